From an optimization exercise on the open Yosys and OpenROAD flow, aimed at a short achievable clock period and few clock cycles per item; shortcuts taken in it are not production practice.
The RTL was checked by simulation tests, not by an equivalence proof against the original design.
Runs are listed by start time; runs that overlapped did not see each other's results, and the first one shown may already differ from the original design.
Some runs may be left out. An edit can pass the tests and still lose a function that they never use.
Power is estimated from default activity; no workload was simulated.

==> design.v <==
package rv_pkg;
    typedef logic [32-1:0] word_t;
    typedef logic [$clog2(32)-1:0] reg_addr_t;
    typedef enum logic [2:0] {
        ALU_ADD = 3'd0,
        ALU_SUB = 3'd1,
        ALU_AND = 3'd2,
        ALU_OR  = 3'd3,
        ALU_SLT = 3'd5
    } alu_op_e;
    typedef enum logic [1:0] {
        RES_ALU = 2'd0,
        RES_MEM = 2'd1,
        RES_PC4 = 2'd2
    } result_src_e;
    typedef enum logic [1:0] {
        IMM_I = 2'd0,
        IMM_S = 2'd1,
        IMM_B = 2'd2,
        IMM_J = 2'd3
    } imm_src_e;
    typedef enum logic [1:0] {
        FWD_REG = 2'd0,
        FWD_WB  = 2'd1,
        FWD_MEM = 2'd2
    } fwd_sel_e;
endpackage
`timescale 1ns/1ps
module rv_add #(
    parameter int W = 32
) (
    input  logic [W-1:0] a,
    input  logic [W-1:0] b,
    input  logic         cin,
    output logic [W-1:0] s
);
    localparam int LV = $clog2(W);
    logic [W-1:0] g [LV+1];
    logic [W-1:0] p [LV+1];
    logic [W-1:0] x;
    assign x = a ^ b;
    always_comb begin
        g[0] = a & b;
        p[0] = x;
        g[0][0] = (a[0] & b[0]) | (x[0] & cin);
        for (int l = 0; l < LV; l++) begin
            for (int i = 0; i < W; i++) begin
                if (i >= (1 << l)) begin
                    g[l+1][i] = g[l][i] | (p[l][i] & g[l][i-(1<<l)]);
                    p[l+1][i] = p[l][i] & p[l][i-(1<<l)];
                end else begin
                    g[l+1][i] = g[l][i];
                    p[l+1][i] = p[l][i];
                end
            end
        end
        s[0] = x[0] ^ cin;
        for (int i = 1; i < W; i++) begin
            s[i] = x[i] ^ g[LV][i-1];
        end
    end
endmodule
`timescale 1ns/1ps
module rv_core (
    input  logic              clk,
    input  logic              rst,
    output rv_pkg::word_t     imem_addr,
    input  rv_pkg::word_t     imem_data,
    output logic              wb_valid,
    output rv_pkg::reg_addr_t wb_rd,
    output rv_pkg::word_t     wb_data
);
    localparam int AW = $clog2(64);
    localparam int NB = 4;       
    logic [31:0] regs [1:31];
    logic [31:0] dmem [64];
    logic [31:0] pc_f;
    logic        v_d;
    logic        pred_d;         
    logic        hit1_d, hit2_d;  
    logic        byp1_d, byp2_d;  
    logic [31:0] ir_d, pc_d, pc4_d, rv1_d, rv2_d;
    logic [NB-1:0] bt_v;
    logic [29:0]   bt_tag [NB];
    logic [31:0]   bt_tgt [NB];
    logic [$clog2(NB)-1:0] bt_ptr;
    logic        v_e;
    logic        wen_e;          
    logic        st_e, br_e;
    logic        sub_e;          
    logic        s_and_e, s_or_e, s_slt_e, s_ld_e, s_sum_e;
    logic        fwd_a_e, fwd_b_e, fwd_s_e;
    logic [31:0] op_a_e, op_b_e, st_d_e, tgt_e;
    logic [AW-1:0] ea_e;
    logic [4:0]  rd_e;
    logic [6:0]  opc;
    logic [2:0]  f3;
    logic [4:0]  rs1, rs2, rd;
    logic        is_r, is_i, is_ld, is_st, is_br, is_jal;
    logic        wen_d;
    assign opc = ir_d[6:0];
    assign f3  = ir_d[14:12];
    assign rs1 = ir_d[19:15];
    assign rs2 = ir_d[24:20];
    assign rd  = ir_d[11:7];
    assign is_r   = (opc == 7'b0110011);
    assign is_i   = (opc == 7'b0010011);
    assign is_ld  = (opc == 7'b0000011);
    assign is_st  = (opc == 7'b0100011);
    assign is_br  = (opc == 7'b1100011);
    assign is_jal = (opc == 7'b1101111);
    assign wen_d  = (is_r | is_i | is_ld | is_jal) && rd != 5'd0;
    logic [4:0]  rs1_f, rs2_f;
    logic [31:0] rf1_f, rf2_f;
    logic        hit1_f, hit2_f, byp1_f, byp2_f;
    assign rs1_f = imem_data[19:15];
    assign rs2_f = imem_data[24:20];
    always_comb begin
        if (rs1_f == 5'd0)                    rf1_f = '0;
        else if (wb_valid && wb_rd == rs1_f)  rf1_f = wb_data;
        else                                  rf1_f = regs[rs1_f];
        if (rs2_f == 5'd0)                    rf2_f = '0;
        else if (wb_valid && wb_rd == rs2_f)  rf2_f = wb_data;
        else                                  rf2_f = regs[rs2_f];
        hit1_f = v_d && wen_d && rd == rs1_f;
        hit2_f = v_d && wen_d && rd == rs2_f;
        byp1_f = v_e && wen_e && rd_e == rs1_f;
        byp2_f = v_e && wen_e && rd_e == rs2_f;
    end
    logic        bt_hit;
    logic [31:0] bt_npc;
    logic [31:0] pc4_f;
    rv_add #(.W(30)) u_pc4 (.a(pc_f[31:2]), .b(30'd1), .cin(1'b0), .s(pc4_f[31:2]));
    assign pc4_f[1:0] = pc_f[1:0];
    always_comb begin
        bt_hit = 1'b0;
        bt_npc = '0;
        for (int i = 0; i < NB; i++) begin
            if (bt_v[i] && bt_tag[i] == pc_f[31:2]) begin
                bt_hit = 1'b1;
                bt_npc = bt_npc | bt_tgt[i];
            end
        end
    end
    logic [31:0] imm_i, imm_s, imm_b, imm_j;
    logic [31:0] val1, val2;
    logic        sub_d, s_and_d, s_or_d, s_slt_d, s_sum_d;
    logic [31:0] op_a_d, op_b_d;
    logic [7:0]  ea_d;
    logic [31:0] btgt_d, jtgt_d, tgt_d;
    logic        eq_d;
    logic        br_late_d;      
    logic        jmp_d;          
    logic        bad_pred_d;     
    logic        redir_d, stall_d, redir_e;
    assign imm_i = {{20{ir_d[31]}}, ir_d[31:20]};
    assign imm_s = {{20{ir_d[31]}}, ir_d[31:25], ir_d[11:7]};
    assign imm_b = {{20{ir_d[31]}}, ir_d[7], ir_d[30:25], ir_d[11:8], 1'b0};
    assign imm_j = {{12{ir_d[31]}}, ir_d[19:12], ir_d[20], ir_d[30:21], 1'b0};
    rv_add #(.W(32)) u_btgt (.a(pc_d), .b(imm_b), .cin(1'b0), .s(btgt_d));
    rv_add #(.W(32)) u_jtgt (.a(pc_d), .b(imm_j), .cin(1'b0), .s(jtgt_d));
    rv_add #(.W(8))  u_ea   (.a(val1[7:0]), .b(is_st ? imm_s[7:0] : imm_i[7:0]), .cin(1'b0),
                             .s(ea_d));
    always_comb begin
        val1    = byp1_d ? wb_data : rv1_d;
        val2    = byp2_d ? wb_data : rv2_d;
        case ({byp1_d, byp2_d})
            2'b00:   eq_d = (rv1_d == rv2_d);
            2'b01:   eq_d = (rv1_d == wb_data);
            2'b10:   eq_d = (wb_data == rv2_d);
            default: eq_d = 1'b1;
        endcase
        s_slt_d = (is_r | is_i) && f3 == 3'b010;
        s_or_d  = (is_r | is_i) && f3 == 3'b110;
        s_and_d = (is_r | is_i) && f3 == 3'b111;
        sub_d   = s_slt_d | (is_r && f3 == 3'b000 && ir_d[30]);
        s_sum_d = ~(s_slt_d | s_or_d | s_and_d | is_ld);
        op_a_d  = is_jal ? pc_d : val1;
        if (is_i | is_ld)  op_b_d = imm_i;
        else if (is_st)    op_b_d = imm_s;
        else if (is_jal)   op_b_d = 32'd4;
        else               op_b_d = val2;
        jmp_d   = is_jal | (is_br & rs1 == rs2);
        br_late_d  = is_br & (hit1_d | hit2_d) & ~jmp_d;
        bad_pred_d = pred_d & ~jmp_d;
        redir_d = v_d & ((jmp_d & ~pred_d) | bad_pred_d
                         | (is_br & ~hit1_d & ~hit2_d & eq_d));
        tgt_d   = bad_pred_d ? pc4_d : is_jal ? jtgt_d : btgt_d;
    end
    assign stall_d = v_d & (is_ld | is_st) & hit1_d;
    logic [31:0] a, bx, sum, res, ld_data, st_data;
    logic        slt, eq_e;
    rv_add #(.W(32)) u_alu (.a(a), .b(bx), .cin(sub_e), .s(sum));
    always_comb begin
        a       = fwd_a_e ? wb_data : op_a_e;
        bx      = fwd_b_e ? (wb_data ^ {32{sub_e}}) : op_b_e;
        slt     = (a[31] ^ ~bx[31]) ? a[31] : sum[31];
        case ({fwd_a_e, fwd_b_e})
            2'b00:   eq_e = (op_a_e == op_b_e);
            2'b01:   eq_e = (op_a_e == wb_data);
            2'b10:   eq_e = (wb_data == op_b_e);
            default: eq_e = 1'b1;
        endcase
        ld_data = dmem[ea_e];
        st_data = fwd_s_e ? wb_data : st_d_e;
        res     = ({32{s_and_e}} & (a & bx))
                | ({32{s_or_e}}  & (a | bx))
                | ({32{s_slt_e}} & {31'd0, slt})
                | ({32{s_ld_e}}  & ld_data)
                | ({32{s_sum_e}} & sum);
    end
    assign redir_e = v_e & br_e & eq_e;
    logic [31:0] npc, npc_seq;
    always_comb begin
        if (stall_d)       npc_seq = pc_f;
        else if (bt_hit)   npc_seq = bt_npc;
        else               npc_seq = pc4_f;
        if (redir_e)       npc = tgt_e;
        else if (redir_d)  npc = tgt_d;
        else               npc = npc_seq;
    end
    assign imem_addr = pc_f;
    logic bt_ins;
    assign bt_ins = v_d && jmp_d && !pred_d && !redir_e;
    always_ff @(posedge clk or posedge rst) begin
        if (rst) begin
            pc_f     <= '0;
            v_d      <= 1'b0;
            pred_d   <= 1'b0;
            bt_v     <= '0;
            bt_ptr   <= '0;
            v_e      <= 1'b0;
            wb_valid <= 1'b0;
        end else begin
            pc_f     <= npc;
            v_d      <= ~(redir_e | redir_d) & (v_d | ~stall_d);
            if (!stall_d) begin
                pred_d <= bt_hit;
            end
            if (bt_ins) begin
                bt_v[bt_ptr] <= 1'b1;
                bt_ptr       <= bt_ptr + 1'b1;
            end
            v_e      <= v_d & ~redir_e & ~stall_d;
            wb_valid <= v_e & wen_e;
        end
    end
    always_ff @(posedge clk) begin
        if (stall_d) begin
            rv1_d  <= val1;
            rv2_d  <= val2;
            hit1_d <= 1'b0;
            hit2_d <= 1'b0;
            byp1_d <= hit1_d;
            byp2_d <= hit2_d;
        end else begin
            ir_d   <= imem_data;
            pc_d   <= pc_f;
            pc4_d  <= pc4_f;
            rv1_d  <= rf1_f;
            rv2_d  <= rf2_f;
            hit1_d <= hit1_f;
            hit2_d <= hit2_f;
            byp1_d <= byp1_f;
            byp2_d <= byp2_f;
        end
    end
    always_ff @(posedge clk) begin
        if (bt_ins) begin
            bt_tag[bt_ptr] <= pc_d[31:2];
            bt_tgt[bt_ptr] <= tgt_d;
        end
    end
    always_ff @(posedge clk) begin
        wen_e   <= wen_d;
        st_e    <= is_st;
        br_e    <= br_late_d;
        sub_e   <= sub_d;
        s_and_e <= s_and_d;
        s_or_e  <= s_or_d;
        s_slt_e <= s_slt_d;
        s_ld_e  <= is_ld;
        s_sum_e <= s_sum_d;
        fwd_a_e <= hit1_d & ~is_jal;
        fwd_b_e <= hit2_d & (is_r | is_br);
        fwd_s_e <= hit2_d;
        op_a_e  <= op_a_d;
        op_b_e  <= sub_d ? ~op_b_d : op_b_d;
        st_d_e  <= val2;
        ea_e    <= ea_d[AW+1:2];
        tgt_e   <= btgt_d;
        rd_e    <= rd;
    end
    always_ff @(posedge clk) begin
        wb_rd   <= rd_e;
        wb_data <= res;
    end
    always_ff @(posedge clk) begin
        if (v_e && st_e) begin
            dmem[ea_e] <= st_data;
        end
    end
    always_ff @(posedge clk or posedge rst) begin
        if (rst) begin
            for (int i = 1; i < 32; i++) begin
                regs[i] <= '0;
            end
        end else if (wb_valid) begin
            regs[wb_rd] <= wb_data;
        end
    end
endmodule
==> run.sh <==
#!/bin/bash
# synth_recipe.tcl (not shown) runs the flow's synth.tcl, then flattens the netlist and writes it again
# the make line also repeats each setting of config.mk as NAME=value (left out here)
make -C /OpenROAD-flow-scripts/flow DESIGN_CONFIG=/design/flow/config.mk WORK_HOME=/design/flow/orfs CLKGATE_MAP_FILE= SYNTH_SCRIPT=/design/flow/synth_recipe.tcl finish
==> config.mk <==
export PLATFORM = sky130hd
export DESIGN_NAME = rv_core
export DESIGN_NICKNAME = rv_core
export VERILOG_FILES = /design/flow/design.v
export SDC_FILE = /design/flow/constraint.sdc
export NUM_CORES = 4
export LEC_CHECK = 0
export ABC_CLOCK_PERIOD_IN_PS = 3000
export CAP_MARGIN = 20
export CELL_PAD_IN_SITES_DETAIL_PLACEMENT = 1
export CELL_PAD_IN_SITES_GLOBAL_PLACEMENT = 2
export CORE_MARGIN = 2
export CORE_UTILIZATION = 35
export SETUP_SLACK_MARGIN = 5
export SLEW_MARGIN = 20
==> constraint.sdc <==
create_clock -name core_clock -period 8.0 [get_ports {clk}]
set_input_delay 1.6000 -clock core_clock [delete_from_list [all_inputs] [get_ports {clk}]]
set_output_delay 1.6000 -clock core_clock [all_outputs]
set_load 0.01 [all_outputs]
==> summary.md, run 1 <==
| Metric | Value |
|---|---|
| Fraction of registers with async set/reset | `28.1%` |
| DP Wirelength | `458000 microns` |
| Port bufs | `103` |
| Crit-path cells | `xor2_1 -> nor4_1 -> nand4_1 -> or3_1 -> o311ai_4 -> buf_6 -> nand3_4 -> buf_12 -> buf_8 -> nand3_4 -> o22a_1 -> o221a_1` |
| Root Driver | `clkbuf_16` |
| Most Crowded Layer GR | `met2` |
| Syn_area_per_cell | `14.2 sq um` |
| Hold Vio Cnt, Final | `0` |
| Mapped Cells | `11000` |
| Most common cell after layout, fill and taps aside | `edfxtp_1` |
| GRT met2 Usage | `52.2%` |
| Cell Area, Synth | `0.156 sq mm` |
| Max-Slew Margin vs Limit | `13.3%` |
| Largest net degree at the start of global routing | `142` |
| XOR/XNOR Fraction of Synth Area | `2.49%` |
| Critical path required time | `8.91 ns` |
| Tot Pwr | `45.1 mW` |
| P&R area growth vs syn | `29.1%` |
| GP Congestion | `0.969` |
| Total gr overflow | `0` |
| Period minus WS final | `3.88 ns` |
| Critical path's top delay family | `simple AND/OR/NAND/NOR gates` |
| Initial DRC count | `17500` |
| Post-synth top flop | `edfxtp_1` |
| Fill cells | `43400` |
| Total Die Area | `0.451 sq mm` |
| Post-synthesis simple-gate area fraction | `5.02%` |
| Crit path capture type | `register` |
| Post-synthesis adder-cell area fraction | `1.08%` |
| Mapped Nets | `11200` |
| Drt total wl | `821000 microns` |
| Crit-path slowest cell | `dfxtp_1` |
| Initial DRT Pass Iterations | `13` |
| Max VDD drop | `227 uV` |
| CP startpoint kind | `register` |
| CP Max Fanout | `6` |
| Hold_buf cts | `0` |
| Period utilization | `48.5%` |
| Die X-Extent | `672 microns` |
| I/O pins | `104` |
| Final setup vio count | `0` |
| Num rows | `245` |
| RSZ-0062 raised after global routing | `yes` |
| Worst-margin pin slew | `1.26 ns` |
| Clk sinks | `3680` |
| Data arrival, critical path | `4.79 ns` |
| Post-synth EDFFs | `2390` |
| Crit Path Class | `reg -> reg` |
| Crit path largest cell delay | `0.91 ns` |
| Multi-input gate area | `0.0566 sq mm` |
| First-pass GRT wire length | `1050000 microns` |
| Max Buffers Root-to-Sink | `4` |
| Initial Util | `35.1%` |
| CTS tree | `built` |
| CTS Buf Count | `407` |
| Fraction of layout cells with a size suffix above 1 | `35.2%` |
| Max Clock Skew | `0.117 ns` |
| Later-pin clock latency in the skew report | `1.06 ns` |
| Final nets | `12400` |
| Path type of the worst min-delay path | `reg -> reg` |
| Lkg Pwr | `73.1 nW` |
| Met1 Usage GRT | `43.8%` |
| Vias in the first global route | `117000` |
| CP bufs+invs | `3` |
| Largest family of logic cells by synthesized area | `compound AO/OA/AOI/OAI gates` |
| #FFs+latches synth | `3680` |
| Register Area | `0.103 sq mm` |
| DP Worst Slack | `1.44 ns` |
| Tot GR Track Use | `33.8%` |
| Cell Count, Final, Fillers Out | `18500` |
| Seq/Total Area, Yosys | `65.9%` |
| Die H | `672 microns` |
| Routed Antenna Nets | `0` |
| PnR worst setup slack | `4.12 ns` |
| Complex-gate fraction of the synthesized area | `14.3%` |
| Synth cell types | `99` |
| Power Dens Cells | `224 mW/mm^2` |
| Core region area | `0.444 sq mm` |
| DP Cell Count | `16600` |
| CP dominant cell by count | `nand3_4` |
| Fmax | `258 MHz` |
| Status | `complete, no violations` |
| Most frequent cells in the layout | `edfxtp_1, a22oi_1, mux2_2` |
| Routed vias | `120000` |
| Slew Limit Fails | `0` |
| GRT met3 Usage | `7.20%` |
| Wire per inst | `44.4 microns` |
| DRC | `0` |
| Initial antenna violation count | `55` |
| CTS clk-pin slew, worst paths | `0.06 ns` |
| Maxcap violations | `0` |
| H-tree lvl count | `5` |
| Post-synthesis mux area share | `8.61%` |
| Fin Setup TNS | `0 ns` |
| Synth warnings | `11` |
| Via density | `6.51` |
## synth_stat cells (118+ instances only)
cell,n,area [sq um]
mux2_2,1088,12300
dfxtp_1,256,5120
a41oi_1,148,1300
xnor2_1,324,2840
nand4_1,252,1580
o21ai_0,139,696
mux2i_1,118,1180
a22oi_1,1740,13100
ha_1,127,1590
buf_1,182,683
nand2_1,330,1240
a21oi_1,358,1790
inv_1,132,495
nand3_1,131,656
dfrtp_1,1034,25900
nor2_1,340,1280
clkbuf_1,597,2240
edfxtp_1,2390,71800
## cell families (layout without fill, tap and decap cells)
| logic type | Yosys count | in the layout |
|---|---|---|
| AO/OA/AOI/OAI | 3039 | 3039 |
| adder cells (fa/ha/maj) | 132 | 132 |
| other | 0 | 22 |
| flip-flops | 3680 | 3680 |
| AND/OR/NAND/NOR | 1505 | 1516 |
| XOR/XNOR | 440 | 440 |
| multiplexers | 1206 | 1206 |
| buffers and inverters | 1019 | 2537 |
## path summary, 6_finish.rpt
path | startpoint | end | slack (ns) | depth (start not counted)
setup / recovery | rv1_d[21]$_DFF_P_ | pc_f[28]$_DFFE_PP0P_ | 4.12 | 12
hold / removal | rd_e[0]$_DFF_P_ | wb_rd[0]$_DFF_P_ | 0.39 | 0
setup reg to reg | rv1_d[21]$_DFF_P_ | pc_f[28]$_DFFE_PP0P_ | 4.12 | 12
hold reg to reg | rd_e[0]$_DFF_P_ | wb_rd[0]$_DFF_P_ | 0.39 | 0
max in group asynchronous | rst | regs[31][17]$_DFFE_PP0P_ | 5.16 | 4
min in group asynchronous | rst | regs[6][27]$_DFFE_PP0P_ | 1.09 | 2
## report_power, final
| part | switching (mW) | internal [mW] | total, mW |
|---|---|---|---|
| clock | 8.19 | 10.6 | 18.8 |
| sequential | 0.331 | 20.5 | 20.9 |
| combinational | 3.52 | 1.94 | 5.45 |
| total | 12.0 | 33.0 | 45.1 |
## through the flow
step	cell area (sq um)	hold WS (ns)	utilization [%]
2_1_floorplan	156000	0.373	-
3_3_place_gp	166000	0.380	37.4
3_5_place_dp	166000	0.387	37.5
4_1_cts	193000	0.387	43.3
5_1_grt	201000	0.400	45.3
6_report	201000	0.387	45.3
## layout make-up
cell class	count	share of cell area [%]
multi-input cells	6333	28.1
repair buffers	1648	10.3
clock inverters	190	0.875
well taps	5928	3.68
flip-flops and latches	3680	51.2
inverters	135	0.288
repair inverters	2	0.0112
diodes	22	0.0274
clock buffers	562	5.57
## state kept, by name, indices dropped and copies added (netlist names), 2 cells and up
name	count
rd_e	5
wb_data	32
ea_e	6
pc_d	32
regs	992
dmem	2048
tgt_e	32
bt_v	4
pc_f	32
op_b_e	32
rv2_d	32
wb_rd	5
bt_ptr	2
rv1_d	32
bt_tgt	128
op_a_e	32
ir_d	32
pc4_d	30
bt_tag	120
st_d_e	32
## what timing repair did
item	CTS	global route
gates resized for setup	1625	837
setup buffers	574	362
endpoints found under the setup margin	3132	814
pin swaps	309	489
gates cloned	88	56
## layer usage
layer | up-vias | wire length [microns]
met2 | 8097 | 359000
met5 | - | 1010
met3 | 2454 | 81900
met1 | 63700 | 316000
met4 | 28 | 62900
li1 | 46200 | -
Testbench counts, summed over its fixed seeds: cycles 41,970, instrs 38,009.
==> inputs of run 2 (changes only) <==
--- a/design.v
+++ b/design.v
@@ -132,3 +132,3 @@
     logic [31:0] pc4_f;
-    rv_add #(.W(30)) u_pc4 (.a(pc_f[31:2]), .b(30'd1), .cin(1'b0), .s(pc4_f[31:2]));
+    assign pc4_f[31:2] = pc_f[31:2] + 30'd1;
     assign pc4_f[1:0] = pc_f[1:0];
@@ -159,6 +159,5 @@
     assign imm_j = {{12{ir_d[31]}}, ir_d[19:12], ir_d[20], ir_d[30:21], 1'b0};
-    rv_add #(.W(32)) u_btgt (.a(pc_d), .b(imm_b), .cin(1'b0), .s(btgt_d));
-    rv_add #(.W(32)) u_jtgt (.a(pc_d), .b(imm_j), .cin(1'b0), .s(jtgt_d));
-    rv_add #(.W(8))  u_ea   (.a(val1[7:0]), .b(is_st ? imm_s[7:0] : imm_i[7:0]), .cin(1'b0),
-                             .s(ea_d));
+    assign btgt_d = pc_d + imm_b;
+    assign jtgt_d = pc_d + imm_j;
+    assign ea_d   = val1[7:0] + (is_st ? imm_s[7:0] : imm_i[7:0]);
     always_comb begin
@@ -166,8 +165,3 @@
         val2    = byp2_d ? wb_data : rv2_d;
-        case ({byp1_d, byp2_d})
-            2'b00:   eq_d = (rv1_d == rv2_d);
-            2'b01:   eq_d = (rv1_d == wb_data);
-            2'b10:   eq_d = (wb_data == rv2_d);
-            default: eq_d = 1'b1;
-        endcase
+        eq_d    = (rv1_d == rv2_d);
         s_slt_d = (is_r | is_i) && f3 == 3'b010;
@@ -183,6 +177,6 @@
         jmp_d   = is_jal | (is_br & rs1 == rs2);
-        br_late_d  = is_br & (hit1_d | hit2_d) & ~jmp_d;
+        br_late_d  = is_br & (hit1_d | hit2_d | byp1_d | byp2_d) & ~jmp_d;
         bad_pred_d = pred_d & ~jmp_d;
         redir_d = v_d & ((jmp_d & ~pred_d) | bad_pred_d
-                         | (is_br & ~hit1_d & ~hit2_d & eq_d));
+                         | (is_br & ~hit1_d & ~hit2_d & ~byp1_d & ~byp2_d & eq_d));
         tgt_d   = bad_pred_d ? pc4_d : is_jal ? jtgt_d : btgt_d;
@@ -192,3 +186,5 @@
     logic        slt, eq_e;
-    rv_add #(.W(32)) u_alu (.a(a), .b(bx), .cin(sub_e), .s(sum));
+    logic [32:0] sum33;      
+    assign sum33 = {a[31], a} + {bx[31], bx} + {32'd0, sub_e};
+    assign sum   = sum33[31:0];
     always_comb begin
@@ -196,9 +192,6 @@
         bx      = fwd_b_e ? (wb_data ^ {32{sub_e}}) : op_b_e;
-        slt     = (a[31] ^ ~bx[31]) ? a[31] : sum[31];
-        case ({fwd_a_e, fwd_b_e})
-            2'b00:   eq_e = (op_a_e == op_b_e);
-            2'b01:   eq_e = (op_a_e == wb_data);
-            2'b10:   eq_e = (wb_data == op_b_e);
-            default: eq_e = 1'b1;
-        endcase
+        slt     = sum33[32];
+        if (fwd_a_e)       eq_e = (wb_data == op_b_e);
+        else if (fwd_b_e)  eq_e = (op_a_e == wb_data);
+        else               eq_e = (op_a_e == op_b_e);
         ld_data = dmem[ea_e];
@@ -223,3 +216,3 @@
     logic bt_ins;
-    assign bt_ins = v_d && jmp_d && !pred_d && !redir_e;
+    assign bt_ins = v_d && jmp_d && !pred_d;
     always_ff @(posedge clk or posedge rst) begin
==> summary.md, run 2 <==
| Metric | Value |
|---|---|
| Fin Setup TNS | `0 ns (unchanged)` |
| Sequential power share | `43.3% (-3.0 points)` |
| Fraction of registers with async set/reset | `28.1% (unchanged)` |
| Data arrival, critical path | `4.37 ns (-0.42 ns)` |
| CTS clk-pin slew, worst paths | `0.07 ns (about the same)` |
| Critical path's top delay family | `compound AO/OA/AOI/OAI gates` |
| Fin Hold WS | `0.386 ns (-0.000309 ns)` |
| Fraction of layout cells with a size suffix above 1 | `37.9% (+2.7 points)` |
| Critical path required time | `8.80 ns (-0.11 ns)` |
| Hold wc startpoint | `rd_e[2]$_DFF_P_` |
| Synth area leader | `edfxtp_1` |
| Num rows | `244 (-0.41%)` |
| CP startpoint kind | `register` |
| P&R area growth vs syn | `32.5%` |
| Drt total wl | `840000 microns (+2.3%)` |
| P_int | `35.3 mW (+6.8%)` |
| Initial DRC count | `16400 (-6.4%)` |
| Post-synth top flop | `edfxtp_1` |
| Initial antenna violation count | `56 (+1.8%)` |
| Cell Area, Synth | `0.155 sq mm (-0.82%)` |
| Crit Path Class | `reg -> reg` |
| Most frequent cell after synthesis | `edfxtp_1` |
| Maxcap violations | `0 (unchanged)` |
| Initial DRT Pass Iterations | `9 (-4)` |
| Reg-to-Reg Start | `sub_e$_DFF_P_` |
| CTS Buf Count | `408 (+0.25%)` |
| Worst-margin pin slew | `1.24 ns (-0.0258 ns)` |
| Tot GR Track Use | `35.4% (+1.6 points)` |
| Clk sinks | `3680 (unchanged)` |
| Max Buffers Root-to-Sink | `4 (unchanged)` |
| Root Driver | `clkbuf_16` |
| Most frequent cells in the layout | `edfxtp_1, a22oi_1, mux2_2` |
| #FFs+latches synth | `3680 (unchanged)` |
| Post-synth EDFFs | `2390 (unchanged)` |
| Mapped Nets | `11100 (-0.54%)` |
| Crit-path slowest cell | `fa_2` |
| Hold Vio Cnt, Final | `0 (unchanged)` |
| Largest net degree at the start of global routing | `160 (+13%)` |
| PnR worst setup slack | `4.43 ns (+0.310 ns)` |
| WHS Path Cells | `0 (unchanged)` |
| Period minus WS final | `3.57 ns (-0.310 ns)` |
| CP Max Fanout | `4 (-2)` |
| Crit-path cells | `buf_12 -> buf_4 -> buf_8 -> fa_2 -> inv_2 -> fa_2 -> nand2b_4 -> a21oi_4 -> o21ai_4 -> a21oi_4 -> o41ai_4 -> o21ai_2 -> buf_4 -> o41a_1 -> nand4b_1 -> o311ai_2` |
| NetSw | `13.5 mW (+12%)` |
| Max reg flops | `2048 (unchanged)` |
| Die X-Extent | `669 microns (-0.41%)` |
| Worst reg-to-reg setup slack | `4.43 ns (+0.31 ns)` |
| Wire per inst | `45.2 microns (+1.9%)` |
| DP Worst Slack | `1.43 ns (-0.0183 ns)` |
| Crit path largest cell delay | `0.41 ns (-0.50 ns)` |
| First-pass GRT wire length | `1080000 microns (+2.4%)` |
| Crit path capture type | `register` |
| Total gr overflow | `0 (unchanged)` |
| Synth warnings | `2 (-9)` |
| Die H | `669 microns (-0.41%)` |
| Most common cell after layout, fill and taps aside | `edfxtp_1` |
| Power Dens Cells | `238 mW/mm^2 (+6.2%)` |
| Path type of the worst min-delay path | `reg -> reg` |
| Slew Limit Fails | `0 (unchanged)` |
| Top post-synthesis cells by area | `edfxtp_1, dfrtp_1, mux2_2` |
| Largest registers | `dmem x2048, regs x992, bt_tgt x128` |
| Mapped Cells | `11000 (-0.48%)` |
| Vias in the first global route | `116000 (-0.89%)` |
| RSZ-0062 raised after global routing | `yes` |
| Lkg Pwr | `74.3 nW (+1.7%)` |
| DRC | `0 (unchanged)` |
| CTS tree | `built` |
| Max Clock Skew | `0.104 ns (-0.0123 ns)` |
| Fill cells | `42800 (-1.3%)` |
| Max VDD drop | `195 uV (-14%)` |
| Reg-to-Reg End | `wb_data[30]$_DFF_P_` |
| Syn_area_per_cell | `14.1 sq um (-0.34%)` |
| Status | `complete, no violations` |
| Period utilization | `44.6% (-3.9 points)` |
| Port bufs | `103 (unchanged)` |
| Combinational power share | `16.3% (+4.2 points)` |
| Tot Pwr | `48.8 mW (+8.2%)` |
| Routed Antenna Nets | `0 (unchanged)` |
| Final nets | `12400 (+0.57%)` |
| Hold Path End | `wb_rd[2]$_DFF_P_` |
| Core region area | `0.441 sq mm (-0.82%)` |
| GP Congestion | `0.951 (-1.8%)` |
| Share of Yosys cell area claimed by the top area cell type | `46.4% (+0.38 points)` |
| DP Wirelength | `454000 microns (-0.79%)` |
| Commonest cells in the netlist | `edfxtp_1, a22oi_1, mux2_2` |
| Length in cells of the worst reg-to-reg path | `16 (+4)` |
| Later-pin clock latency in the skew report | `1.05 ns (about the same)` |
| Routed vias | `120000 (-0.10%)` |
| Initial Util | `35.1% (about the same)` |
| Synth cell types | `85 (-14%)` |
| H-tree lvl count | `5 (unchanged)` |
| Max-Slew Margin vs Limit | `17.4% (+4.1 points)` |
| Fmax | `280 MHz (+8.7%)` |
| CP bufs+invs | `5 (+2)` |
| Clock power share | `40.4% (-1.2 points)` |
| Via density | `6.48 (-0.48%)` |
| Total Die Area | `0.447 sq mm (-0.82%)` |
| Final setup vio count | `0 (unchanged)` |
| I/O pins | `104 (unchanged)` |
| Biggest register | `dmem` |
| Seq/Total Area, Yosys | `66.4% (+0.54 points)` |
| Sw frac | `27.6% (+0.94 points)` |
-- run 2: changes by cell type in the layout (fill, tap and decap cells not counted), sizes merged, moves of 19 or more --
cell | before | now
clkbuf | 606 | 569
mux2 | 1088 | 1069
a22o | 93 | 227
bufbuf | 36 | 61
buf | 1543 | 1652
a41oi | 148 | 2
bufinv | 24 | 47
a221oi | 99 | 228
a22oi | 1740 | 1470
nor2 | 346 | 384
a31oi | 91 | 236
a21oi | 359 | 381
-- run 2: layout make-up --
class / count / area, sq um / share of cell area [%]
Sequential cell: 3680 / 103000 / 50.3
Multi-Input combinational cell: 6274 / 57500 / 28.1
Timing Repair Buffer: 1774 / 22600 / 11.0
Clock buffer: 531 / 11200 / 5.49
Tap cell: 5904 / 7390 / 3.61
Clock inverter: 233 / 2540 / 1.24
Inverter: 145 / 589 / 0.288
Antenna cell: 28 / 70.1 / 0.0342
Timing Repair inverter: 1 / 5.00 / 0.00244
-- run 2: cell families (layout without fill, tap and decap cells) --
group                      Yosys count  after routing  synth area share [%]
AOI/OAI and AO/OA                 3024           3024                  14.2
xor gates and xnor gates           419            419                  2.37
adders and majority gates          125            125                  1.03
buffers and inverters             1025           2684                  2.55
DFF                               3680           3680                  66.4
muxes                             1176           1176                  8.47
other                                0             28                     0
and+or+nand+nor                   1519           1530                  4.96
-- run 2: worst max path at each step --
stage / start / end / slack, ns / cells past startpoint
after floorplan: rst / bt_ptr[0]$_DFFE_PP0P_ / -7.85 / 1
after global placement: imem_data[21] / rv2_d[31]$_DFF_P_ / 1.42 / 11
after detailed placement: imem_data[21] / rv2_d[31]$_DFF_P_ / 1.43 / 11
after CTS: sub_e$_DFF_P_ / wb_data[30]$_DFF_P_ / 4.52 / 16
after global routing: sub_e$_DFF_P_ / wb_data[30]$_DFF_P_ / 4.39 / 16
final: sub_e$_DFF_P_ / wb_data[30]$_DFF_P_ / 4.43 / 16
-- run 2: metal layers --
layer / routed length, microns / share of wire [%] / vias up / GRT usage, %
met5: 385 / 0.046 / - / 0
met4: 63700 / 7.6 / 38 / 20.8
met3: 81500 / 9.7 / 2349 / 7.71
met2: 370000 / 44 / 7588 / 54.4
met1: 324000 / 39 / 64100 / 46.1
li1: - / - / 46200 / -
-- run 2: power by group through the flow --
stage / combinational [mW] / clock [mW] / sequential (mW)
CTS: 7.00 / 19.8 / 21.1
global route: 8.15 / 20.5 / 21.1
finish: 7.95 / 19.7 / 21.1
floorplan: 2.67 / 0 / 21.4
detailed placement: 4.78 / 0 / 21.8
global placement: 4.70 / 0 / 21.8
-- run 2: per-stage QoR --
step	instance area, sq um	instances	util (%)
floorplan	155000	11000	-
global placement	165000	16600	37.5
detailed placement	165000	16600	37.5
CTS	196000	18200	44.5
global route	205000	18500	46.5
finish	205000	18600	46.5
-- run 2: worst reg2reg max path: stages (launching register included) --
cell and delay (ns):
dfxtp_4 0.40, buf_12 0.16, buf_4 0.14, buf_8 0.12, fa_2 0.41, inv_2 0.07, fa_2 0.22, nand2b_4 0.15
a21oi_4 0.08, o21ai_4 0.22, a21oi_4 0.11, o41ai_4 0.35, o21ai_2 0.09, buf_4 0.15, o41a_1 0.41, nand4b_1 0.16
o311ai_2 0.12
-- run 2: repair_timing --
item / in CTS / in global routing
resized for setup: 1976 / 891
setup buffers: 712 / 329
hold buffers: 0 / 0
endpoints found under the setup margin: 3086 / 1313
pin swaps: 392 / 489
cloned: 102 / 47
Testbench counts for the RTL of run 2, summed over its fixed seeds: cycles 41,973, instrs 38,009.
==> inputs of run 3 (changes only) <==
--- a/config.mk
+++ b/config.mk
@@ -12,3 +12,3 @@
 export CORE_MARGIN = 2
-export CORE_UTILIZATION = 35
+export CORE_UTILIZATION = 50
 export SETUP_SLACK_MARGIN = 5
==> summary.md, run 3 <==
| Metric | Value |
|---|---|
| Status | `complete, no violations` |
| Maxcap violations | `0 (unchanged)` |
| Hold Vio Cnt, Final | `0 (unchanged)` |
| Drt total wl | `804000 microns (-4.3%)` |
| Period minus WS final | `3.72 ns (+0.155 ns)` |
| Top post-synthesis cells by area | `edfxtp_1, dfrtp_1, mux2_2` |
| Worst reg-to-reg setup slack | `4.28 ns (-0.15 ns)` |
| Largest net degree at the start of global routing | `179 (+12%)` |
| Synth warnings | `2 (unchanged)` |
| Hold wc startpoint | `rd_e[0]$_DFF_P_` |
| Core region area | `0.308 sq mm (-30%)` |
| CTS tree | `built` |
| Fin Setup TNS | `0 ns (unchanged)` |
| Total Die Area | `0.314 sq mm (-30%)` |
| Commonest cells in the netlist | `edfxtp_1, a22oi_1, mux2_2` |
| P&R area growth vs syn | `28.4%` |
| Max-Slew Margin vs Limit | `5.93% (-11 points)` |
| Initial antenna violation count | `91 (+63%)` |
| Reg-to-Reg Start | `rv2_d[25]$_DFF_P_` |
| Data arrival, critical path | `4.62 ns (+0.25 ns)` |
| DP Area | `0.163 sq mm (-1.6%)` |
| Total gr overflow | `0 (unchanged)` |
| Cell area after layout | `0.199 sq mm (-3.0%)` |
| Crit path capture type | `register` |
| Layout Utilization | `64.4% (+18 points)` |
| Fraction of layout cells with a size suffix above 1 | `36.1% (-1.7 points)` |
| Tot GR Track Use | `47.5% (+12 points)` |
| Tot Pwr | `47.7 mW (-2.2%)` |
| Seq/Total Area, Yosys | `66.4% (unchanged)` |
| Routed Antenna Nets | `0 (unchanged)` |
| Final nets | `12300 (-1.4%)` |
| WHS Path Cells | `0 (unchanged)` |
| Max VDD drop | `299 uV (+53%)` |
| DP Wirelength | `420000 microns (-7.4%)` |
| DP Worst Slack | `2.23 ns (+0.808 ns)` |
| GP Congestion | `1.01 (+5.7%)` |
| Post-synth top flop | `edfxtp_1` |
| Share of Yosys cell area claimed by the top area cell type | `46.4% (unchanged)` |
| Later-pin clock latency in the skew report | `1.02 ns (-0.03 ns)` |
| Biggest register | `dmem` |
| Initial Util | `50.2% (+15 points)` |
| Power Dens Cells | `240 mW/mm^2 (+0.83%)` |
| Most common cell after layout, fill and taps aside | `edfxtp_1` |
| Crit path from | `rv2_d[25]$_DFF_P_` |
| Clk sinks | `3680 (unchanged)` |
| Max Buffers Root-to-Sink | `4 (unchanged)` |
| Post-synth EDFFs | `2390 (unchanged)` |
| Vias in the first global route | `119000 (+2.2%)` |
| RSZ-0062 raised after global routing | `yes` |
| Initial DRC count | `23200 (+41%)` |
| Root Driver | `clkbuf_16` |
| Most frequent cell after synthesis | `edfxtp_1` |
| Hold_buf cts | `0 (unchanged)` |
| Cell Count, Final, Fillers Out | `16600 (-11%)` |
| First-pass GRT wire length | `1020000 microns (-4.9%)` |
| Crit Path Class | `reg -> reg` |
| Fmax | `269 MHz (-4.2%)` |
| CTS clk-pin slew, worst paths | `0.07 ns (about the same)` |
| Length in cells of the worst reg-to-reg path | `11 (-5)` |
| Fraction of registers with async set/reset | `28.1% (unchanged)` |
| Path type of the worst min-delay path | `reg -> reg` |
| Synth cell types | `85 (unchanged)` |
| DP Cell Count | `14800 (-11%)` |
| Worst-margin pin slew | `1.37 ns (+0.133 ns)` |
| Period utilization | `46.5% (+1.9 points)` |
| Max Clock Skew | `0.0959 ns (-0.00839 ns)` |
| CP Max Fanout | `18 (+14)` |
| Cell Area, Synth | `0.155 sq mm (unchanged)` |
| Lkg Pwr | `72.3 nW (-2.7%)` |
| Slew Limit Fails | `0 (unchanged)` |
| Initial DRT Pass Iterations | `14 (+5)` |
| Port bufs | `103 (unchanged)` |
| Mapped Nets | `11100 (unchanged)` |
| H-tree lvl count | `5 (unchanged)` |
| Fin Hold WS | `0.416 ns (+0.0299 ns)` |
| Mapped Cells | `11000 (unchanged)` |
| CTS Buf Count | `388 (-4.9%)` |
| CP startpoint kind | `register` |
| Most frequent cells in the layout | `edfxtp_1, a22oi_1, mux2_2` |
| Syn_area_per_cell | `14.1 sq um (unchanged)` |
| Via density | `7.57 (+17%)` |
| Critical path required time | `8.89 ns (+0.09 ns)` |
| Wire per inst | `48.4 microns (+7.0%)` |
| PnR worst setup slack | `4.28 ns (-0.155 ns)` |
| Hold Path End | `wb_rd[0]$_DFF_P_` |
| I/O pins | `104 (unchanged)` |
| Max reg flops | `2048 (unchanged)` |
| Die X-Extent | `560 microns (-16%)` |
| Die H | `560 microns (-16%)` |
| Final setup vio count | `0 (unchanged)` |
| Largest registers | `dmem x2048, regs x992, bt_tgt x128` |
| Num rows | `204 (-16%)` |
| Reg-to-Reg End | `pc_f[20]$_DFFE_PP0P_` |
| #FFs+latches synth | `3680 (unchanged)` |
| DRC | `0 (unchanged)` |
| Routed vias | `126000 (+4.6%)` |
| Synth area leader | `edfxtp_1` |
-- run 3: cell counts after synthesis --
No cell type changed its count.
-- run 3: how the worst max path moves through the flow --
stage                       endpoint  slack (ns)  cells past startpoint
6_report        pc_f[20]$_DFFE_PP0P_        4.28                     11
3_5_place_dp        rv1_d[0]$_DFF_P_        2.23                     13
5_1_grt           wb_data[2]$_DFF_P_        4.44                      9
4_1_cts                imem_addr[16]        4.66                      1
2_1_floorplan  bt_ptr[0]$_DFFE_PP0P_       -7.85                      1
3_3_place_gp        rv1_d[0]$_DFF_P_        2.21                     12
-- run 3: critical path, cell delays in order (launching register included) --
cell and delay [ns]:
dfxtp_1 0.34, xnor2_2 0.42, nand4_1 0.53, nor4_4 0.69, nand4_1 0.23, buf_6 0.21
and2_4 0.20, buf_12 0.18, nand4_1 0.11, a21oi_1 0.05, or4_4 0.53, o21ai_2 0.13
-- run 3: cells by family (layout without fill, tap and decap cells) --
logic type | count (synthesis) | after routing | share of synthesized area [%]
flip-flops | 3680 | 3680 | 66.4
AO/OA/AOI/OAI | 3024 | 3024 | 14.2
AND/OR/NAND/NOR | 1519 | 1528 | 4.96
multiplexers | 1176 | 1176 | 8.47
buffers and inverters | 1025 | 2488 | 2.55
XOR/XNOR | 419 | 419 | 2.37
adder cells (fa/ha/maj) | 125 | 125 | 1.03
other | 0 | 54 | 0
-- run 3: per-layer routing --
layer,vias up,wire (microns),GRT usage [%]
li1,45800,-,-
met1,64700,283000,61.6
met2,11700,326000,66.1
met3,3493,129000,20.5
met4,84,64200,27.2
met5,-,1860,0.843
-- run 3: timing repair --
item                       in CTS  in global routing
gates cloned                   90                 51
gates resized for setup      1747                898
pin swaps                     345                469
setup buffers                 611                324
setup endpoints to repair    2648               1344
-- run 3: power breakdown --
| group | leakage, nW | switching, mW | total (mW) | internal, mW |
|---|---|---|---|---|
| registers | 36.1 | 0.447 | 21.2 | 20.8 |
| clock network | 6.21 | 8.07 | 18.5 | 10.5 |
| logic | 30.0 | 4.92 | 7.94 | 3.03 |
| total | 72.3 | 13.4 | 47.7 | 34.2 |
-- run 3: area by class of cell --
cell class                      instances  area [sq um]
Tap cell                             4120          5150
Clock buffer                          516         10600
Antenna cell                           54           135
Multi-Input combinational cell       6272         56700
Timing Repair Buffer                 1625         20400
Inverter                              145           562
Clock inverter                        202          2160
Sequential cell                      3680        103000
Fill cell                           27500        110000
==> inputs of run 4 (changes only) <==
--- a/design.v
+++ b/design.v
@@ -179,7 +179,12 @@
         bad_pred_d = pred_d & ~jmp_d;
-        redir_d = v_d & ((jmp_d & ~pred_d) | bad_pred_d
-                         | (is_br & ~hit1_d & ~hit2_d & ~byp1_d & ~byp2_d & eq_d));
+        redir_d = v_d & (jq_d | (bq_d & eq_d));
         tgt_d   = bad_pred_d ? pc4_d : is_jal ? jtgt_d : btgt_d;
     end
-    assign stall_d = v_d & (is_ld | is_st) & hit1_d;
+    logic jmp_f;                 
+    logic jq_d;                  
+    logic bq_d;                  
+    assign jmp_f = (imem_data[6:0] == 7'b1101111)
+                 | (imem_data[6:0] == 7'b1100011 && rs1_f == rs2_f);
+    logic stall_q;               
+    assign stall_d = stall_q;
     logic [31:0] a, bx, sum, res, ld_data, st_data;
@@ -221,2 +226,3 @@
             v_d      <= 1'b0;
+            stall_q  <= 1'b0;
             pred_d   <= 1'b0;
@@ -229,2 +235,4 @@
             v_d      <= ~(redir_e | redir_d) & (v_d | ~stall_d);
+            stall_q  <= ~(redir_e | redir_d) & ~stall_d & hit1_f
+                        & (imem_data[6:0] == 7'b0000011 || imem_data[6:0] == 7'b0100011);
             if (!stall_d) begin
@@ -255,2 +263,5 @@
             hit1_d <= hit1_f;
+            jq_d   <= jmp_f ^ bt_hit;
+            bq_d   <= (imem_data[6:0] == 7'b1100011) && rs1_f != rs2_f
+                      && !hit1_f && !hit2_f && !byp1_f && !byp2_f;
             hit2_d <= hit2_f;
--- a/config.mk
+++ b/config.mk
@@ -12,3 +12,3 @@
 export CORE_MARGIN = 2
-export CORE_UTILIZATION = 50
+export CORE_UTILIZATION = 35
 export SETUP_SLACK_MARGIN = 5
==> summary.md, run 4 <==
| Metric | Value |
|---|---|
| Status | `complete, no violations` |
| P&R area growth vs syn | `27.0%` |
| Synth area leader | `edfxtp_1` |
| Crit-path cells | `and3b_4 -> buf_4 -> buf_16 -> buf_8 -> a22o_1 -> a221oi_2 -> a31oi_2 -> nor4_4 -> nand3_2 -> a221oi_2 -> o311ai_2` |
| Top post-synthesis cells by area | `edfxtp_1, dfrtp_1, mux2_2` |
| Cell area after layout | `0.197 sq mm (-1.0%)` |
| Multi-input gate area | `0.0548 sq mm (-3.4%)` |
| Final nets | `12000 (-1.9%)` |
| DP Worst Slack | `2.25 ns (+0.0133 ns)` |
| Most frequent cell after synthesis | `edfxtp_1` |
| Initial DRT Pass Iterations | `12 (-2)` |
| Fraction of registers with async set/reset | `28.1% (about the same)` |
| Total gr overflow | `0 (unchanged)` |
| Final setup vio count | `0 (unchanged)` |
| CP dominant cell by count | `a221oi_2` |
| Hold Vio Cnt, Final | `0 (unchanged)` |
| Crit-path slowest cell | `nor4_4` |
| Sequential power share | `44.2% (-0.3 points)` |
| Share of Yosys cell area claimed by the top area cell type | `46.4% (about the same)` |
| Crit path largest cell delay | `0.70 ns (about the same)` |
| Later-pin clock latency in the skew report | `1.05 ns (+0.03 ns)` |
| Root Driver | `clkbuf_16` |
| Critical path's top delay family | `simple AND/OR/NAND/NOR gates` |
| Via density | `6.51 (-14%)` |
| Port bufs | `103 (unchanged)` |
| Met3 wire len | `92700 microns (-28%)` |
| Max Clock Skew | `0.148 ns (+0.0519 ns)` |
| Initial Util | `35.1% (-15 points)` |
| Synth warnings | `2 (unchanged)` |
| Drt total wl | `805000 microns (about the same)` |
| Most common cell after layout, fill and taps aside | `edfxtp_1` |
| PnR worst setup slack | `4.59 ns (+0.309 ns)` |
| Core region area | `0.441 sq mm (+43%)` |
| Largest registers | `dmem x2048, regs x992, bt_tgt x128` |
| Max VDD drop | `196 uV (-34%)` |
| Cell Area, Synth | `0.155 sq mm (+0.12%)` |
| Maxcap violations | `0 (unchanged)` |
| Mapped Nets | `11100 (-0.49%)` |
| DP Wirelength | `440000 microns (+4.6%)` |
| Critical path required time | `8.85 ns (-0.04 ns)` |
| Fill cells | `43100 (+57%)` |
| Max Buffers Root-to-Sink | `4 (unchanged)` |
| Die H | `669 microns (+19%)` |
| Wire per inst | `44.3 microns (-8.4%)` |
| CTS Buf Count | `404 (+4.1%)` |
| DP Area | `0.165 sq mm (+1.5%)` |
| Die X-Extent | `669 microns (+19%)` |
| Max-Slew Margin vs Limit | `9.49% (+3.6 points)` |
| Mapped Cells | `10900 (-0.48%)` |
| Path type of the worst min-delay path | `reg -> reg` |
| First-pass GRT wire length | `1060000 microns (+3.2%)` |
| Tot GR Track Use | `34.6% (-13 points)` |
| Initial DRC count | `17600 (-24%)` |
| Crit path capture type | `register` |
| Vias in the first global route | `115000 (-2.9%)` |
| Num rows | `244 (+20%)` |
| Routed Antenna Nets | `0 (unchanged)` |
| H-tree lvl count | `5 (unchanged)` |
| CTS tree | `built` |
| NetSw | `13.1 mW (-2.4%)` |
| Fmax | `293 MHz (+9.1%)` |
| GP Congestion | `0.953 (-5.2%)` |
| Power Dens Cells | `243 mW/mm^2 (+1.4%)` |
| Clock power share | `40.7% (+1.9 points)` |
| Max reg flops | `2048 (unchanged)` |
| Routed vias | `118000 (-6.1%)` |
| Highest Signal Layer | `met5` |
| Fraction of layout cells with a size suffix above 1 | `33.7% (-2.4 points)` |
| Largest net degree at the start of global routing | `146 (-18%)` |
| #FFs+latches synth | `3683 (+0.082%)` |
| Clk sinks | `3683 (+0.082%)` |
| Register Area | `0.103 sq mm (about the same)` |
| Biggest register | `dmem` |
| Commonest cells in the netlist | `edfxtp_1, a22oi_1, mux2_2` |
| Lkg Pwr | `70.6 nW (-2.4%)` |
| CTS clk-pin slew, worst paths | `0.07 ns (about the same)` |
| Synth cell types | `84 (-1.2%)` |
| Crit Path Class | `reg -> reg` |
| DRC | `0 (unchanged)` |
| Post-synth EDFFs | `2392 (+0.084%)` |
| Met1 wire length | `325000 microns (+15%)` |
| Period minus WS final | `3.41 ns (-0.309 ns)` |
| Period utilization | `42.7% (-3.9 points)` |
| I/O pins | `104 (unchanged)` |
| P_int | `34.7 mW (+1.4%)` |
| RSZ-0062 raised after global routing | `yes` |
| Combinational power share | `15.2% (-1.5 points)` |
| Initial antenna violation count | `90 (-1.1%)` |
| CP startpoint kind | `register` |
| Met2 routed WL | `343000 microns (+5.2%)` |
| Data arrival, critical path | `4.26 ns (-0.36 ns)` |
| Slew Limit Fails | `0 (unchanged)` |
| Seq/Total Area, Yosys | `66.4% (about the same)` |
| CP bufs+invs | `3 (+1)` |
| Worst-margin pin slew | `1.36 ns (-0.0142 ns)` |
| CP Max Fanout | `21 (+3)` |
| Syn_area_per_cell | `14.2 sq um (+0.60%)` |
| Most frequent cells in the layout | `edfxtp_1, a22oi_1, mux2_2` |
| Total Die Area | `0.448 sq mm (+43%)` |
| Tot Pwr | `47.8 mW (+0.32%)` |
| Sw frac | `27.4% (-0.78 points)` |
| Post-synth top flop | `edfxtp_1` |
[run 4: changes by cell type after synthesis, sizes merged, moves of 49 or more]
| cell | previous run | this run |
|---|---|---|
| o21ai | 155 | 204 |
| mux2 | 1069 | 1132 |
| a221oi | 228 | 368 |
| a22oi | 1470 | 1215 |
| nand2 | 339 | 272 |
| a22o | 227 | 361 |
[run 4: per-stage QoR]
stage	instances	hold WS (ns)	TNS (ns)	utilization, %
after floorplan	10900	0.363	-8143.17	-
after detailed placement	16500	0.391	0	37.4
after global placement	16500	0.387	0	37.4
after global routing	18100	0.407	0	44.6
final	18200	0.391	0	44.6
after CTS	18000	0.396	0	43.6
[run 4: final timing paths]
path	startpoint	end	slack, ns	depth (start not counted)
setup / recovery	ea_e[0]$_DFF_P_	wb_data[30]$_DFF_P_	4.59	11
hold / removal	rd_e[0]$_DFF_P_	wb_rd[0]$_DFF_P_	0.39	0
setup reg to reg	ea_e[0]$_DFF_P_	wb_data[30]$_DFF_P_	4.59	11
hold reg to reg	rd_e[0]$_DFF_P_	wb_rd[0]$_DFF_P_	0.39	0
max in group asynchronous	rst	regs[28][13]$_DFFE_PP0P_	5.07	4
min in group asynchronous	rst	regs[1][15]$_DFFE_PP0P_	1.47	3
[run 4: kinds of logic (layout without fill, tap and decap cells)]
kind of cell    count (synthesis)  after routing  share of synthesized area (%)
compound gates               2996           2997                           14.2
xor+xnor                      424            424                           2.40
fa+ha+maj                     124            124                           1.02
buf+inv                      1026           2321                           2.55
flops                        3683           3683                           66.4
mux                          1191           1191                           8.61
other cells                     0             23                              0
simple gates                 1471           1485                           4.77
[run 4: cell type report]
type                    count  share of cell area (%)
repair buffers           1432                    8.70
multi-input cells        6221                    27.9
clock inverters           231                    1.31
flip-flops and latches   3683                    52.4
well taps                5904                    3.76
inverters                 138                   0.274
diodes                     23                  0.0293
clock buffers             520                    5.63
[run 4: power groups by stage]
stage / combinational [mW] / clock [mW] / sequential [mW]
2_1_floorplan: 2.64 / 0 / 21.3
3_3_place_gp: 4.63 / 0 / 21.7
3_5_place_dp: 4.72 / 0 / 21.7
4_1_cts: 6.67 / 19.6 / 21.1
5_1_grt: 7.45 / 20.3 / 21.1
6_report: 7.25 / 19.4 / 21.1
[run 4: repair_timing]
item	4_1_cts	5_1_grt
setup buffers	629	153
endpoints found under the setup margin	3498	883
hold buffers	0	0
gates cloned	93	22
pin swaps	302	281
resized for setup	1544	452
[run 4: routing by layer]
metal  vias up  GRT usage (%)
met1     62900           46.7
met4        68           15.1
li1      45400              -
met2      7765           50.8
met5         -          0.354
met3      2101           11.0
Testbench counts for the RTL of run 4, summed over its fixed seeds: cycles 41,673, instrs 38,009.
==> inputs of run 5 (changes only) <==
--- a/design.v
+++ b/design.v
@@ -83,3 +83,3 @@
     logic [NB-1:0] bt_v;
-    logic [29:0]   bt_tag [NB];
+    logic [9:0]    bt_tag [NB];
     logic [31:0]   bt_tgt [NB];
@@ -134,2 +134,4 @@
     assign pc4_f[1:0] = pc_f[1:0];
+    logic pc_lo_f;               
+    assign pc_lo_f = (pc_f[31:12] == 20'd0);
     always_comb begin
@@ -138,3 +140,3 @@
         for (int i = 0; i < NB; i++) begin
-            if (bt_v[i] && bt_tag[i] == pc_f[31:2]) begin
+            if (bt_v[i] && pc_lo_f && bt_tag[i] == pc_f[11:2]) begin
                 bt_hit = 1'b1;
@@ -221,3 +223,5 @@
     logic bt_ins;
-    assign bt_ins = v_d && jmp_d && !pred_d;
+    assign bt_ins = v_d && jmp_d && !pred_d && pc_d[31:12] == 20'd0;
+    logic       bt_wr;
+    logic [9:0] bt_wtag;
     always_ff @(posedge clk or posedge rst) begin
@@ -228,2 +232,3 @@
             pred_d   <= 1'b0;
+            bt_wr    <= 1'b0;
             bt_v     <= '0;
@@ -240,3 +245,4 @@
             end
-            if (bt_ins) begin
+            bt_wr    <= bt_ins & ~redir_e;
+            if (bt_wr) begin
                 bt_v[bt_ptr] <= 1'b1;
@@ -272,5 +278,6 @@
     always_ff @(posedge clk) begin
-        if (bt_ins) begin
-            bt_tag[bt_ptr] <= pc_d[31:2];
-            bt_tgt[bt_ptr] <= tgt_d;
+        bt_wtag <= pc_d[11:2];
+        if (bt_wr) begin
+            bt_tag[bt_ptr] <= bt_wtag;
+            bt_tgt[bt_ptr] <= pc_f;
         end
==> summary.md, run 5 <==
| Metric | Value |
|---|---|
| Status | `complete, no violations` |
| Seq/Total Area, Yosys | `66.3% (-0.097 points)` |
| Routed vias | `113000 (-4.0%)` |
| Critical path required time | `8.83 ns (-0.02 ns)` |
| Fmax | `275 MHz (-6.0%)` |
| Crit Path Class | `reg -> reg` |
| Initial antenna violation count | `58 (-36%)` |
| Vias in the first global route | `112000 (-2.4%)` |
| Final setup vio count | `0 (unchanged)` |
| Syn_area_per_cell | `14.2 sq um (+0.19%)` |
| Period minus WS final | `3.63 ns (+0.217 ns)` |
| Total Die Area | `0.439 sq mm (-2.0%)` |
| Reg-to-Reg Start | `sub_e$_DFF_P_` |
| Max-Slew Margin vs Limit | `12.6% (+3.1 points)` |
| CP Max Fanout | `7 (-67%)` |
| Initial Util | `35.2% (+0.076 points)` |
| Fraction of registers with async set/reset | `28.7% (+0.56 points)` |
| PnR worst setup slack | `4.37 ns (-0.217 ns)` |
| Synth warnings | `2 (unchanged)` |
| Crit path capture type | `register` |
| Hold_buf cts | `0 (unchanged)` |
| Wire per inst | `43.4 microns (-2.1%)` |
| Post-synth top flop | `edfxtp_1` |
| Drt total wl | `762000 microns (-5.3%)` |
| Lkg Pwr | `68.3 nW (-3.2%)` |
| DP Wirelength | `410000 microns (-6.8%)` |
| H-tree lvl count | `5 (unchanged)` |
| DRC | `0 (unchanged)` |
| Root Driver | `clkbuf_16` |
| Largest net degree at the start of global routing | `140 (-4.1%)` |
| Biggest register | `dmem` |
| Routed Antenna Nets | `0 (unchanged)` |
| Largest registers | `dmem x2048, regs x992, bt_tgt x128` |
| WHS Path Cells | `0 (unchanged)` |
| Core region area | `0.432 sq mm (-2.2%)` |
| CTS tree | `built` |
| Register Area | `0.101 sq mm (-2.1%)` |
| Die H | `663 microns (-0.99%)` |
| Worst reg-to-reg setup slack | `4.37 ns (-0.22 ns)` |
| Length in cells of the worst reg-to-reg path | `14 (+3)` |
| Synth cell types | `89 (+6.0%)` |
| CTS Buf Count | `394 (-2.5%)` |
| Most common cell after layout, fill and taps aside | `edfxtp_1` |
| Max Clock Skew | `0.0735 ns (-0.0743 ns)` |
| Cell Count, Final, Fillers Out | `17600 (-3.3%)` |
| Tot GR Track Use | `33.0% (-1.6 points)` |
| Power Dens Cells | `241 mW/mm^2 (-0.94%)` |
| Maxcap violations | `0 (unchanged)` |
| Max reg flops | `2048 (unchanged)` |
| Later-pin clock latency in the skew report | `1.03 ns (-0.02 ns)` |
| Mapped Nets | `10800 (-2.1%)` |
| CP startpoint kind | `register` |
| Total gr overflow | `0 (unchanged)` |
| Cell Area, Synth | `0.152 sq mm (-2.0%)` |
| Mapped Cells | `10700 (-2.2%)` |
| Slew Limit Fails | `0 (unchanged)` |
| Initial DRT Pass Iterations | `10 (-2)` |
| RSZ-0062 raised after global routing | `yes` |
| Multi-input gate area | `0.0533 sq mm (-2.7%)` |
| I/O pins | `104 (unchanged)` |
| Worst-margin pin slew | `1.31 ns (-0.0467 ns)` |
| Num rows | `241 (-1.2%)` |
| Hold Path End | `wb_rd[4]$_DFF_P_` |
| Path type of the worst min-delay path | `reg -> reg` |
| Hold Vio Cnt, Final | `0 (unchanged)` |
| Data arrival, critical path | `4.46 ns (+0.20 ns)` |
| First-pass GRT wire length | `1010000 microns (-4.8%)` |
| Reg-to-Reg End | `wb_data[31]$_DFF_P_` |
| Fill cells | `42300 (-2.0%)` |
| Clk sinks | `3614 (-1.9%)` |
| GP Congestion | `0.940 (-1.4%)` |
| Commonest cells in the netlist | `edfxtp_1, mux2_2, a22oi_1` |
| Die X-Extent | `663 microns (-0.99%)` |
| Fraction of layout cells with a size suffix above 1 | `32.8% (-0.91 points)` |
| Synth area leader | `edfxtp_1` |
| Final nets | `11700 (-3.2%)` |
| Max Buffers Root-to-Sink | `4 (unchanged)` |
| Max VDD drop | `233 uV (+19%)` |
| Via density | `6.46 (-0.78%)` |
| Share of Yosys cell area claimed by the top area cell type | `45.7% (-0.65 points)` |
| Most frequent cell after synthesis | `edfxtp_1` |
| P&R area growth vs syn | `25.7%` |
| Most frequent cells in the layout | `edfxtp_1, mux2_2, a22oi_1` |
| Period utilization | `45.4% (+2.7 points)` |
| DP Cell Count | `16000 (-2.9%)` |
| Top post-synthesis cells by area | `edfxtp_1, dfrtp_1, mux2_2` |
| Initial DRC count | `15500 (-12%)` |
| DP Worst Slack | `2.38 ns (+0.136 ns)` |
| Hold wc startpoint | `rd_e[4]$_DFF_P_` |
| CTS clk-pin slew, worst paths | `0.07 ns (about the same)` |
| Post-synth EDFFs | `2312 (-3.3%)` |
| #FFs+latches synth | `3614 (-1.9%)` |
| Port bufs | `103 (unchanged)` |
[run 5: cells by family (layout without fill, tap and decap cells)]
kind of cell | after synthesis | in the layout | synth area share, %
AO/OA/AOI/OAI | 2978 | 2979 | 14.5
XOR/XNOR | 346 | 346 | 2.00
adder cells (fa/ha/maj) | 126 | 126 | 1.06
buffers and inverters | 1004 | 2147 | 2.60
flip-flops | 3614 | 3614 | 66.3
multiplexers | 1199 | 1199 | 8.84
other | 0 | 22 | 0
AND/OR/NAND/NOR | 1412 | 1418 | 4.65
[run 5: per-layer routing]
metal / track usage, % / vias to the layer above / wire [microns]
met3: 7.33 / 2155 / 69400
met1: 42.5 / 60200 / 297000
li1: - / 44200 / -
met5: 0 / - / 116
met2: 52.2 / 6877 / 345000
met4: 17.4 / 14 / 51200
[run 5: power breakdown]
group	internal, mW	switching (mW)
combinational	2.47	3.81
clock	11.0	7.98
sequential	20.3	0.412
total	33.8	12.2
[run 5: worst max path at each step]
stage	cells past startpoint	start	to
2_1_floorplan	1	rst	bt_ptr[0]$_DFFE_PP0P_
3_3_place_gp	6	imem_data[19]	rv1_d[19]$_DFF_P_
3_5_place_dp	11	imem_data[16]	rv1_d[25]$_DFF_P_
4_1_cts	13	fwd_a_e$_DFF_P_	wb_data[31]$_DFF_P_
5_1_grt	15	wb_data[19]$_DFF_P_	wb_data[30]$_DFF_P_
6_report	14	sub_e$_DFF_P_	wb_data[31]$_DFF_P_
[run 5: worst max-delay path, stage by stage, from the launching register on]
cell,delay (ns)
dfxtp_4,0.38
buf_12,0.16
buf_4,0.13
xnor2_1,0.11
a21oi_1,0.41
ha_2,0.40
o211a_1,0.20
and3_4,0.20
o31a_4,0.33
a41oi_4,0.30
o21ai_4,0.12
a31oi_4,0.29
o311ai_4,0.17
xnor2_1,0.17
o21ai_1,0.08
[run 5: repair_timing]
action	in CTS	in global routing
setup endpoints to repair	2711	325
pin swaps	277	281
gates cloned	72	25
resized for setup	1431	479
hold endpoints to repair	0	0
setup buffers	552	156
[run 5: final cells by class]
class	instances	area share [%]
flip-flops and latches	3614	52.9
multi-input cells	6068	28.0
repair buffers	1279	8.17
clock buffers	524	5.69
well taps	5710	3.75
clock inverters	208	1.23
inverters	136	0.280
diodes	22	0.0289
[run 5: per-stage QoR]
| stage | instance area, sq um | hold WS [ns] | TNS [ns] | utilization (%) | total power, mW |
|---|---|---|---|---|---|
| final | 191000 | 0.388 | 0 | 44.2 | 46.0 |
| after global routing | 191000 | 0.395 | 0 | 44.2 | 47.1 |
| after CTS | 186000 | 0.381 | 0 | 43.2 | 45.6 |
| after detailed placement | 161000 | 0.384 | 0 | 37.4 | 25.4 |
| after global placement | 161000 | 0.378 | 0 | 37.4 | 25.4 |
| after floorplan | 152000 | 0.363 | -8165.53 | - | 23.3 |
Testbench counts for the RTL of run 5, summed over its fixed seeds: cycles 41,673, instrs 38,009.
==> inputs of run 6 (changes only) <==
--- a/design.v
+++ b/design.v
@@ -83,2 +83,3 @@
     logic [NB-1:0] bt_v;
+    logic [NB-1:0] bt_k;         
     logic [9:0]    bt_tag [NB];
@@ -130,2 +131,3 @@
     logic        bt_hit;
+    logic        bt_hitj;        
     logic [31:0] bt_npc;
@@ -137,8 +139,10 @@
     always_comb begin
-        bt_hit = 1'b0;
-        bt_npc = '0;
+        bt_hit  = 1'b0;
+        bt_hitj = 1'b0;
+        bt_npc  = '0;
         for (int i = 0; i < NB; i++) begin
             if (bt_v[i] && pc_lo_f && bt_tag[i] == pc_f[11:2]) begin
-                bt_hit = 1'b1;
-                bt_npc = bt_npc | bt_tgt[i];
+                bt_hit  = 1'b1;
+                bt_hitj = bt_hitj | ~bt_k[i];
+                bt_npc  = bt_npc | bt_tgt[i];
             end
@@ -222,5 +226,10 @@
     assign imem_addr = pc_f;
-    logic bt_ins;
-    assign bt_ins = v_d && jmp_d && !pred_d && pc_d[31:12] == 20'd0;
+    logic        lt_v;
+    logic [31:0] lt_pc4;
+    logic [9:0]  lt_tag;
+    logic bt_ins, bt_fold;
+    assign bt_fold = is_jal && rd == 5'd0 && lt_v && lt_pc4 == pc_d;
+    assign bt_ins  = v_d && jmp_d && !pred_d && pc_d[31:12] == 20'd0;
     logic       bt_wr;
+    logic       bt_wk;
     logic [9:0] bt_wtag;
@@ -234,2 +243,3 @@
             bt_v     <= '0;
+            lt_v     <= 1'b0;
             bt_ptr   <= '0;
@@ -243,5 +253,10 @@
             if (!stall_d) begin
-                pred_d <= bt_hit;
+                pred_d <= bt_hitj;
             end
             bt_wr    <= bt_ins & ~redir_e;
+            if (redir_e) begin
+                lt_v <= 1'b0;
+            end else if (v_d && !stall_d) begin
+                lt_v <= ~redir_d & ~jmp_d & (pc_d[31:12] == 20'd0);
+            end
             if (bt_wr) begin
@@ -269,3 +284,3 @@
             hit1_d <= hit1_f;
-            jq_d   <= jmp_f ^ bt_hit;
+            jq_d   <= jmp_f ^ bt_hitj;
             bq_d   <= (imem_data[6:0] == 7'b1100011) && rs1_f != rs2_f
@@ -278,4 +293,10 @@
     always_ff @(posedge clk) begin
-        bt_wtag <= pc_d[11:2];
+        bt_wtag <= bt_fold ? lt_tag : pc_d[11:2];
+        bt_wk   <= bt_fold;
+        if (v_d && !stall_d) begin
+            lt_pc4 <= pc4_d;
+            lt_tag <= pc_d[11:2];
+        end
         if (bt_wr) begin
+            bt_k[bt_ptr]   <= bt_wk;
             bt_tag[bt_ptr] <= bt_wtag;
==> summary.md, run 6 <==
| Metric | Value |
|---|---|
| Status | `complete, no violations` |
| CTS clk-pin slew, worst paths | `0.07 ns (about the same)` |
| Cell Area, Synth | `0.155 sq mm (+1.9%)` |
| WHS Path Cells | `0 (unchanged)` |
| Largest net degree at the start of global routing | `153 (+9.3%)` |
| Core region area | `0.441 sq mm (+2.2%)` |
| CP startpoint kind | `register` |
| Maxcap violations | `0 (unchanged)` |
| Most common cell after layout, fill and taps aside | `edfxtp_1` |
| Max Clock Skew | `0.106 ns (+0.0323 ns)` |
| Syn_area_per_cell | `14.0 sq um (-1.2%)` |
| Period utilization | `43.7% (-1.7 points)` |
| Die H | `669 microns (+0.96%)` |
| #FFs+latches synth | `3662 (+1.3%)` |
| Length in cells of the worst reg-to-reg path | `10 (-4)` |
| Fmax | `286 MHz (+3.8%)` |
| Most frequent cells in the layout | `edfxtp_1, a22oi_1, mux2_2` |
| Mapped Nets | `11200 (+3.2%)` |
| Root Driver | `clkbuf_16` |
| CTS Buf Count | `400 (+1.5%)` |
| Wire per inst | `43.9 microns (+1.0%)` |
| Max-Slew Margin vs Limit | `12.6% (+0.044 points)` |
| Slew Limit Fails | `0 (unchanged)` |
| Worst-margin pin slew | `1.31 ns (-0.000660 ns)` |
| Most frequent cell after synthesis | `edfxtp_1` |
| Period minus WS final | `3.50 ns (-0.134 ns)` |
| Mapped Cells | `11000 (+3.2%)` |
| Commonest cells in the netlist | `edfxtp_1, a22oi_1, mux2_2` |
| Clock power share | `39.6% (-1.7 points)` |
| Post-synth EDFFs | `2358 (+2.0%)` |
| Crit path largest cell delay | `0.55 ns (+0.14 ns)` |
| Final nets | `12200 (+4.3%)` |
| Synth cell types | `93 (+4.5%)` |
| GP Congestion | `0.940 (about the same)` |
| Max VDD drop | `193 uV (-17%)` |
| P_int | `33.5 mW (-0.82%)` |
| Critical path required time | `8.88 ns (+0.05 ns)` |
| Total gr overflow | `0 (unchanged)` |
| Routed vias | `118000 (+4.2%)` |
| Synth area leader | `edfxtp_1` |
| Routed Antenna Nets | `0 (unchanged)` |
| Combinational power share | `14.6% (+0.9 points)` |
| Most Crowded Layer GR | `met2` |
| Largest registers | `dmem x2048, regs x992, bt_tgt x128` |
| GRT met3 Usage | `8.12% (+0.79 points)` |
| Initial DRC count | `16400 (+5.8%)` |
| Max reg flops | `2048 (unchanged)` |
| Power Dens Cells | `236 mW/mm^2 (-2.2%)` |
| Initial Util | `35.1% (-0.079 points)` |
| Crit path capture type | `register` |
| Post-synth top flop | `edfxtp_1` |
| Final setup vio count | `0 (unchanged)` |
| Fraction of registers with async set/reset | `28.3% (-0.35 points)` |
| Crit-path slowest cell | `xnor2_4` |
| Total Die Area | `0.447 sq mm (+1.9%)` |
| Clk sinks | `3662 (+1.3%)` |
| Initial antenna violation count | `55 (-5.2%)` |
| Via density | `6.48 (+0.24%)` |
| Crit-path cells | `xnor2_4 -> nand4_1 -> or4_4 -> o31a_4 -> buf_12 -> buf_6 -> nand4b_1 -> o31ai_1 -> o311ai_1 -> o21a_1` |
| Num rows | `244 (+1.2%)` |
| Seq/Total Area, Yosys | `66.0% (-0.34 points)` |
| DP Worst Slack | `1.77 ns (-0.614 ns)` |
| I/O pins | `104 (unchanged)` |
| GRT met2 Usage | `52.6% (+0.48 points)` |
| DP Area | `0.164 sq mm (+1.9%)` |
| Initial DRT Pass Iterations | `10 (unchanged)` |
| Data arrival, critical path | `4.37 ns (-0.09 ns)` |
| Layout Utilization | `44.5% (+0.25 points)` |
| H-tree lvl count | `5 (unchanged)` |
| Cell area after layout | `0.196 sq mm (+2.7%)` |
| Fill cells | `43600 (+3.0%)` |
| Port bufs | `103 (unchanged)` |
| P&R area growth vs syn | `26.7%` |
| Drt total wl | `801000 microns (+5.1%)` |
| Fraction of layout cells with a size suffix above 1 | `33.5% (+0.70 points)` |
| Fin Hold WS | `0.344 ns (-0.0438 ns)` |
| First-pass GRT wire length | `1040000 microns (+3.6%)` |
| Met1 Usage GRT | `43.8% (+1.4 points)` |
| Synth warnings | `2 (unchanged)` |
| Fin Setup TNS | `0 ns (unchanged)` |
| Top post-synthesis cells by area | `edfxtp_1, dfrtp_1, mux2_2` |
| NetSw | `12.7 mW (+4.1%)` |
| Tot GR Track Use | `34.0% (+0.92 points)` |
| Lkg Pwr | `72.1 nW (+5.6%)` |
| DP Wirelength | `445000 microns (+8.7%)` |
| Crit Path Class | `reg -> reg` |
| CTS tree | `built` |
| Hold Vio Cnt, Final | `0 (unchanged)` |
| CP Max Fanout | `28 (+21)` |
| Vias in the first global route | `116000 (+2.8%)` |
| Max Buffers Root-to-Sink | `4 (unchanged)` |
| DRC | `0 (unchanged)` |
| PnR worst setup slack | `4.50 ns (+0.134 ns)` |
| Sw frac | `27.5% (+0.95 points)` |
| Path type of the worst min-delay path | `reg -> reg` |
| RSZ-0062 raised after global routing | `yes` |
| Die X-Extent | `669 microns (+0.96%)` |
| Biggest register | `dmem` |
| Later-pin clock latency in the skew report | `1.05 ns (+0.02 ns)` |
| Sequential power share | `45.8% (+0.8 points)` |
| Share of Yosys cell area claimed by the top area cell type | `45.8% (about the same)` |
[run 6: final timing paths]
check	start	to	slack (ns)
hold / removal	hit2_d$_SDFF_PP0_	fwd_s_e$_DFF_P_	0.34
max in group asynchronous	rst	regs[20][5]$_DFFE_PP0P_	5.60
setup reg to reg	rv1_d[6]$_DFF_P_	pc_f[18]$_DFFE_PP0P_	4.50
min in group asynchronous	rst	regs[7][16]$_DFFE_PP0P_	1.00
setup / recovery	rv1_d[6]$_DFF_P_	pc_f[18]$_DFFE_PP0P_	4.50
hold reg to reg	hit2_d$_SDFF_PP0_	fwd_s_e$_DFF_P_	0.34
[run 6: repair_timing]
item | 4_1_cts | 5_1_grt
gates resized for setup | 1450 | 751
setup endpoints to repair | 3020 | 696
cloned | 50 | 43
setup buffers | 581 | 274
pin swaps | 272 | 379
hold buffers | 0 | 0
[run 6: final cells by class]
cell class	instances	area [sq um]	area share [%]
Antenna cell	30	75.1	0.0383
Inverter	124	490	0.250
Clock inverter	186	1630	0.833
Multi-Input combinational cell	6362	55300	28.2
Timing Repair Buffer	1448	17700	9.06
Sequential cell	3662	102000	52.2
Clock buffer	544	11000	5.63
Timing Repair inverter	1	5.00	0.00255
Tap cell	5904	7390	3.77
[run 6: metrics by stage]
stage / power, mW / std cells
floorplan: 23.9 / 11000
global placement: 26.2 / 16500
detailed placement: 26.3 / 16600
CTS: 45.6 / 17900
global route: 47.3 / 18200
finish: 46.2 / 18300
[run 6: critical path: cells and delay by family, from the launching register on]
family / cells / cell delay [ns]
AO/OA/AOI/OAI: 4 / 0.88
XOR/XNOR: 1 / 0.55
buffers and inverters: 2 / 0.42
flip-flops: 1 / 0.43
AND/OR/NAND/NOR: 3 / 1.00
[run 6: kinds of logic after synthesis]
group | share of synthesized area, %
buf+inv | 2.63
xor+xnor | 2.15
mux | 8.69
flops | 66.0
simple gates | 5.23
compound gates | 14.3
fa+ha+maj | 1.03
[run 6: power by group through the flow]
stage | registers, mW | logic (mW) | clock network [mW]
final | 21.1 | 6.76 | 18.3
after global routing | 21.1 | 6.99 | 19.2
after CTS | 21.1 | 6.08 | 18.5
after detailed placement | 21.8 | 4.50 | 0
after global placement | 21.8 | 4.45 | 0
after floorplan | 21.3 | 2.62 | 0
[run 6: routing by layer]
metal / part of all wire (%) / vias up / routed length, microns
met5: 0.052 / - / 420
met4: 7.0 / 38 / 56100
met3: 9.4 / 2336 / 75300
met2: 45 / 7514 / 357000
met1: 39 / 62700 / 312000
li1: - / 45600 / -
Testbench counts for the RTL of run 6, summed over its fixed seeds: cycles 40,446, instrs 38,009.
==> inputs of run 7 (changes only) <==
--- a/design.v
+++ b/design.v
@@ -230,3 +230,3 @@
     logic bt_ins, bt_fold;
-    assign bt_fold = is_jal && rd == 5'd0 && lt_v && lt_pc4 == pc_d;
+    assign bt_fold = ((is_jal && rd == 5'd0) || is_br) && lt_v && lt_pc4 == pc_d;
     assign bt_ins  = v_d && jmp_d && !pred_d && pc_d[31:12] == 20'd0;
==> summary.md, run 7 <==
| Metric | Value |
|---|---|
| Status | `complete, no violations` |
| Vias in the first global route | `112000 (-3.1%)` |
| Largest net degree at the start of global routing | `156 (+2.0%)` |
| CTS Buf Count | `404 (+1.0%)` |
| Critical path required time | `8.87 ns (about the same)` |
| CTS tree | `built` |
| Port bufs | `103 (unchanged)` |
| Lkg Pwr | `69.0 nW (-4.3%)` |
| Fill cells | `43100 (-1.1%)` |
| Max Buffers Root-to-Sink | `4 (unchanged)` |
| Core region area | `0.438 sq mm (-0.69%)` |
| Hold Vio Cnt, Final | `0 (unchanged)` |
| Worst reg-to-reg setup slack | `4.10 ns (-0.41 ns)` |
| Max reg flops | `2048 (unchanged)` |
| Drt total wl | `785000 microns (-2.0%)` |
| Synth warnings | `2 (unchanged)` |
| Reg-to-Reg Start | `rv2_d[0]$_DFF_P_` |
| Path type of the worst min-delay path | `reg -> reg` |
| Tot GR Track Use | `34.1% (+0.10 points)` |
| Fmax | `256 MHz (-10%)` |
| Power Dens Cells | `243 mW/mm^2 (+3.2%)` |
| CP Max Fanout | `4 (-86%)` |
| Sw frac | `27.8% (+0.27 points)` |
| Clock power share | `40.6% (+1.0 points)` |
| Crit path largest cell delay | `0.67 ns (+0.12 ns)` |
| DP Worst Slack | `1.95 ns (+0.181 ns)` |
| CTS clk-pin slew, worst paths | `0.06 ns (about the same)` |
| Final setup vio count | `0 (unchanged)` |
| Biggest register | `dmem` |
| Crit-path slowest cell | `nor4_4` |
| Period utilization | `48.8% (+5.1 points)` |
| Hold_buf cts | `0 (unchanged)` |
| Fin Hold WS | `0.367 ns (+0.0231 ns)` |
| Period minus WS final | `3.90 ns (+0.408 ns)` |
| Initial antenna violation count | `66 (+20%)` |
| H-tree lvl count | `5 (unchanged)` |
| Initial DRC count | `16300 (-0.29%)` |
| Sequential power share | `45.2% (-0.6 points)` |
| Max VDD drop | `195 uV (+0.98%)` |
| Post-synth EDFFs | `2358 (unchanged)` |
| Mapped Nets | `11000 (-1.9%)` |
| WHS Path Cells | `0 (unchanged)` |
| Die H | `667 microns (-0.31%)` |
| Slew Limit Fails | `0 (unchanged)` |
| Crit-path cells | `xnor2_4 -> nand4_1 -> nor4_4 -> nand4_1 -> o21ai_4 -> buf_12 -> buf_12 -> nand2b_4 -> a21oi_4 -> a21oi_2 -> o21ai_1 -> mux2_2` |
| Routed vias | `114000 (-3.7%)` |
| Synth area leader | `edfxtp_1` |
| Root Driver | `clkbuf_16` |
| Most frequent cells in the layout | `edfxtp_1, a22oi_1, mux2_2` |
| Max-Slew Margin vs Limit | `13.3% (+0.66 points)` |
| GP Congestion | `0.932 (-0.85%)` |
| DP Area | `0.164 sq mm (-0.36%)` |
| First-pass GRT wire length | `1040000 microns (-0.67%)` |
| Clk sinks | `3662 (unchanged)` |
| Num rows | `243 (-0.41%)` |
| Syn_area_per_cell | `14.2 sq um (+1.3%)` |
| Worst-margin pin slew | `1.29 ns (-0.0192 ns)` |
| P&R area growth vs syn | `24.7%` |
| Later-pin clock latency in the skew report | `1.04 ns (about the same)` |
| Hold wc startpoint | `hit2_d$_SDFF_PP0_` |
| RSZ-0062 raised after global routing | `yes` |
| CP startpoint kind | `register` |
| Initial Util | `35.1% (about the same)` |
| Via density | `6.41 (-0.99%)` |
| Cell area after layout | `0.192 sq mm (-2.2%)` |
| Commonest cells in the netlist | `edfxtp_1, a22oi_1, mux2_2` |
| Cell Area, Synth | `0.154 sq mm (-0.62%)` |
| Largest registers | `dmem x2048, regs x992, bt_tgt x128` |
| #FFs+latches synth | `3662 (unchanged)` |
| Combinational power share | `14.1% (-0.5 points)` |
| Initial DRT Pass Iterations | `11 (+1)` |
| Synth cell types | `95 (+2.2%)` |
| Maxcap violations | `0 (unchanged)` |
| Most frequent cell after synthesis | `edfxtp_1` |
| Fin Setup TNS | `0 ns (unchanged)` |
| Mapped Cells | `10800 (-1.9%)` |
| Crit Path Class | `reg -> reg` |
| Fraction of layout cells with a size suffix above 1 | `32.1% (-1.5 points)` |
| Register Area | `0.102 sq mm (about the same)` |
| Share of Yosys cell area claimed by the top area cell type | `46.0% (+0.28 points)` |
| Routed Antenna Nets | `0 (unchanged)` |
| Max Clock Skew | `0.0741 ns (-0.0316 ns)` |
| I/O pins | `104 (unchanged)` |
| Layout Utilization | `43.8% (-0.67 points)` |
| Multi-input gate area | `0.0536 sq mm (-3.2%)` |
| Most common cell after layout, fill and taps aside | `edfxtp_1` |
| DRC | `0 (unchanged)` |
| Data arrival, critical path | `4.78 ns (+0.41 ns)` |
| Seq/Total Area, Yosys | `66.4% (+0.41 points)` |
| Total Die Area | `0.445 sq mm (-0.61%)` |
| P_int | `33.7 mW (+0.57%)` |
| Die X-Extent | `667 microns (-0.31%)` |
| Post-synth top flop | `edfxtp_1` |
| NetSw | `12.9 mW (+2.0%)` |
| Final nets | `11800 (-3.0%)` |
| Reg-to-Reg End | `pc_f[13]$_DFFE_PP0P_` |
| Total gr overflow | `0 (unchanged)` |
| Wire per inst | `44.2 microns (+0.78%)` |
| Top post-synthesis cells by area | `edfxtp_1, dfrtp_1, mux2_2` |
| Crit path capture type | `register` |
| PnR worst setup slack | `4.10 ns (-0.408 ns)` |
| DP Wirelength | `446000 microns (+0.23%)` |
| Fraction of registers with async set/reset | `28.3% (unchanged)` |
| Length in cells of the worst reg-to-reg path | `12 (+2)` |
| Hold Path End | `fwd_s_e$_DFF_P_` |
## run 7: cell types whose count changed after synthesis, sizes merged, moves of 20 or more
cell and change:
clkbuf +51, nand2 -143, or3 -40, o32ai -25, a21oi +86, a31oi -49
a22o +98, nor3 +46, o22ai -21, a22oi -213, a221oi +113, nand3 +56
inv -20, buf -64
## run 7: worst max path at each step
| stage | from | to | slack, ns | cells after the start |
|---|---|---|---|---|
| 4_1_cts | rv2_d[10]$_DFF_P_ | pc_f[13]$_DFFE_PP0P_ | 4.37 | 12 |
| 5_1_grt | rv2_d[0]$_DFF_P_ | pc_f[31]$_DFFE_PP0P_ | 4.35 | 13 |
| 6_report | rv2_d[0]$_DFF_P_ | pc_f[13]$_DFFE_PP0P_ | 4.10 | 12 |
| 3_3_place_gp | imem_data[18] | rv1_d[8]$_DFF_P_ | 1.88 | 9 |
| 3_5_place_dp | imem_data[24] | rv2_d[15]$_DFF_P_ | 1.95 | 12 |
| 2_1_floorplan | rst | bt_ptr[0]$_DFFE_PP0P_ | -7.90 | 1 |
## run 7: kinds of logic (layout without fill, tap and decap cells)
family                   Yosys count  in the layout  synth area share [%]
multiplexers                    1199           1199                  8.73
XOR/XNOR                         377            377                  2.15
AND/OR/NAND/NOR                 1488           1496                  4.81
flip-flops                      3662           3662                  66.4
AO/OA/AOI/OAI                   2991           2991                  14.3
buffers and inverters            973           2127                  2.56
other                              0             23                     0
adder cells (fa/ha/maj)          125            125                  1.04
## run 7: repair_timing
| item | in CTS | in global routing |
|---|---|---|
| resized for setup | 1390 | 363 |
| gates cloned | 62 | 14 |
| setup buffers | 505 | 150 |
| endpoints found under the setup margin | 2923 | 830 |
| pin swaps | 269 | 216 |
## run 7: layout make-up
cell class / count / share of cell area [%]
Sequential cell: 3662 / 53.4
Multi-Input combinational cell: 6188 / 27.9
Timing Repair Buffer: 1276 / 7.78
Clock buffer: 512 / 5.68
Tap cell: 5757 / 3.76
Clock inverter: 233 / 1.23
Inverter: 105 / 0.213
Antenna cell: 23 / 0.0300
Timing Repair inverter: 1 / 0.00261
## run 7: worst max-delay path: cells and delay by family (launching register included)
kind | cells | cell delay [ns]
simple gates | 4 | 1.78
compound gates | 4 | 0.73
buf+inv | 2 | 0.29
mux | 1 | 0.27
xor+xnor | 1 | 0.31
flops | 1 | 0.37
## run 7: power by group through the flow
stage          logic, mW  registers [mW]  clock network (mW)
6_report            6.59            21.1                18.9
5_1_grt             6.79            21.1                19.8
4_1_cts             6.18            21.1                19.2
3_5_place_dp        4.72            21.7                   0
3_3_place_gp        4.67            21.7                   0
2_1_floorplan       2.53            21.3                   0
## run 7: stage by stage
stage	total power [mW]	instances
2_1_floorplan	23.8	10800
3_3_place_gp	26.3	16300
3_5_place_dp	26.4	16300
4_1_cts	46.4	17600
5_1_grt	47.7	17700
6_report	46.6	17800
## run 7: layer usage
layer | share of wire [%] | wire length [microns] | global-route usage [%] | vias up
li1 | - | - | - | 44700
met1 | 39 | 310000 | 44.2 | 60500
met2 | 44 | 344000 | 51.7 | 6601
met3 | 8.7 | 68500 | 7.22 | 2027
met4 | 7.9 | 61800 | 21.8 | 26
met5 | 0.046 | 358 | 0.315 | -
Testbench counts for the RTL of run 7, summed over its fixed seeds: cycles 40,269, instrs 38,009.
==> inputs of run 8 (changes only) <==
--- a/design.v
+++ b/design.v
@@ -84,3 +84,3 @@
     logic [NB-1:0] bt_k;         
-    logic [9:0]    bt_tag [NB];
+    logic [29:0]   bt_tag [NB];
     logic [31:0]   bt_tgt [NB];
@@ -136,13 +136,11 @@
     assign pc4_f[1:0] = pc_f[1:0];
-    logic pc_lo_f;               
-    assign pc_lo_f = (pc_f[31:12] == 20'd0);
     always_comb begin
-        bt_hit  = 1'b0;
+        bt_hit = 1'b0;
         bt_hitj = 1'b0;
-        bt_npc  = '0;
+        bt_npc = '0;
         for (int i = 0; i < NB; i++) begin
-            if (bt_v[i] && pc_lo_f && bt_tag[i] == pc_f[11:2]) begin
-                bt_hit  = 1'b1;
+            if (bt_v[i] && bt_tag[i] == pc_f[31:2]) begin
+                bt_hit = 1'b1;
                 bt_hitj = bt_hitj | ~bt_k[i];
-                bt_npc  = bt_npc | bt_tgt[i];
+                bt_npc = bt_npc | bt_tgt[i];
             end
@@ -228,9 +226,6 @@
     logic [31:0] lt_pc4;
-    logic [9:0]  lt_tag;
+    logic [29:0] lt_tag;
     logic bt_ins, bt_fold;
     assign bt_fold = ((is_jal && rd == 5'd0) || is_br) && lt_v && lt_pc4 == pc_d;
-    assign bt_ins  = v_d && jmp_d && !pred_d && pc_d[31:12] == 20'd0;
-    logic       bt_wr;
-    logic       bt_wk;
-    logic [9:0] bt_wtag;
+    assign bt_ins  = v_d && jmp_d && !pred_d;
     always_ff @(posedge clk or posedge rst) begin
@@ -241,3 +236,2 @@
             pred_d   <= 1'b0;
-            bt_wr    <= 1'b0;
             bt_v     <= '0;
@@ -255,3 +249,2 @@
             end
-            bt_wr    <= bt_ins & ~redir_e;
             if (redir_e) begin
@@ -259,5 +252,5 @@
             end else if (v_d && !stall_d) begin
-                lt_v <= ~redir_d & ~jmp_d & (pc_d[31:12] == 20'd0);
+                lt_v <= ~redir_d & ~jmp_d;
             end
-            if (bt_wr) begin
+            if (bt_ins) begin
                 bt_v[bt_ptr] <= 1'b1;
@@ -293,12 +286,10 @@
     always_ff @(posedge clk) begin
-        bt_wtag <= bt_fold ? lt_tag : pc_d[11:2];
-        bt_wk   <= bt_fold;
         if (v_d && !stall_d) begin
             lt_pc4 <= pc4_d;
-            lt_tag <= pc_d[11:2];
+            lt_tag <= pc_d[31:2];
         end
-        if (bt_wr) begin
-            bt_k[bt_ptr]   <= bt_wk;
-            bt_tag[bt_ptr] <= bt_wtag;
-            bt_tgt[bt_ptr] <= pc_f;
+        if (bt_ins) begin
+            bt_k[bt_ptr]   <= bt_fold;
+            bt_tag[bt_ptr] <= bt_fold ? lt_tag : pc_d[31:2];
+            bt_tgt[bt_ptr] <= tgt_d;
         end
==> summary.md, run 8 <==
| Metric | Value |
|---|---|
| Cell Count, Final, Fillers Out | `18600 (+4.9%)` |
| Num rows | `246 (+1.2%)` |
| Cell area after layout | `0.204 sq mm (+6.3%)` |
| Period minus WS final | `3.62 ns (-0.282 ns)` |
| P&R area growth vs syn | `29.2%` |
| CP Max Fanout | `4 (unchanged)` |
| CTS Buf Count | `407 (+0.74%)` |
| Clk sinks | `3750 (+2.4%)` |
| Core region area | `0.449 sq mm (+2.6%)` |
| Synth area leader | `edfxtp_1` |
| DRC | `0 (unchanged)` |
| Crit-path cells | `buf_12 -> xnor2_4 -> a21oi_4 -> fa_2 -> inv_2 -> fa_2 -> nor2b_2 -> o31a_1 -> nor3_2 -> o31ai_4 -> a221oi_4 -> o211a_4 -> o21ai_4 -> a21oi_2 -> or4_1 -> nand4_1` |
| Path type of the worst min-delay path | `reg -> reg` |
| CTS tree | `built` |
| DP Wirelength | `465000 microns (+4.2%)` |
| Data arrival, critical path | `4.57 ns (-0.21 ns)` |
| Largest net degree at the start of global routing | `144 (-7.7%)` |
| Synth warnings | `2 (unchanged)` |
| Final nets | `12400 (+5.5%)` |
| Max Clock Skew | `0.0716 ns (-0.00258 ns)` |
| Drt total wl | `851000 microns (+8.4%)` |
| Crit path capture type | `register` |
| Routed Antenna Nets | `0 (unchanged)` |
| CTS clk-pin slew, worst paths | `0.06 ns (about the same)` |
| Seq/Total Area, Yosys | `66.4% (about the same)` |
| Critical path required time | `8.95 ns (+0.08 ns)` |
| Fraction of registers with async set/reset | `27.6% (-0.69 points)` |
| Total gr overflow | `0 (unchanged)` |
| Fmax | `276 MHz (+7.8%)` |
| Max Buffers Root-to-Sink | `4 (unchanged)` |
| Mapped Cells | `11100 (+2.7%)` |
| Crit-path slowest cell | `or4_1` |
| Initial DRC count | `16800 (+2.5%)` |
| Post-synth top flop | `edfxtp_1` |
| Syn_area_per_cell | `14.2 sq um (about the same)` |
| DP Cell Count | `16800 (+3.1%)` |
| CP startpoint kind | `register` |
| Biggest register | `dmem` |
| Layout Utilization | `45.4% (+1.6 points)` |
| Total Die Area | `0.456 sq mm (+2.6%)` |
| Cell Area, Synth | `0.158 sq mm (+2.7%)` |
| RSZ-0062 raised after global routing | `yes` |
| First-pass GRT wire length | `1100000 microns (+6.4%)` |
| Most frequent cells in the layout | `edfxtp_1, a22oi_1, mux2_2` |
| Later-pin clock latency in the skew report | `1.04 ns (about the same)` |
| Routed vias | `121000 (+6.4%)` |
| Die X-Extent | `676 microns (+1.3%)` |
| H-tree lvl count | `5 (unchanged)` |
| Max-Slew Margin vs Limit | `16.1% (+2.8 points)` |
| DP Area | `0.169 sq mm (+3.1%)` |
| Most common cell after layout, fill and taps aside | `edfxtp_1` |
| I/O pins | `104 (unchanged)` |
| Root Driver | `clkbuf_16` |
| Fill cells | `43600 (+1.2%)` |
| Initial antenna violation count | `71 (+7.6%)` |
| Tot GR Track Use | `35.6% (+1.6 points)` |
| Worst-margin pin slew | `1.26 ns (-0.0333 ns)` |
| Post-synth EDFFs | `2458 (+4.2%)` |
| Hold Vio Cnt, Final | `0 (unchanged)` |
| CP dominant cell by count | `fa_2` |
| Fin Hold WS | `0.356 ns (-0.0118 ns)` |
| Max reg flops | `2048 (unchanged)` |
| Synth cell types | `84 (-12%)` |
| Slew Limit Fails | `0 (unchanged)` |
| Max VDD drop | `192 uV (-1.2%)` |
| Crit Path Class | `reg -> reg` |
| Status | `complete, no violations` |
| Maxcap violations | `0 (unchanged)` |
| Share of Yosys cell area claimed by the top area cell type | `46.8% (+0.71 points)` |
| Fraction of layout cells with a size suffix above 1 | `35.4% (+3.4 points)` |
| Via density | `6.51 (+1.5%)` |
| Top post-synthesis cells by area | `edfxtp_1, dfrtp_1, mux2_2` |
| GP Congestion | `0.938 (+0.63%)` |
| Period utilization | `45.3% (-3.5 points)` |
| Crit path largest cell delay | `0.41 ns (-0.26 ns)` |
| #FFs+latches synth | `3750 (+2.4%)` |
| Largest registers | `dmem x2048, regs x992, bt_tgt x128` |
| Power Dens Cells | `240 mW/mm^2 (-1.1%)` |
| Vias in the first global route | `118000 (+5.2%)` |
| Hold_buf cts | `0 (unchanged)` |
| Initial Util | `35.2% (about the same)` |
| Lkg Pwr | `73.8 nW (+7.0%)` |
| Die H | `676 microns (+1.3%)` |
| Port bufs | `103 (unchanged)` |
| Commonest cells in the netlist | `edfxtp_1, a22oi_1, mux2_2` |
| Tot Pwr | `49.0 mW (+5.1%)` |
| Wire per inst | `45.7 microns (+3.4%)` |
| Most frequent cell after synthesis | `edfxtp_1` |
| Final setup vio count | `0 (unchanged)` |
| Initial DRT Pass Iterations | `7 (-4)` |
| Mapped Nets | `11300 (+2.7%)` |
==> run 8: cell count changes after synthesis, moves of 38 or more <==
cell / before / now
clkbuf_1: 561 / 669
buf_2: 143 / 49
edfxtp_1: 2358 / 2458
xor2_1: 93 / 149
o21ai_1: 79 / 11
o21ai_0: 115 / 202
nand3_1: 188 / 150
==> run 8: routing by layer <==
layer	share of wire [%]	wire (microns)	track usage [%]	vias to the layer above
li1	-	-	-	46500
met1	38	325000	45.0	64600
met2	45	379000	54.9	7645
met3	9.0	76400	7.62	2378
met4	8.3	70600	24.3	38
met5	0.031	262	0	-
==> run 8: critical path, delay by kind of cell, from the launching register on <==
family	cells	cell delay, ns
simple gates	4	0.73
flops	1	0.36
buf+inv	2	0.19
fa+ha+maj	2	0.66
compound gates	7	1.45
xor+xnor	1	0.14
==> run 8: logic make-up after synthesis <==
kind of cell               Yosys count  synth area share, %
DFF                               3750                 66.4
AOI/OAI and AO/OA                 3027                 14.1
and+or+nand+nor                   1524                 4.85
muxes                             1233                 8.74
buffers and inverters             1006                 2.45
xor gates and xnor gates           448                 2.49
adders and majority gates          123                0.994
==> run 8: final timing paths <==
kind                                     from                 endpoint  slack [ns]  depth (start not counted)
setup / recovery           wb_data[0]$_DFF_P_      wb_data[30]$_DFF_P_        4.38                         16
hold / removal                rd_e[2]$_DFF_P_         wb_rd[2]$_DFF_P_        0.36                          0
setup reg to reg           wb_data[0]$_DFF_P_      wb_data[30]$_DFF_P_        4.38                         16
hold reg to reg               rd_e[2]$_DFF_P_         wb_rd[2]$_DFF_P_        0.36                          0
max in group asynchronous                 rst     pc_f[27]$_DFFE_PP0P_        5.06                          6
min in group asynchronous                 rst  regs[4][11]$_DFFE_PP0P_        1.43                          3
==> run 8: stage by stage <==
| stage | TNS, ns | worst slack (ns) |
|---|---|---|
| after global routing | 0 | 4.31 |
| final | 0 | 4.38 |
| after floorplan | -8165.53 | -7.88 |
| after detailed placement | 0 | 1.64 |
| after CTS | 0 | 4.37 |
| after global placement | 0 | 1.55 |
==> run 8: cell type report <==
| cell class | instances | area, sq um | area share [%] |
|---|---|---|---|
| Clock inverter | 190 | 2140 | 1.05 |
| Timing Repair inverter | 1 | 5.00 | 0.00245 |
| Clock buffer | 562 | 11400 | 5.61 |
| Timing Repair Buffer | 1648 | 20600 | 10.1 |
| Tap cell | 5952 | 7450 | 3.65 |
| Antenna cell | 40 | 100 | 0.0491 |
| Multi-Input combinational cell | 6364 | 56600 | 27.7 |
| Sequential cell | 3750 | 105000 | 51.5 |
| Inverter | 113 | 450 | 0.221 |
==> run 8: where the power goes <==
group | internal [mW] | switching (mW) | total [mW]
combinational | 2.98 | 4.84 | 7.82
sequential | 21.2 | 0.424 | 21.7
clock | 11.2 | 8.32 | 19.5
==> run 8: repair_timing <==
item                       in CTS  in global routing
pin swaps                     339                408
setup buffers                 667                272
gates resized for setup      1714                652
setup endpoints to repair    3600               1242
gates cloned                   98                 27
Testbench counts for the RTL of run 8, summed over its fixed seeds: cycles 40,269, instrs 38,009.
==> inputs of run 9 (changes only) <==
--- a/design.v
+++ b/design.v
@@ -73,3 +73,3 @@
     localparam int AW = $clog2(64);
-    localparam int NB = 4;       
+    localparam int NB = 2;       
     logic [31:0] regs [1:31];
@@ -84,3 +84,3 @@
     logic [NB-1:0] bt_k;         
-    logic [29:0]   bt_tag [NB];
+    logic [9:0]    bt_tag [NB];
     logic [31:0]   bt_tgt [NB];
@@ -136,11 +136,13 @@
     assign pc4_f[1:0] = pc_f[1:0];
+    logic pc_lo_f;               
+    assign pc_lo_f = (pc_f[31:12] == 20'd0);
     always_comb begin
-        bt_hit = 1'b0;
+        bt_hit  = 1'b0;
         bt_hitj = 1'b0;
-        bt_npc = '0;
+        bt_npc  = '0;
         for (int i = 0; i < NB; i++) begin
-            if (bt_v[i] && bt_tag[i] == pc_f[31:2]) begin
-                bt_hit = 1'b1;
+            if (bt_v[i] && pc_lo_f && bt_tag[i] == pc_f[11:2]) begin
+                bt_hit  = 1'b1;
                 bt_hitj = bt_hitj | ~bt_k[i];
-                bt_npc = bt_npc | bt_tgt[i];
+                bt_npc  = bt_npc | bt_tgt[i];
             end
@@ -226,6 +228,9 @@
     logic [31:0] lt_pc4;
-    logic [29:0] lt_tag;
+    logic [9:0]  lt_tag;
     logic bt_ins, bt_fold;
-    assign bt_fold = ((is_jal && rd == 5'd0) || is_br) && lt_v && lt_pc4 == pc_d;
-    assign bt_ins  = v_d && jmp_d && !pred_d;
+    assign bt_fold = is_jal && rd == 5'd0 && lt_v && lt_pc4 == pc_d;
+    assign bt_ins  = v_d && jmp_d && !pred_d && pc_d[31:12] == 20'd0;
+    logic       bt_wr;
+    logic       bt_wk;
+    logic [9:0] bt_wtag;
     always_ff @(posedge clk or posedge rst) begin
@@ -236,2 +241,3 @@
             pred_d   <= 1'b0;
+            bt_wr    <= 1'b0;
             bt_v     <= '0;
@@ -249,2 +255,3 @@
             end
+            bt_wr    <= bt_ins & ~redir_e;
             if (redir_e) begin
@@ -252,5 +259,5 @@
             end else if (v_d && !stall_d) begin
-                lt_v <= ~redir_d & ~jmp_d;
+                lt_v <= ~redir_d & ~jmp_d & (pc_d[31:12] == 20'd0);
             end
-            if (bt_ins) begin
+            if (bt_wr) begin
                 bt_v[bt_ptr] <= 1'b1;
@@ -286,10 +293,12 @@
     always_ff @(posedge clk) begin
+        bt_wtag <= bt_fold ? lt_tag : pc_d[11:2];
+        bt_wk   <= bt_fold;
         if (v_d && !stall_d) begin
             lt_pc4 <= pc4_d;
-            lt_tag <= pc_d[31:2];
+            lt_tag <= pc_d[11:2];
         end
-        if (bt_ins) begin
-            bt_k[bt_ptr]   <= bt_fold;
-            bt_tag[bt_ptr] <= bt_fold ? lt_tag : pc_d[31:2];
-            bt_tgt[bt_ptr] <= tgt_d;
+        if (bt_wr) begin
+            bt_k[bt_ptr]   <= bt_wk;
+            bt_tag[bt_ptr] <= bt_wtag;
+            bt_tgt[bt_ptr] <= pc_f;
         end
==> summary.md, run 9 <==
| Metric | Value |
|---|---|
| CTS tree | `built` |
| CP bufs+invs | `3 (+1)` |
| NetSw | `12.7 mW (-6.9%)` |
| H-tree lvl count | `5 (unchanged)` |
| Fraction of registers with async set/reset | `28.9% (+1.3 points)` |
| Commonest cells in the netlist | `edfxtp_1, a22oi_1, mux2_2` |
| Synth cell types | `88 (+4.8%)` |
| P_int | `32.8 mW (-7.3%)` |
| Largest net degree at the start of global routing | `147 (+2.1%)` |
| Total Die Area | `0.436 sq mm (-4.4%)` |
| Mapped Cells | `10800 (-3.2%)` |
| Crit path largest cell delay | `0.66 ns (+0.25 ns)` |
| CP Max Fanout | `11 (+7)` |
| Crit-path slowest cell | `nor4_4` |
| Lkg Pwr | `70.1 nW (-5.1%)` |
| Die H | `661 microns (-2.2%)` |
| Crit path capture type | `register` |
| Initial Util | `35.1% (-0.071 points)` |
| Crit-path cells | `buf_6 -> buf_6 -> and3b_2 -> buf_16 -> a22o_1 -> a221oi_1 -> a31oi_2 -> nor4_4 -> nand3_4 -> a221o_1` |
| Tot GR Track Use | `36.1% (+0.50 points)` |
| Biggest register | `dmem` |
| Crit Path Class | `reg -> reg` |
| Fill cells | `42300 (-3.1%)` |
| Most frequent cell after synthesis | `edfxtp_1` |
| I/O pins | `104 (unchanged)` |
| Num rows | `241 (-2.0%)` |
| DP Worst Slack | `2.07 ns (+0.430 ns)` |
| #FFs+latches synth | `3573 (-4.7%)` |
| Synth area leader | `edfxtp_1` |
| Final setup vio count | `0 (unchanged)` |
| Slew Limit Fails | `0 (unchanged)` |
| Routed Antenna Nets | `0 (unchanged)` |
| Max VDD drop | `174 uV (-9.6%)` |
| DRC | `0 (unchanged)` |
| Via density | `6.52 (+0.28%)` |
| Period utilization | `43.7% (-1.6 points)` |
| Clock power share | `40.1% (+0.2 points)` |
| P&R area growth vs syn | `28.1%` |
| Later-pin clock latency in the skew report | `1.05 ns (about the same)` |
| Max-Slew Margin vs Limit | `15.2% (-0.99 points)` |
| Status | `complete, no violations` |
| RSZ-0062 raised after global routing | `yes` |
| Initial DRC count | `15800 (-5.8%)` |
| Final nets | `11900 (-4.3%)` |
| Combinational power share | `14.7% (-1.3 points)` |
| Sw frac | `27.8% (+0.081 points)` |
| Maxcap violations | `0 (unchanged)` |
| Max Buffers Root-to-Sink | `4 (unchanged)` |
| Max Clock Skew | `0.0995 ns (+0.0279 ns)` |
| GP Congestion | `0.953 (+1.6%)` |
| Fraction of layout cells with a size suffix above 1 | `35.0% (-0.40 points)` |
| Sequential power share | `45.2% (+1.0 points)` |
| Top post-synthesis cells by area | `edfxtp_1, dfrtp_1, mux2_2` |
| Reg-to-Reg Start | `ea_e[1]$_DFF_P_` |
| Share of Yosys cell area claimed by the top area cell type | `45.2% (-1.5 points)` |
| Largest registers | `dmem x2048, regs x992, bt_tgt x64` |
| Clk sinks | `3573 (-4.7%)` |
| Routed vias | `116000 (-4.0%)` |
| Post-synth top flop | `edfxtp_1` |
| Max reg flops | `2048 (unchanged)` |
| DP Wirelength | `458000 microns (-1.4%)` |
| Tot Pwr | `45.5 mW (-7.2%)` |
| Mapped Nets | `10900 (-3.2%)` |
| Period minus WS final | `3.49 ns (-0.128 ns)` |
| Hold_buf cts | `0 (unchanged)` |
| Hold wc startpoint | `rd_e[2]$_DFF_P_` |
| Fmax | `286 MHz (+3.7%)` |
| Seq/Total Area, Yosys | `65.9% (-0.50 points)` |
| Data arrival, critical path | `4.37 ns (-0.20 ns)` |
| CP startpoint kind | `register` |
| CP dominant cell by count | `buf_6` |
| Critical path required time | `8.87 ns (-0.08 ns)` |
| Hold Vio Cnt, Final | `0 (unchanged)` |
| Vias in the first global route | `113000 (-3.8%)` |
| Power Dens Cells | `235 mW/mm^2 (-2.1%)` |
| PnR worst setup slack | `4.51 ns (+0.128 ns)` |
| Initial DRT Pass Iterations | `10 (+3)` |
| Syn_area_per_cell | `14.0 sq um (-1.3%)` |
| Core region area | `0.430 sq mm (-4.2%)` |
| Worst-margin pin slew | `1.27 ns (+0.0148 ns)` |
| CTS Buf Count | `394 (-3.2%)` |
| Port bufs | `103 (unchanged)` |
| Critical path's top delay family | `simple AND/OR/NAND/NOR gates` |
| Crit path from | `ea_e[1]$_DFF_P_` |
| Synth warnings | `2 (unchanged)` |
| Total gr overflow | `0 (unchanged)` |
| CTS clk-pin slew, worst paths | `0.07 ns (about the same)` |
| Wire per inst | `46.2 microns (+1.1%)` |
| First-pass GRT wire length | `1070000 microns (-3.2%)` |
| Most frequent cells in the layout | `edfxtp_1, a22oi_1, mux2_2` |
| Die X-Extent | `661 microns (-2.2%)` |
| Most common cell after layout, fill and taps aside | `edfxtp_1` |
| Root Driver | `clkbuf_16` |
| Drt total wl | `824000 microns (-3.2%)` |
| Post-synth EDFFs | `2272 (-7.6%)` |
| Path type of the worst min-delay path | `reg -> reg` |
| Initial antenna violation count | `73 (+2.8%)` |
| Cell Area, Synth | `0.151 sq mm (-4.4%)` |
[run 9: changes by cell type in the layout (fill, tap and decap cells not counted), moves of 29 or more]
cell,before,now
a221oi_1,234,141
a221oi_2,128,67
a22o_1,364,223
a22oi_1,1177,1352
a22oi_2,35,96
and4_1,3,32
buf_12,250,198
buf_4,854,758
edfxtp_1,2458,2272
mux2_2,1153,1122
nand2_1,250,343
nand3_1,121,88
xnor2_1,267,206
[run 9: final timing paths]
path | to | slack (ns) | cells after the start
max in group asynchronous | regs[27][12]$_DFFE_PP0P_ | 5.30 | 4
min in group asynchronous | regs[14][18]$_DFFE_PP0P_ | 1.11 | 3
hold reg to reg | wb_rd[2]$_DFF_P_ | 0.34 | 0
hold / removal | wb_rd[2]$_DFF_P_ | 0.34 | 0
setup / recovery | wb_data[2]$_DFF_P_ | 4.51 | 10
setup reg to reg | wb_data[2]$_DFF_P_ | 4.51 | 10
[run 9: metal layers]
layer	global-route usage, %	up-vias	wire, microns
met5	0	-	403
met4	25.7	38	72200
met3	8.18	2350	73500
met2	54.6	7221	362000
met1	45.8	61900	316000
li1	-	44800	-
[run 9: cells by family after synthesis]
group / Yosys count / share of synthesized area [%]
DFF: 3573 / 65.9
AOI/OAI and AO/OA: 3016 / 14.5
and+or+nand+nor: 1534 / 5.06
muxes: 1196 / 8.87
buffers and inverters: 972 / 2.57
xor gates and xnor gates: 351 / 2.04
adders and majority gates: 118 / 0.999
[run 9: area by class of cell]
class / count / area [sq um] / area share [%]
flip-flops and latches: 3573 / 99700 / 51.6
multi-input cells: 6225 / 55400 / 28.7
repair buffers: 1451 / 17800 / 9.23
clock buffers: 523 / 10900 / 5.63
well taps: 5710 / 7140 / 3.70
clock inverters: 192 / 1810 / 0.936
inverters: 111 / 459 / 0.238
diodes: 39 / 97.6 / 0.0505
[run 9: repair_timing]
action,CTS,global route
setup endpoints to repair,2946,1031
pin swaps,241,345
cloned,72,34
setup buffers,535,254
gates resized for setup,1518,781
[run 9: power by group through the flow]
stage / clock, mW / sequential [mW] / combinational (mW)
after floorplan: 0 / 20.7 / 2.45
after global placement: 0 / 21.1 / 4.48
after detailed placement: 0 / 21.1 / 4.54
after CTS: 18.5 / 20.5 / 6.06
after global routing: 19.1 / 20.6 / 6.88
final: 18.2 / 20.6 / 6.69
[run 9: worst reg2reg max path, stage by stage, from the launching register on]
cell and delay (ns):
dfxtp_4 0.36, buf_6 0.13, buf_6 0.11, and3b_2 0.26, buf_16 0.18, a22o_1 0.28, a221oi_1 0.35, a31oi_2 0.23
nor4_4 0.66, nand3_4 0.34, a221o_1 0.43
[run 9: stage by stage]
step / utilization (%) / hold slack [ns] / area [sq um] / instances / TNS [ns]
2_1_floorplan: - / 0.354 / 151000 / 10800 / -8120.84
5_1_grt: 44.9 / 0.337 / 193000 / 17800 / 0
3_3_place_gp: 37.4 / 0.378 / 161000 / 16200 / 0
6_report: 45.0 / 0.335 / 193000 / 17800 / 0
3_5_place_dp: 37.5 / 0.386 / 161000 / 16200 / 0
4_1_cts: 43.3 / 0.325 / 186000 / 17500 / 0
Testbench counts for the RTL of run 9, summed over its fixed seeds: cycles 40,660, instrs 38,009.
==> inputs of run 10 (changes only) <==
--- a/design.v
+++ b/design.v
@@ -230,3 +230,3 @@
     logic bt_ins, bt_fold;
-    assign bt_fold = is_jal && rd == 5'd0 && lt_v && lt_pc4 == pc_d;
+    assign bt_fold = ((is_jal && rd == 5'd0) || is_br) && lt_v && lt_pc4 == pc_d;
     assign bt_ins  = v_d && jmp_d && !pred_d && pc_d[31:12] == 20'd0;
==> summary.md, run 10 <==
| Metric | Value |
|---|---|
| Share of Yosys cell area claimed by the top area cell type | `45.3% (+0.072 points)` |
| First-pass GRT wire length | `1060000 microns (-0.85%)` |
| Most frequent cell after synthesis | `edfxtp_1` |
| Cell Count, Final, Fillers Out | `17800 (-0.35%)` |
| Power Dens Cells | `239 mW/mm^2 (+1.4%)` |
| Top post-synthesis cells by area | `edfxtp_1, dfrtp_1, mux2_2` |
| Hold Vio Cnt, Final | `0 (unchanged)` |
| DRC | `0 (unchanged)` |
| Root Driver | `clkbuf_16` |
| Cell area after layout | `0.193 sq mm (about the same)` |
| Mapped Nets | `10900 (+0.0092%)` |
| Multi-input gate area | `0.0546 sq mm (-1.4%)` |
| DP Area | `0.161 sq mm (-0.31%)` |
| Total gr overflow | `0 (unchanged)` |
| Post-synth top flop | `edfxtp_1` |
| P&R area growth vs syn | `28.3%` |
| Largest net degree at the start of global routing | `159 (+8.2%)` |
| Die H | `660 microns (about the same)` |
| Cell Area, Synth | `0.151 sq mm (-0.16%)` |
| Final setup vio count | `0 (unchanged)` |
| #FFs+latches synth | `3573 (unchanged)` |
| Max-Slew Margin vs Limit | `16.0% (+0.81 points)` |
| Critical path required time | `8.95 ns (+0.08 ns)` |
| Most common cell after layout, fill and taps aside | `edfxtp_1` |
| Crit Path Class | `reg -> reg` |
| Seq/Total Area, Yosys | `66.0% (+0.10 points)` |
| Max reg flops | `2048 (unchanged)` |
| Most frequent cells in the layout | `edfxtp_1, a22oi_1, mux2_2` |
| Hold wc startpoint | `rd_e[4]$_DFF_P_` |
| Tot GR Track Use | `35.8% (-0.36 points)` |
| CTS clk-pin slew, worst paths | `0.06 ns (about the same)` |
| Port bufs | `103 (unchanged)` |
| Slew Limit Fails | `0 (unchanged)` |
| Tot Pwr | `46.1 mW (+1.4%)` |
| Largest registers | `dmem x2048, regs x992, bt_tgt x64` |
| Post-synth EDFFs | `2272 (unchanged)` |
| Layout Utilization | `45.1% (+0.19 points)` |
| Biggest register | `dmem` |
| DP Cell Count | `16100 (-0.35%)` |
| Register Area | `0.0997 sq mm (about the same)` |
| Die X-Extent | `660 microns (about the same)` |
| Max Buffers Root-to-Sink | `4 (unchanged)` |
| Status | `complete, no violations` |
| Crit path capture type | `register` |
| Num rows | `240 (-0.41%)` |
| CTS tree | `built` |
| Worst reg-to-reg setup slack | `4.21 ns (-0.29 ns)` |
| Synth warnings | `2 (unchanged)` |
| CP startpoint kind | `register` |
| Period minus WS final | `3.79 ns (+0.292 ns)` |
| H-tree lvl count | `5 (unchanged)` |
| Total Die Area | `0.436 sq mm (-0.16%)` |
| Routed vias | `116000 (-0.65%)` |
| Fin Hold WS | `0.387 ns (+0.0520 ns)` |
| Via density | `6.50 (-0.30%)` |
| Mapped Cells | `10800 (+0.0093%)` |
| CTS Buf Count | `394 (unchanged)` |
| Fraction of layout cells with a size suffix above 1 | `34.5% (-0.52 points)` |
| Fraction of registers with async set/reset | `28.9% (unchanged)` |
| CP Max Fanout | `6 (-5)` |
| Maxcap violations | `0 (unchanged)` |
| Path type of the worst min-delay path | `reg -> reg` |
| Vias in the first global route | `113000 (-0.28%)` |
| Drt total wl | `813000 microns (-1.3%)` |
| Syn_area_per_cell | `14.0 sq um (-0.17%)` |
| Core region area | `0.428 sq mm (-0.48%)` |
| Fmax | `264 MHz (-7.7%)` |
| Initial antenna violation count | `71 (-2.7%)` |
| Max VDD drop | `202 uV (+16%)` |
| Initial DRC count | `16200 (+2.8%)` |
| Later-pin clock latency in the skew report | `1.02 ns (-0.03 ns)` |
| GP Congestion | `0.912 (-4.4%)` |
| Period utilization | `47.3% (+3.6 points)` |
| Reg-to-Reg Start | `rv1_d[22]$_DFF_P_` |
| Fill cells | `41800 (-1.2%)` |
| Clk sinks | `3573 (unchanged)` |
| Crit path from | `rv1_d[22]$_DFF_P_` |
| Commonest cells in the netlist | `edfxtp_1, a22oi_1, mux2_2` |
| RSZ-0062 raised after global routing | `yes` |
| I/O pins | `104 (unchanged)` |
| Data arrival, critical path | `4.74 ns (+0.37 ns)` |
| Final nets | `11900 (-0.43%)` |
| DP Wirelength | `440000 microns (-3.9%)` |
| Initial DRT Pass Iterations | `9 (-1)` |
| Routed Antenna Nets | `0 (unchanged)` |
| Synth cell types | `91 (+3.4%)` |
| Synth area leader | `edfxtp_1` |
| Wire per inst | `45.8 microns (-1.0%)` |
| Worst-margin pin slew | `1.26 ns (-0.0121 ns)` |
| Lkg Pwr | `69.9 nW (-0.18%)` |
| Max Clock Skew | `0.0990 ns (-0.000512 ns)` |
| Initial Util | `35.2% (+0.12 points)` |
-- run 10: what timing repair did --
item	4_1_cts	5_1_grt
gates resized for setup	1644	538
setup buffers	574	172
hold buffers	0	0
pin swaps	350	293
cloned	99	33
setup endpoints to repair	2726	465
-- run 10: cell families after synthesis --
family / synth area share (%)
flops: 66.0
compound gates: 14.3
simple gates: 5.15
mux: 8.90
buf+inv: 2.54
xor+xnor: 2.06
fa+ha+maj: 1.00
-- run 10: metrics by stage --
step	setup TNS [ns]	setup slack, ns
3_3_place_gp	0	2.04
3_5_place_dp	0	2.02
6_report	0	4.21
4_1_cts	0	4.58
5_1_grt	0	4.38
2_1_floorplan	-8120.84	-7.85
-- run 10: cell type report --
class | instances | share of cell area, %
diodes | 34 | 0.0440
clock buffers | 524 | 5.60
clock inverters | 207 | 1.23
inverters | 108 | 0.217
multi-input cells | 6213 | 28.3
flip-flops and latches | 3573 | 51.6
well taps | 5687 | 3.68
repair buffers | 1415 | 9.37
-- run 10: worst paths after layout --
path	cells after the start	to
setup / recovery	10	pc_f[29]$_DFFE_PP0P_
hold / removal	0	wb_rd[4]$_DFF_P_
setup reg to reg	10	pc_f[29]$_DFFE_PP0P_
hold reg to reg	0	wb_rd[4]$_DFF_P_
max in group asynchronous	4	regs[26][12]$_DFFE_PP0P_
min in group asynchronous	3	regs[5][27]$_DFFE_PP0P_
-- run 10: where the power goes --
group          internal [mW]  switching [mW]  total, mW
clock network           10.8            8.05       18.9
registers               20.1           0.465       20.6
logic                   2.43            4.26       6.69
total                   33.3            12.8       46.1
-- run 10: critical path, cell delays in order (launching register included) --
cell	delay [ns]
dfxtp_4	0.36
xnor2_4	0.35
nand4_1	0.72
or4_4	0.71
o31ai_4	0.29
buf_12	0.18
buf_12	0.11
nand2b_4	0.13
a2111o_1	0.37
a211o_1	0.35
nand4_1	0.12
-- run 10: layer usage --
metal,wire [microns],track usage (%),part of all wire (%),up-vias
met1,311000,45.6,38,61400
met4,67600,23.2,8.3,28
li1,-,-,-,44600
met3,73800,7.52,9.1,2189
met5,174,0,0.021,-
met2,360000,55.3,44,7394
Testbench counts for the RTL of run 10, summed over its fixed seeds: cycles 40,498, instrs 38,009.

-- what the ideal ports hide --
In the flow no input, the clock included, has a driving cell. The finished layouts below were timed again as built, in two steps. Step 1: set_driving_cell puts a clkbuf_16 on clk and a buf_2 on each other input, an assumption about the parent block. Step 2 adds t to the input delays and takes it off the output delays; t is the mean of the earliest and latest rising clock arrival at the registers after step 1. Input paths then give back, and output paths get back, about the clock's delay inside the block. Three values: no drivers, after step 1, after step 2; two values: the first two.
| run | t (ns) | setup WS [ns] | clock arrival spread, ns | worst slew at a driven data input, ns |
|---|---|---|---|---|
| run 1 | 1.118 | 4.122 / 4.122 / 3.313 | 0.118 / 0.118 | 0.38 |
| run 2 | 1.107 | 4.432 / 4.432 / 3.527 | 0.108 / 0.107 | 0.29 |
| run 3 | 1.091 | 4.277 / 4.277 / 3.567 | 0.103 / 0.103 | 0.11 |
| run 4 | 1.084 | 4.586 / 4.499 / 3.878 | 0.154 / 0.155 | 0.16 |
| run 5 | 1.107 | 4.370 / 4.370 / 3.787 | 0.074 / 0.075 | 0.24 |
| run 6 | 1.123 | 4.504 / 4.389 / 3.538 | 0.110 / 0.109 | 0.36 |
| run 7 | 1.130 | 4.095 / 4.095 / 3.720 | 0.075 / 0.075 | 0.14 |
| run 8 | 1.116 | 4.377 / 4.297 / 3.377 | 0.076 / 0.076 | 0.15 |
| run 9 | 1.120 | 4.505 / 4.501 / 3.620 | 0.099 / 0.099 | 0.34 |
| run 10 | 1.132 | 4.213 / 4.213 / 3.679 | 0.159 / 0.159 | 0.27 |
After both steps every run listed still meets setup and hold. The setup slack of run 8, which loses most, moves by -0.080 ns with the drivers and by -1.000 ns with both steps.
